From an optimization exercise on the open Yosys and OpenROAD flow, aimed at small area; shortcuts taken in it are not production practice.
Only simulation tests tie the RTL to the original design; equivalence was not proved.
Runs are listed by start time; runs that overlapped did not see each other's results, and the first one shown may already differ from the original design.
The series may have gaps, and a smaller design here may also do less where the tests do not look.

==> flow/design.v <==
package wsrt_pkg;
  localparam int MAX_WINDOW_DEF = 32;
  localparam int SEQ_W      = 32;
  localparam int SEGB_W     = 14;
  localparam int HDR_W      = 8;
  localparam int WIN_W      = 6;
  localparam int SACK_CNT_W = 6;
  localparam int LEN_W      = 14;
  localparam int KIND_W     = 2;
  localparam int CFG_IDX_W  = 3;
  localparam int CFG_DATA_W = 32;
  localparam int SACKED_W   = SACK_CNT_W + SEGB_W;
  localparam int CNT_W      = 6;
  localparam logic [KIND_W-1:0] KIND_START = 2'd0;
  localparam logic [KIND_W-1:0] KIND_ACK   = 2'd1;
  localparam logic [KIND_W-1:0] KIND_TICK  = 2'd2;
  localparam logic RES_SEG  = 1'b0;
  localparam logic RES_DONE = 1'b1;
  localparam logic [CFG_IDX_W-1:0] CFG_SEGMENT_BYTES = 3'd0;
  localparam logic [CFG_IDX_W-1:0] CFG_HEADER_BYTES  = 3'd1;
  localparam logic [CFG_IDX_W-1:0] CFG_FLOW_BYTES    = 3'd2;
  localparam logic [CFG_IDX_W-1:0] CFG_START_WINDOW  = 3'd3;
  localparam logic [CFG_IDX_W-1:0] CFG_WINDOW_LIMIT  = 3'd4;
  localparam logic [CFG_IDX_W-1:0] CFG_RETX_TICKS    = 3'd5;
  localparam logic [CFG_IDX_W-1:0] CFG_PRIORITY_MODE = 3'd6;
  localparam logic [SEGB_W-1:0] RST_SEGMENT_BYTES = 14'd1460;
  localparam logic [HDR_W-1:0]  RST_HEADER_BYTES  = 8'd40;
  localparam logic [SEQ_W-1:0]  RST_FLOW_BYTES    = 32'd1460;
  localparam logic [WIN_W-1:0]  RST_START_WINDOW  = 6'd1;
  localparam logic [WIN_W-1:0]  RST_WINDOW_LIMIT  = 6'd32;
  localparam logic [SEQ_W-1:0]  RST_RETX_TICKS    = 32'd1000;
  localparam logic [CNT_W-1:0] SEG_CAP = 6'd63;
  localparam logic [LEN_W-1:0] LEN_MAX = 14'h3FFF;
  typedef struct packed {
    logic latch;
    logic clear;
    logic ack_upd;
    logic timeout;
    logic tick_dec;
    logic setup1;
    logic setup2;
    logic gen;
    logic emit_seg;
    logic rearm;
    logic emit_done;
  } cmd_t;
  typedef struct packed {
    logic [KIND_W-1:0] kind;
    logic              flow_done;
    logic              armed;
    logic              left_le1;
    logic              new_ack;
    logic              cond;
    logic              stage_v;
    logic              done_pend;
    logic              out_free;
  } stat_t;
endpackage
module window_sender_with_retx_timer_core #(
  parameter int MAX_WINDOW = wsrt_pkg::MAX_WINDOW_DEF
) (
  input  logic        clk,
  input  logic        rst_n,
  input  logic        in_tvalid,
  output logic        in_tready,
  input  logic [39:0] in_tdata,    
  input  logic [1:0]  in_tuser,    
  output logic        out_tvalid,
  input  logic        out_tready,
  output logic [79:0] out_tdata,   
  output logic [0:0]  out_tuser,   
  output logic        out_tlast,
  input  logic                              cfg_valid,
  output logic                              cfg_ready,
  input  logic [wsrt_pkg::CFG_IDX_W-1:0]    cfg_index,
  input  logic [wsrt_pkg::CFG_DATA_W-1:0]   cfg_data
);
  localparam logic [5:0] MAXW = 6'(MAX_WINDOW);
  localparam logic [3:0] S_INIT  = 4'd0;    
  localparam logic [3:0] S_IDLE  = 4'd1;
  localparam logic [3:0] S_CLR   = 4'd2;    
  localparam logic [3:0] S_ACMP  = 4'd3;    
  localparam logic [3:0] S_AHORN = 4'd4;    
  localparam logic [3:0] S_DEC   = 4'd5;    
  localparam logic [3:0] S_LHORN = 4'd6;    
  localparam logic [3:0] S_LIM   = 4'd7;    
  localparam logic [3:0] S_PRIO  = 4'd8;    
  localparam logic [3:0] S_SEG   = 4'd9;    
  localparam logic [3:0] S_PRES  = 4'd10;   
  localparam logic [3:0] S_GAP   = 4'd11;   
  localparam logic [3:0] S_ADV   = 4'd12;   
  localparam logic [3:0] S_RETX  = 4'd13;   
  localparam logic [3:0] S_ZERO  = 4'd14;   
  localparam logic [3:0] S_PDONE = 4'd15;   
  logic [13:0] seg_r;
  logic [7:0]  hdr_r;
  logic [31:0] flow_r;
  logic [5:0]  sw_r;
  logic [5:0]  wl_r;
  logic [31:0] retx_r;
  logic        pm_r;
  assign cfg_ready = 1'b1;
  always_ff @(posedge clk) begin
    if (!rst_n) begin
      seg_r  <= wsrt_pkg::RST_SEGMENT_BYTES;
      hdr_r  <= wsrt_pkg::RST_HEADER_BYTES;
      flow_r <= wsrt_pkg::RST_FLOW_BYTES;
      sw_r   <= wsrt_pkg::RST_START_WINDOW;
      wl_r   <= wsrt_pkg::RST_WINDOW_LIMIT;
      retx_r <= wsrt_pkg::RST_RETX_TICKS;
      pm_r   <= 1'b0;
    end else if (cfg_valid) begin
      case (cfg_index)
        wsrt_pkg::CFG_SEGMENT_BYTES: seg_r  <= cfg_data[13:0];
        wsrt_pkg::CFG_HEADER_BYTES:  hdr_r  <= cfg_data[7:0];
        wsrt_pkg::CFG_FLOW_BYTES:    flow_r <= cfg_data;
        wsrt_pkg::CFG_START_WINDOW:  sw_r   <= cfg_data[5:0];
        wsrt_pkg::CFG_WINDOW_LIMIT:  wl_r   <= cfg_data[5:0];
        wsrt_pkg::CFG_RETX_TICKS:    retx_r <= cfg_data;
        wsrt_pkg::CFG_PRIORITY_MODE: pm_r   <= cfg_data[0];
        default: ;
      endcase
    end
  end
  logic [4:0]  p;           
  logic [3:0]  st;
  logic [2:0]  j;           
  logic [31:0] next_r;      
  logic [31:0] old_r;       
  logic [31:0] left_r;      
  logic        l32_r;       
  logic [19:0] sack_r;      
  logic [31:0] prio_r;      
  logic [13:0] len_r;       
  logic [5:0]  cwnd_r;
  logic [5:0]  sent_r;
  logic        armed_r, done_r;
  logic        gtn_r, new_r, dpend_r, tick_r, over_r, cond_r, adv_r, armok_r, pos_r, sat_r, last_r;
  logic        ca_r, cb_r, cc_r, cd_r, ce_r, cu_r, cl_r, cp_r, cm_r, dly_r;
  logic        kx_r, ky_r, kz_r;
  wire p0    = (p == 5'd0);
  wire plast = (p == 5'd31);
  wire in_idle  = (st == S_IDLE);
  wire is_pass  = !(st == S_IDLE || st == S_PRES || st == S_GAP || st == S_PDONE);
  wire [13:0] mssv  = (seg_r == 14'd0) ? 14'd1 : seg_r;
  wire [15:0] mss16 = {2'b00, mssv};
  wire mss_b  = !p[4] && mss16[p[3:0]];
  wire hdr_b  = (p[4:3] == 2'b00) && hdr_r[p[2:0]];
  wire flow_b = flow_r[p];
  wire retx_b = retx_r[p];
  wire a_b    = in_tdata[p];
  wire s_b    = in_tdata[6'd32 + {3'd0, j}];
  wire next_b = next_r[0];
  wire old_b  = old_r[0];
  wire left_b = left_r[0];
  wire sack_on = (p < 5'd20);
  wire sack_b = sack_on && sack_r[0];
  function automatic logic maj(input logic a, input logic b, input logic c);
    maj = (a & b) | (a & c) | (b & c);
  endfunction
  wire adv_on = (st == S_ADV) || ((st == S_SEG) && adv_r);
  wire am_b   = adv_on && mss_b;
  wire ca_i   = !p0 && ca_r;
  wire n_b    = next_b ^ am_b ^ ca_i;
  wire cb_i   = !p0 && cb_r;
  wire tail_b = flow_b ^ n_b ^ cb_i;
  wire cb_o   = (!flow_b && n_b) || (!(flow_b ^ n_b) && cb_i);
  wire pay_b  = over_r ? tail_b : mss_b;
  wire cc_i   = !p0 && cc_r;
  wire lsum_b = pay_b ^ hdr_b ^ cc_i;
  wire cc_o   = maj(pay_b, hdr_b, cc_i);
  wire cd_i   = !p0 && cd_r;
  wire s1_b   = n_b ^ mss_b ^ cd_i;
  wire cd_o   = maj(n_b, mss_b, cd_i);
  wire ce_i   = !p0 && ce_r;
  wire s2_b   = s1_b ^ mss_b ^ ce_i;
  wire ce_o   = maj(s1_b, mss_b, ce_i);
  wire cu_i   = !p0 && cu_r;
  wire u_b    = old_b ^ sack_b ^ cu_i;
  wire cu_o   = maj(old_b, sack_b, cu_i);
  wire cl_i   = !p0 && cl_r;
  wire lim_b  = left_b ^ u_b ^ cl_i;
  wire cl_o   = maj(left_b, u_b, cl_i);
  wire cp_i   = !p0 && cp_r;
  wire pd_b   = flow_b ^ u_b ^ cp_i;
  wire cp_o   = (!flow_b && u_b) || (!(flow_b ^ u_b) && cp_i);
  wire ackm   = (st == S_ACMP) || (st == S_AHORN);
  wire acc_b  = ackm ? sack_b : left_b;
  wire twice  = !p0 && (j != 3'd5) && dly_r;
  wire mbit   = ackm ? s_b : cwnd_r[j];
  wire mm_b   = mbit && mss_b;
  wire cm_i   = !p0 && cm_r;
  wire mac_b  = twice ^ mm_b ^ cm_i;
  wire cm_o   = maj(twice, mm_b, cm_i);
  wire dec_b  = left_b ^ (p0 || cm_r);
  wire dbo    = (p0 || cm_r) && !left_b;
  function automatic logic gt_step(input logic x, input logic y, input logic prev);
    gt_step = (x & ~y) | (~(x ^ y) & prev);
  endfunction
  logic kx_x, kx_y, ky_x, ky_y, kz_x, kz_y;
  always_comb begin
    kx_x = 1'b0; kx_y = 1'b0; ky_x = 1'b0; ky_y = 1'b0; kz_x = 1'b0; kz_y = 1'b0;
    case (st)
      S_ACMP: begin
        kx_x = a_b;    kx_y = next_b;
        ky_x = a_b;    ky_y = old_b;
        kz_x = a_b;    kz_y = flow_b;
      end
      S_DEC: begin
        kx_x = left_b && !p0;
      end
      S_LIM: begin
        kx_x = flow_b; kx_y = u_b;
        ky_x = flow_b; ky_y = old_b;
      end
      S_PRIO: begin
        kx_x = s1_b;   kx_y = left_b;
        ky_x = s1_b;   ky_y = flow_b;
        kz_x = flow_b; kz_y = next_b;
      end
      default: begin   
        kx_x = s2_b;   kx_y = left_b;
        ky_x = flow_b; ky_y = s1_b;
        kz_x = s2_b;   kz_y = flow_b;
      end
    endcase
  end
  wire kx_n = gt_step(kx_x, kx_y, !p0 && kx_r);
  wire ky_n = gt_step(ky_x, ky_y, !p0 && ky_r);
  wire kz_n = (st == S_ACMP) ? ((kz_x ^ kz_y) || (!p0 && kz_r)) : gt_step(kz_x, kz_y, !p0 && kz_r);
  wire le1_f  = !kx_n;                                    
  wire [1:0] s2top = {1'b0, cd_o} + {1'b0, ce_o};
  wire seg_gtl = (s2top > {1'b0, l32_r}) || ((s2top == {1'b0, l32_r}) && kx_n);
  wire seg_cond = (sent_r != 6'd62) && !over_r && !cd_o && ky_n && !seg_gtl;
  wire seg_over = cd_o || ce_o || kz_n;
  wire pr_gtl  = (cd_o && !l32_r) || ((cd_o == l32_r) && kx_n);
  wire pr_cond = kz_n && !pr_gtl;
  wire pr_over = cd_o || ky_n;
  wire [5:0] start_cl = (sw_r > MAXW) ? MAXW : sw_r;
  wire [5:0] lim_cl   = (wl_r > MAXW) ? MAXW : wl_r;
  wire [6:0] cw_inc   = {1'b0, cwnd_r} + 7'd1;
  wire [5:0] cwnd_nxt = (cw_inc > {1'b0, lim_cl}) ? lim_cl : cw_inc[5:0];
  logic emitted;
  wire  armed_fin = armok_r && (tick_r || armed_r || emitted);
  wire [3:0] st_after = armed_fin ? S_RETX : (dpend_r ? S_ZERO : S_IDLE);
  wire ign = (in_tuser == wsrt_pkg::KIND_ACK)  ? done_r :
             (in_tuser == wsrt_pkg::KIND_TICK) ? !armed_r :
             (in_tuser != wsrt_pkg::KIND_START);
  assign in_tready = (in_idle && (!in_tvalid || ign)) ||
                     (plast && ((st == S_PRIO) ||
                                ((st == S_AHORN) && (j == 3'd0) && !new_r) ||
                                ((st == S_DEC) && !le1_f)));
  assign out_tvalid = (st == S_PRES) || (st == S_PDONE);
  assign out_tuser  = (st == S_PDONE);
  assign out_tlast  = last_r || (st == S_PDONE);
  assign out_tdata  = {2'b00, prio_r, len_r, next_r};
  logic next_i, old_i, left_i, sack_i, prio_i, len_i;
  always_comb begin
    next_i = next_b;
    case (st)
      S_INIT, S_CLR, S_ZERO: next_i = 1'b0;
      S_AHORN: if (j == 3'd4) next_i = gtn_r ? a_b : next_b;
      S_LHORN: if (j == 3'd5 && tick_r) next_i = old_b;
      S_SEG:   next_i = n_b;
      S_ADV:   next_i = over_r ? flow_b : n_b;
      default: ;
    endcase
    old_i = old_b;
    case (st)
      S_INIT, S_CLR: old_i = 1'b0;
      S_AHORN: if (j == 3'd4) old_i = new_r ? a_b : old_b;
      default: ;
    endcase
    left_i = left_b;
    case (st)
      S_DEC:   left_i = dec_b;
      S_LHORN: left_i = mac_b;
      S_LIM:   left_i = lim_b;
      S_RETX:  left_i = retx_b;
      default: ;
    endcase
    sack_i = sack_r[0];
    case (st)
      S_INIT, S_CLR:   sack_i = 1'b0;
      S_ACMP, S_AHORN: sack_i = mac_b;
      default: ;
    endcase
    prio_i = (st == S_PRIO) ? (pm_r ? p0 : (pos_r && pd_b)) : 1'b0;
    len_i  = (st == S_SEG) ? (p[4:1] < 4'd7 ? lsum_b : (len_r[0] | sat_r)) : 1'b0;
  end
  wire len_sh  = ((st == S_SEG) || (st == S_ZERO)) && (p < 5'd28);
  wire prio_sh = (st == S_PRIO) || (st == S_ZERO);
  wire sack_sh = is_pass && sack_on;
  always_ff @(posedge clk) begin
    old_r  <= {old_i, old_r[31:1]};
    left_r <= {left_i, left_r[31:1]};
    if (is_pass) next_r <= {next_i, next_r[31:1]};
    if (sack_sh) sack_r <= {sack_i, sack_r[19:1]};
    if (prio_sh) prio_r <= {prio_i, prio_r[31:1]};
    if (len_sh)  len_r  <= {len_i, len_r[13:1]};
  end
  always_ff @(posedge clk) begin
    ca_r  <= maj(next_b, am_b, ca_i);
    cb_r  <= cb_o;
    cc_r  <= cc_o;
    cd_r  <= cd_o;
    ce_r  <= ce_o;
    cu_r  <= cu_o;
    cl_r  <= cl_o;
    cp_r  <= cp_o;
    cm_r  <= (st == S_DEC) ? dbo : cm_o;
    dly_r <= acc_b;
    kx_r  <= kx_n;
    ky_r  <= ky_n;
    kz_r  <= kz_n;
    if (st == S_SEG && p == 5'd13) sat_r <= cc_o;
  end
  always_comb begin
    emitted = (st == S_ADV);
  end
  always_ff @(posedge clk) begin
    if (!rst_n) begin
      p       <= 5'd0;
      st      <= S_INIT;
      cwnd_r  <= 6'd1;
      armed_r <= 1'b0;
      done_r  <= 1'b0;
      last_r  <= 1'b0;
    end else begin
      p <= p + 5'd1;
      case (st)
        S_INIT: if (plast) st <= S_IDLE;
        S_IDLE: begin
          last_r <= 1'b0;
          if (in_tvalid && !ign && plast) begin
            dpend_r <= 1'b0;
            tick_r  <= 1'b0;
            j       <= 3'd5;
            case (in_tuser)
              wsrt_pkg::KIND_START: st <= S_CLR;
              wsrt_pkg::KIND_ACK:   st <= S_ACMP;
              default:              st <= S_DEC;
            endcase
          end
        end
        S_CLR: if (plast) begin
          cwnd_r  <= start_cl;
          armed_r <= 1'b0;
          done_r  <= 1'b0;
          st      <= S_LHORN;
        end
        S_ACMP: if (plast) begin
          gtn_r   <= kx_n;
          new_r   <= ky_n;
          dpend_r <= !kz_n;
          j       <= 3'd4;
          st      <= S_AHORN;
        end
        S_AHORN: if (plast) begin
          if (j == 3'd0) begin
            j <= 3'd5;
            if (new_r) begin
              cwnd_r <= cwnd_nxt;
              st     <= S_LHORN;
            end else begin
              st     <= dpend_r ? S_ZERO : S_IDLE;
            end
          end else begin
            j <= j - 3'd1;
          end
        end
        S_DEC: if (plast) begin
          if (le1_f) begin
            armed_r <= 1'b0;
            cwnd_r  <= 6'd1;
            tick_r  <= 1'b1;
            st      <= S_LHORN;
          end else begin
            st      <= S_IDLE;
          end
        end
        S_LHORN: if (plast) begin
          if (j == 3'd0) st <= S_LIM;
          else           j  <= j - 3'd1;
        end
        S_LIM: if (plast) begin
          l32_r   <= cu_o || cl_o;
          pos_r   <= !cu_o && kx_n;
          armok_r <= ky_n;
          st      <= S_PRIO;
        end
        S_PRIO: if (plast) begin
          sent_r <= 6'd0;
          adv_r  <= 1'b0;
          over_r <= pr_over;
          if (pr_cond) begin
            st <= S_SEG;
          end else begin
            armed_r <= armed_fin;
            st      <= st_after;
          end
        end
        S_SEG: if (plast) begin
          cond_r <= seg_cond;
          if (seg_cond) over_r <= seg_over;
          last_r <= !seg_cond && !dpend_r;
          sent_r <= sent_r + 6'd1;
          adv_r  <= 1'b1;
          st     <= S_PRES;
        end
        S_PRES: if (out_tready) begin
          if (plast) st <= cond_r ? S_SEG : S_ADV;
          else       st <= S_GAP;
        end
        S_GAP: if (plast) st <= cond_r ? S_SEG : S_ADV;
        S_ADV: if (plast) begin
          armed_r <= armed_fin;
          st      <= st_after;
        end
        S_RETX: if (plast) st <= dpend_r ? S_ZERO : S_IDLE;
        S_ZERO: if (plast) begin
          last_r <= 1'b1;
          st     <= S_PDONE;
        end
        S_PDONE: if (out_tready) begin
          done_r <= 1'b1;
          last_r <= 1'b0;
          st     <= S_IDLE;
        end
        default: st <= S_IDLE;
      endcase
    end
  end
endmodule
==> flow/run.sh <==
#!/bin/bash
# synth_recipe.tcl (not shown) runs the flow's synth.tcl, then flattens the netlist and writes it again
# the make line also repeats each setting of config.mk as NAME=value (left out here)
make -C /OpenROAD-flow-scripts/flow DESIGN_CONFIG=/design/flow/config.mk WORK_HOME=/design/flow/orfs CLKGATE_MAP_FILE= SYNTH_SCRIPT=/design/flow/synth_recipe.tcl finish
==> flow/config.mk <==
export PLATFORM = sky130hd
export DESIGN_NAME = window_sender_with_retx_timer_core
export DESIGN_NICKNAME = window_sender_with_retx_timer_core
export VERILOG_FILES = /design/flow/design.v
export SDC_FILE = /design/flow/constraint.sdc
export NUM_CORES = 4
export LEC_CHECK = 0
export CAP_MARGIN = 20
export CORE_MARGIN = 2
export CORE_UTILIZATION = 40
export SLEW_MARGIN = 20
==> flow/constraint.sdc <==
create_clock -name core_clock -period 9.0 [get_ports {clk}]
set_input_delay 1.8000 -clock core_clock [delete_from_list [all_inputs] [get_ports {clk}]]
set_output_delay 1.8000 -clock core_clock [all_outputs]
set_load 0.01 [all_outputs]
==> reports/qor.yml, run 1 <==
status: "timing/DRC/antenna clean"
ys_ff_latch: 312
first_pass_iters: 5
rsz0062_at_grt: "no"
drv_cap: 0
routed_wl_mm: 29.6
hold_path_class: "reg2reg"
synth_cells: 1146
synthArstFlopShare_pct: 0
yosys-top-cells-area: "dfxtp_1, edfxtp_1, nand2_1, mux4_2, a21oi_1"
synth-edff-count: 118
rr_worst_depth: 18
synth_top_area_share_pct: 30.8
ys.flop_type: "dfxtp_1"
drv_slew: 0
htree_levels: 2
fin_skew_ps: 22.2
r2r_slack_ps: 2810
cts-resized-gates: 0
hold_depth: 0
avgSynthCellArea_sq_um: 11.0
drt-initial-drc-count: 749
numClockSinks: 312
rr_startpoint: "p[1]"
worst_pin_slew_ps: 1040
slew_headroom_pct: 30.8
yosysWarningCount: 1
drive_above_1_share_pct: 8.98
worstSetupStartpointType: "flip-flop"
die_y_um: 182
antenna_found_initial: 0
cts_hold_buf: 0
cts-root-buf: "clkbuf_16"
layout.cells.non_filler: 1716
vias: 9017
die_x_um: 182
most-common-layout-cells: "nand2_1, dfxtp_1, clkdlybuf4s50_1, edfxtp_1, a21oi_1"
post-route-min-period_ps: 8080
clkLatencyLatePin_ps: 510
fmax_mhz: 124
slowest_stage: "dfxtp_1"
hold_start: "left_r[12]"
critical_path.max_stage_delay_ps: 880
cp_data_arrival_time_ps: 6280
critPathRequiredTime_ps: 7200
tns_ps: 0
path_common_cell: "fa_1"
cts_tree: "built"
diodes: 0
finalCritPeriodShare_pct: 89.8
gp_congestion: 0.896
io_buffer_count: 163
hold_viol: 0
end_kind: "output pin"
path_buf_inv: 2
grt_pass1_wl_mm: 47.9
crit_family: "adder cells"
worstReg2RegEnd: "cwnd_r[0]"
ant_nets: 0
ys_types: 72
dp.cells: 1655
fill_cells: 2834
grt_pass1_vias: 8862
io-pin-count: 167
areaGrowthSynthToFinish_pct: 25.3
worstPathCellList: "mux4_2 > nand2_1 > o31ai_1 > nand2_1 > a21oi_1 > nand4_1 > fa_1 > fa_1 > fa_1 > nor3_1 > a31oi_1 > o311ai_0 > ha_1 > a31oi_4 > inv_4 > a211oi_1 > o32ai_1 > clkdlybuf4s50_1"
drc_errors: 0
syn_area_sq_mm: 0.0126
final_common_cell: "nand2_1"
dieArea_sq_mm: 0.0330
rows: 65
path_clk_slew_ps: 60
track_usage_pct: 18.0
path_max_fanout: 18
core_area_sq_mm: 0.0313
register_area_sq_mm: 0.00743
viasPerCell: 5.25
cts_buffer_depth: 3
min_to: "left_r[11]"
cts_setup_buffers: 0
start_util_pct: 40.3
overflow: 0
ys_seq_area_share_pct: 58.8
hpwl_mm: 20.1
wl_per_cell_um: 17.3
setup_viol: 0
critPathKind: "reg2out"
worst-path-stages: 18
multi_input_comb_area_sq_mm: 0.00479
cts_buffers: 34
fin_nets: 1404
synth_largest_area_cell: "dfxtp_1"
grt_max_degree: 83
logic make-up (layout without fill, tap and decap cells):
group / Yosys count / in the layout / synth area share [%]
and+or+nand+nor: 425 / 425 / 15.0
DFF: 312 / 312 / 58.8
AOI/OAI and AO/OA: 202 / 202 / 10.3
buffers and inverters: 106 / 273 / 3.50
muxes: 57 / 57 / 7.80
adders and majority gates: 33 / 33 / 3.81
xor gates and xnor gates: 9 / 9 / 0.624
other: 2 / 3 / 0.0595
synthesized netlist by cell type (4+ instances only):
cell	number
a21oi_1	90
nand4_1	4
inv_1	32
xnor2_1	5
nand2b_1	11
nor3_1	15
o22ai_1	4
xor2_1	4
and3b_1	4
o211ai_1	5
and2_1	6
mux2i_1	23
buf_4	4
o21ai_0	24
dfxtp_1	194
and3_1	4
o31ai_1	5
nor2b_1	10
a211oi_1	7
mux4_2	33
nor4_1	4
edfxtp_1	118
buf_2	9
nand3_1	44
o21a_1	4
a31oi_1	8
a22oi_1	10
clkbuf_1	54
a41oi_1	5
nor2_1	58
or3_1	8
fa_1	9
nand2_1	238
nor3b_1	5
ha_1	24
worst max path at each step:
stage,from,to,slack (ps)
after floorplan,p[1],in_tready,2240
after CTS,p[1],in_tready,900
after global placement,p[1],in_tready,1570
after detailed placement,p[1],in_tready,1470
final,p[1],in_tready,920
after global routing,p[1],in_tready,420
stage by stage:
step / utilization [%] / setup slack [ps] / cell area, sq um / hold slack, ps
global placement: 46.6 / 1570 / 14600 / 312
global route: 50.5 / 418 / 15800 / 318
CTS: 50.5 / 902 / 15800 / 314
detailed placement: 46.6 / 1470 / 14600 / 312
finish: 50.5 / 920 / 15800 / 319
floorplan: - / 2240 / 12600 / 310
per-layer routing:
metal | wire length [um] | share of wire [%] | vias up | track usage [%]
met2 | 13000 | 44 | 352 | 27.8
met3 | 1960 | 6.6 | 54 | 3.25
li1 | - | - | 4369 | -
met5 | 0 | 0 | - | 0
met4 | 845 | 2.9 | 0 | 5.89
met1 | 13800 | 47 | 4242 | 25.8
state kept, by name, indices dropped and copies added, names as in the netlist, 3 cells and up:
signal	flops
sent_r	6
wl_r	6
st	4
p	5
seg_r	14
prio_r	32
flow_r	32
left_r	32
retx_r	32
sack_r	20
cwnd_r	6
len_r	14
next_r	32
sw_r	6
hdr_r	8
j	3
old_r	32
area by class of cell:
type,instances,share of cell area (%)
Tap cell,402,3.18
Multi-Input combinational cell,729,30.3
Clock inverter,15,1.39
Inverter,34,0.823
Clock buffer,46,6.32
Sequential cell,312,47.0
Timing Repair Buffer,178,11.0
Power of run 1 is not shown: the default activity estimate is doubtful for this run.
==> run 2, diff against run 1 <==
--- a/flow/config.mk
+++ b/flow/config.mk
@@ -7,5 +7,7 @@
 export LEC_CHECK = 0
 export CAP_MARGIN = 20
 export CORE_MARGIN = 2
-export CORE_UTILIZATION = 40
+export CORE_UTILIZATION = 70
+export CTS_BUF_LIST = sky130_fd_sc_hd__clkbuf_4
+export CTS_CLUSTER_SIZE = 30
 export SLEW_MARGIN = 20
==> run 2 against run 1 <==
Clock skew up 26 ps; die area fell by 42%; utilization is 36 points higher; routed wire length grew 15%; hold slack got worse by 15 ps; critical path depth fell by 1; critical path type unchanged.
==> reports/qor.yml, run 2 <==
startpoint: "p[2]"  # was p[1]
numClockSinks: 312  # unchanged
wl_per_cell_um: 20.9  # was 17.3 um
status: "timing/DRC/antenna clean"  # unchanged
yosys-top-cells-area: "dfxtp_1, edfxtp_1, nand2_1, mux4_2, a21oi_1"  # unchanged
drv_cap: 0  # unchanged
grt_pass1_vias: 10300  # was 8862
hold_viol: 0  # unchanged
cts_setup_buffers: 0  # unchanged
worst_pin_slew_ps: 1050  # was 1040 ps
die_x_um: 138  # was 182 um
grt.met2_usage_pct: 58.2  # was 27.8%
synth-edff-count: 118  # unchanged
ys_types: 72  # unchanged
die_y_um: 138  # was 182 um
most-common-layout-cells: "nand2_1, dfxtp_1, clkdlybuf4s50_1, edfxtp_1, clkbuf_4"  # was nand2_1, dfxtp_1, clkdlybuf4s50_1, edfxtp_1, a21oi_1
critPathKind: "reg2out"  # unchanged
slew_headroom_pct: 28.3  # was 30.8%
hold_start: "old_r[13]"  # was left_r[12]
final_common_cell: "nand2_1"  # unchanged
synth_largest_area_cell: "dfxtp_1"  # unchanged
synth_commonest_cells: "nand2_1, dfxtp_1, edfxtp_1"  # unchanged
synthArstFlopShare_pct: 0  # unchanged
rows: 49  # was 65
finalCritPeriodShare_pct: 90.1  # was 89.8%
cts_hold_buf: 0  # unchanged
vias: 10200  # was 9017
grt_util_met1_pct: 44.8  # was 25.8%
rr_startpoint: "p[2]"  # was p[1]
dieArea_sq_mm: 0.0191  # was 0.0330 sq mm
io-pin-count: 167  # unchanged
overflow: 0  # unchanged
start_util_pct: 70.8  # was 40.3%
fin_skew_ps: 48.0  # was 22.2 ps
setup_viol: 0  # unchanged
tns_ps: 0  # unchanged
layout.cells.non_filler: 1626  # was 1716
rsz0062_at_grt: "no"  # unchanged
hold_path_class: "reg2reg"  # unchanged
first_pass_iters: 7  # was 5
crit_end: "in_tready"  # unchanged
drive_above_1_share_pct: 13.3  # was 8.98%
cts_buffers: 77  # was 34
path_clk_slew_ps: 70  # was 60 ps
ys_seq_area_share_pct: 58.8  # unchanged
worstReg2RegEnd: "cwnd_r[0]"  # unchanged
hpwl_mm: 21.4  # was 20.1 mm
ys.flop_type: "dfxtp_1"  # unchanged
critPathRequiredTime_ps: 7200  # about the same
antenna_found_initial: 1  # was 0
cts_buffer_depth: 3  # unchanged
cts_tree: "built"  # unchanged
synth_most_common_cell: "nand2_1"  # unchanged
cts-resized-gates: 0  # unchanged
synth_top_area_share_pct: 30.8  # unchanged
routed_wl_mm: 34.0  # was 29.6 mm
viasPerCell: 6.26  # was 5.25
top_usage_layer: "met2"  # unchanged
yosysWarningCount: 1  # unchanged
track_usage_pct: 35.3  # was 18.0%
clkLatencyLatePin_ps: 710  # was 510 ps
rr_worst_depth: 17  # was 18
synth_cells: 1146  # unchanged
htree_levels: 3  # was 2
drv_slew: 0  # unchanged
post-route-min-period_ps: 8110  # was 8080 ps
gr-usage-met3_pct: 8.24  # was 3.25%
syn_area_sq_mm: 0.0126  # unchanged
areaGrowthSynthToFinish_pct: 22.1  # was 25.3%
worstSetupStartpointType: "flip-flop"  # unchanged
cts-root-buf: "clkbuf_4"  # was clkbuf_16
r2r_slack_ps: 2950  # was 2810 ps
core_area_sq_mm: 0.0178  # was 0.0313 sq mm
cp_data_arrival_time_ps: 6310  # was 6280 ps
grt_pass1_wl_mm: 54.0  # was 47.9 mm
io_buffer_count: 163  # unchanged
dp.cells: 1482  # was 1655
ys_ff_latch: 312  # unchanged
fmax_mhz: 123  # was 124 MHz
fin_nets: 1448  # was 1404
drt-initial-drc-count: 1229  # was 749
drc_errors: 0  # unchanged
fin_util_pct: 86.4  # was 50.5%
avgSynthCellArea_sq_um: 11.0  # unchanged
gp_congestion: 0.935  # was 0.896
ant_nets: 0  # unchanged
grt_max_degree: 83  # unchanged
end_kind: "output pin"  # unchanged
path_max_fanout: 18  # unchanged
## run 2: how the worst min path moves through the flow
stage | end | depth (start not counted) | slack, ps
final | old_r[12] | 0 | 300
after CTS | old_r[12] | 0 | 300
after global placement | left_r[3] | 0 | 310
after floorplan | left_r[0] | 0 | 310
after detailed placement | left_r[22] | 0 | 310
after global routing | old_r[12] | 0 | 310
## run 2: layer usage
layer | up-vias | part of all wire (%)
met5 | - | 0
met4 | 0 | 4.3
met3 | 137 | 9.9
met2 | 725 | 49
met1 | 4808 | 37
li1 | 4511 | -
## run 2: final cells by class
class | instances | area (sq um)
Fill cell | 901 | 2420
Antenna cell | 2 | 5.00
Sequential cell | 312 | 7430
Multi-Input combinational cell | 729 | 4780
Clock inverter | 31 | 209
Clock buffer | 110 | 826
Tap cell | 229 | 287
Inverter | 34 | 130
Timing Repair Buffer | 179 | 1750
## run 2: cell families (layout without fill, tap and decap cells)
| logic type | after synthesis | count (layout) | synth area share (%) |
|---|---|---|---|
| compound gates | 202 | 202 | 10.3 |
| xor+xnor | 9 | 9 | 0.624 |
| fa+ha+maj | 33 | 33 | 3.81 |
| buf+inv | 106 | 354 | 3.50 |
| flops | 312 | 312 | 58.8 |
| mux | 57 | 57 | 7.80 |
| other cells | 2 | 5 | 0.0595 |
| simple gates | 425 | 425 | 15.0 |
## run 2: worst max-delay path, stage by stage (launching register included)
cell,delay (ps)
dfxtp_1,680
inv_1,220
o31ai_1,350
nand2_1,90
a21oi_1,350
nand4_1,180
fa_1,580
fa_1,630
fa_1,440
nor3_1,240
a31oi_1,70
o311ai_0,140
ha_1,320
a31oi_4,290
inv_4,100
a211oi_1,290
o32ai_1,140
clkdlybuf4s50_1,500
## run 2: per-stage QoR
step	cell area [sq um]	setup slack [ps]	hold slack, ps
after global routing	15400	481	313
final	15400	889	304
after CTS	15400	917	302
after floorplan	12600	2240	310
after detailed placement	14400	1620	312
after global placement	14400	2030	310
Power of run 2 is not shown: the default activity estimate is doubtful for this run.
==> run 3, diff against run 2 <==
--- a/flow/design.v
+++ b/flow/design.v
@@ -82,16 +82,14 @@
   localparam logic [3:0] S_ACMP  = 4'd3;    
   localparam logic [3:0] S_AHORN = 4'd4;    
   localparam logic [3:0] S_DEC   = 4'd5;    
-  localparam logic [3:0] S_LHORN = 4'd6;    
-  localparam logic [3:0] S_LIM   = 4'd7;    
+  localparam logic [3:0] S_LH    = 4'd6;    
+  localparam logic [3:0] S_LHL   = 4'd7;    
   localparam logic [3:0] S_PRIO  = 4'd8;    
   localparam logic [3:0] S_SEG   = 4'd9;    
   localparam logic [3:0] S_PRES  = 4'd10;   
-  localparam logic [3:0] S_GAP   = 4'd11;   
-  localparam logic [3:0] S_ADV   = 4'd12;   
-  localparam logic [3:0] S_RETX  = 4'd13;   
-  localparam logic [3:0] S_ZERO  = 4'd14;   
-  localparam logic [3:0] S_PDONE = 4'd15;   
+  localparam logic [3:0] S_POST  = 4'd11;   
+  localparam logic [3:0] S_ZERO  = 4'd12;   
+  localparam logic [3:0] S_PDONE = 4'd13;   
   logic [13:0] seg_r;
   logic [7:0]  hdr_r;
   logic [31:0] flow_r;
@@ -122,6 +120,7 @@
       endcase
     end
   end
+  logic [4:0]  g;           
   logic [4:0]  p;           
   logic [3:0]  st;
   logic [2:0]  j;           
@@ -136,12 +135,12 @@
   logic [5:0]  sent_r;
   logic        armed_r, done_r;
   logic        gtn_r, new_r, dpend_r, tick_r, over_r, cond_r, adv_r, armok_r, pos_r, sat_r, last_r;
-  logic        ca_r, cb_r, cc_r, cd_r, ce_r, cu_r, cl_r, cp_r, cm_r, dly_r;
+  logic        ca_r, cb_r, cc_r, cd_r, ce_r, cu_r, cl_r, cp_r, cm_r, dm_r, cn_r, dn_r;
   logic        kx_r, ky_r, kz_r;
   wire p0    = (p == 5'd0);
   wire plast = (p == 5'd31);
-  wire in_idle  = (st == S_IDLE);
-  wire is_pass  = !(st == S_IDLE || st == S_PRES || st == S_GAP || st == S_PDONE);
+  wire in_idle = (st == S_IDLE);
+  wire is_pass = !(st == S_IDLE || st == S_PRES || st == S_PDONE);
   wire [13:0] mssv  = (seg_r == 14'd0) ? 14'd1 : seg_r;
   wire [15:0] mss16 = {2'b00, mssv};
   wire mss_b  = !p[4] && mss16[p[3:0]];
@@ -158,7 +157,7 @@
   function automatic logic maj(input logic a, input logic b, input logic c);
     maj = (a & b) | (a & c) | (b & c);
   endfunction
-  wire adv_on = (st == S_ADV) || ((st == S_SEG) && adv_r);
+  wire adv_on = ((st == S_SEG) || (st == S_POST)) && adv_r;
   wire am_b   = adv_on && mss_b;
   wire ca_i   = !p0 && ca_r;
   wire n_b    = next_b ^ am_b ^ ca_i;
@@ -178,22 +177,29 @@
   wire cu_i   = !p0 && cu_r;
   wire u_b    = old_b ^ sack_b ^ cu_i;
   wire cu_o   = maj(old_b, sack_b, cu_i);
-  wire cl_i   = !p0 && cl_r;
-  wire lim_b  = left_b ^ u_b ^ cl_i;
-  wire cl_o   = maj(left_b, u_b, cl_i);
   wire cp_i   = !p0 && cp_r;
   wire pd_b   = flow_b ^ u_b ^ cp_i;
   wire cp_o   = (!flow_b && u_b) || (!(flow_b ^ u_b) && cp_i);
   wire ackm   = (st == S_ACMP) || (st == S_AHORN);
-  wire acc_b  = ackm ? sack_b : left_b;
-  wire twice  = !p0 && (j != 3'd5) && dly_r;
-  wire mbit   = ackm ? s_b : cwnd_r[j];
-  wire mm_b   = mbit && mss_b;
+  wire tw_m   = !p0 && (st != S_ACMP) && dm_r;
+  wire mm_b   = s_b && mss_b;
   wire cm_i   = !p0 && cm_r;
-  wire mac_b  = twice ^ mm_b ^ cm_i;
-  wire cm_o   = maj(twice, mm_b, cm_i);
-  wire dec_b  = left_b ^ (p0 || cm_r);
-  wire dbo    = (p0 || cm_r) && !left_b;
+  wire mac_b  = tw_m ^ mm_b ^ cm_i;
+  wire cm_o   = maj(tw_m, mm_b, cm_i);
+  wire lhl    = (st == S_LHL);
+  wire [2:0] wk = lhl ? 3'd0 : (j + 3'd1);
+  wire wbit   = cwnd_r[wk];
+  wire tw_n   = !p0 && !((st == S_AHORN || st == S_LH) && j == 3'd4) && dn_r;
+  wire wm_b   = wbit && mss_b;
+  wire cn_i   = !p0 && cn_r;
+  wire wmac_b = tw_n ^ wm_b ^ cn_i;
+  wire cn_o   = maj(tw_n, wm_b, cn_i);
+  wire cl_i   = !p0 && cl_r;
+  wire lim_b  = wmac_b ^ u_b ^ cl_i;
+  wire cl_o   = maj(wmac_b, u_b, cl_i);
+  wire dbi    = p0 || cm_r;
+  wire dec_b  = left_b ^ dbi;
+  wire dbo    = dbi && !left_b;
   function automatic logic gt_step(input logic x, input logic y, input logic prev);
     gt_step = (x & ~y) | (~(x ^ y) & prev);
   endfunction
@@ -209,7 +215,7 @@
       S_DEC: begin
         kx_x = left_b && !p0;
       end
-      S_LIM: begin
+      S_LHL: begin
         kx_x = flow_b; kx_y = u_b;
         ky_x = flow_b; ky_y = old_b;
       end
@@ -240,9 +246,7 @@
   wire [5:0] lim_cl   = (wl_r > MAXW) ? MAXW : wl_r;
   wire [6:0] cw_inc   = {1'b0, cwnd_r} + 7'd1;
   wire [5:0] cwnd_nxt = (cw_inc > {1'b0, lim_cl}) ? lim_cl : cw_inc[5:0];
-  logic emitted;
-  wire  armed_fin = armok_r && (tick_r || armed_r || emitted);
-  wire [3:0] st_after = armed_fin ? S_RETX : (dpend_r ? S_ZERO : S_IDLE);
+  wire armed_fin = armok_r && (tick_r || armed_r || adv_r);
   wire ign = (in_tuser == wsrt_pkg::KIND_ACK)  ? done_r :
              (in_tuser == wsrt_pkg::KIND_TICK) ? !armed_r :
              (in_tuser != wsrt_pkg::KIND_START);
@@ -252,7 +256,7 @@
                                 ((st == S_DEC) && !le1_f)));
   assign out_tvalid = (st == S_PRES) || (st == S_PDONE);
   assign out_tuser  = (st == S_PDONE);
-  assign out_tlast  = last_r || (st == S_PDONE);
+  assign out_tlast  = last_r;
   assign out_tdata  = {2'b00, prio_r, len_r, next_r};
   logic next_i, old_i, left_i, sack_i, prio_i, len_i;
   always_comb begin
@@ -260,9 +264,9 @@
     case (st)
       S_INIT, S_CLR, S_ZERO: next_i = 1'b0;
       S_AHORN: if (j == 3'd4) next_i = gtn_r ? a_b : next_b;
-      S_LHORN: if (j == 3'd5 && tick_r) next_i = old_b;
+      S_LH:    if (j == 3'd4 && tick_r) next_i = old_b;
       S_SEG:   next_i = n_b;
-      S_ADV:   next_i = over_r ? flow_b : n_b;
+      S_POST:  next_i = (adv_r && over_r) ? flow_b : n_b;
       default: ;
     endcase
     old_i = old_b;
@@ -274,9 +278,10 @@
     left_i = left_b;
     case (st)
       S_DEC:   left_i = dec_b;
-      S_LHORN: left_i = mac_b;
-      S_LIM:   left_i = lim_b;
-      S_RETX:  left_i = retx_b;
+      S_AHORN: left_i = new_r ? wmac_b : left_b;
+      S_LH:    left_i = wmac_b;
+      S_LHL:   left_i = lim_b;
+      S_POST:  left_i = armed_fin ? retx_b : left_b;
       default: ;
     endcase
     sack_i = sack_r[0];
@@ -292,9 +297,11 @@
   wire prio_sh = (st == S_PRIO) || (st == S_ZERO);
   wire sack_sh = is_pass && sack_on;
   always_ff @(posedge clk) begin
-    old_r  <= {old_i, old_r[31:1]};
-    left_r <= {left_i, left_r[31:1]};
-    if (is_pass) next_r <= {next_i, next_r[31:1]};
+    old_r <= {old_i, old_r[31:1]};
+    if (is_pass) begin
+      next_r <= {next_i, next_r[31:1]};
+      left_r <= {left_i, left_r[31:1]};
+    end
     if (sack_sh) sack_r <= {sack_i, sack_r[19:1]};
     if (prio_sh) prio_r <= {prio_i, prio_r[31:1]};
     if (len_sh)  len_r  <= {len_i, len_r[13:1]};
@@ -309,32 +316,32 @@
     cl_r  <= cl_o;
     cp_r  <= cp_o;
     cm_r  <= (st == S_DEC) ? dbo : cm_o;
-    dly_r <= acc_b;
+    dm_r  <= sack_b;
+    cn_r  <= cn_o;
+    dn_r  <= left_b;
     kx_r  <= kx_n;
     ky_r  <= ky_n;
     kz_r  <= kz_n;
     if (st == S_SEG && p == 5'd13) sat_r <= cc_o;
   end
-  always_comb begin
-    emitted = (st == S_ADV);
-  end
   always_ff @(posedge clk) begin
     if (!rst_n) begin
+      g       <= 5'd0;
       p       <= 5'd0;
       st      <= S_INIT;
       cwnd_r  <= 6'd1;
       armed_r <= 1'b0;
       done_r  <= 1'b0;
-      last_r  <= 1'b0;
     end else begin
-      p <= p + 5'd1;
+      g <= g + 5'd1;
+      if (is_pass) p <= p + 5'd1;
       case (st)
         S_INIT: if (plast) st <= S_IDLE;
         S_IDLE: begin
-          last_r <= 1'b0;
-          if (in_tvalid && !ign && plast) begin
+          if (in_tvalid && !ign && g == 5'd31) begin
             dpend_r <= 1'b0;
             tick_r  <= 1'b0;
+            adv_r   <= 1'b0;
             j       <= 3'd5;
             case (in_tuser)
               wsrt_pkg::KIND_START: st <= S_CLR;
@@ -347,24 +354,21 @@
           cwnd_r  <= start_cl;
           armed_r <= 1'b0;
           done_r  <= 1'b0;
-          st      <= S_LHORN;
+          j       <= 3'd4;
+          st      <= S_LH;
         end
         S_ACMP: if (plast) begin
           gtn_r   <= kx_n;
           new_r   <= ky_n;
           dpend_r <= !kz_n;
+          if (ky_n) cwnd_r <= cwnd_nxt;
           j       <= 3'd4;
           st      <= S_AHORN;
         end
         S_AHORN: if (plast) begin
           if (j == 3'd0) begin
-            j <= 3'd5;
-            if (new_r) begin
-              cwnd_r <= cwnd_nxt;
-              st     <= S_LHORN;
-            end else begin
-              st     <= dpend_r ? S_ZERO : S_IDLE;
-            end
+            if (new_r) st <= S_LHL;
+            else       st <= dpend_r ? S_ZERO : S_IDLE;
           end else begin
             j <= j - 3'd1;
           end
@@ -374,16 +378,17 @@
             armed_r <= 1'b0;
             cwnd_r  <= 6'd1;
             tick_r  <= 1'b1;
-            st      <= S_LHORN;
+            j       <= 3'd4;
+            st      <= S_LH;
           end else begin
             st      <= S_IDLE;
           end
         end
-        S_LHORN: if (plast) begin
-          if (j == 3'd0) st <= S_LIM;
+        S_LH: if (plast) begin
+          if (j == 3'd0) st <= S_LHL;
           else           j  <= j - 3'd1;
         end
-        S_LIM: if (plast) begin
+        S_LHL: if (plast) begin
           l32_r   <= cu_o || cl_o;
           pos_r   <= !cu_o && kx_n;
           armok_r <= ky_n;
@@ -391,13 +396,14 @@
         end
         S_PRIO: if (plast) begin
           sent_r <= 6'd0;
-          adv_r  <= 1'b0;
           over_r <= pr_over;
           if (pr_cond) begin
             st <= S_SEG;
+          end else if (armed_fin) begin
+            st <= S_POST;
           end else begin
-            armed_r <= armed_fin;
-            st      <= st_after;
+            armed_r <= 1'b0;
+            st      <= dpend_r ? S_ZERO : S_IDLE;
           end
         end
         S_SEG: if (plast) begin
@@ -408,23 +414,17 @@
           adv_r  <= 1'b1;
           st     <= S_PRES;
         end
-        S_PRES: if (out_tready) begin
-          if (plast) st <= cond_r ? S_SEG : S_ADV;
-          else       st <= S_GAP;
-        end
-        S_GAP: if (plast) st <= cond_r ? S_SEG : S_ADV;
-        S_ADV: if (plast) begin
+        S_PRES: if (out_tready) st <= cond_r ? S_SEG : S_POST;
+        S_POST: if (plast) begin
           armed_r <= armed_fin;
-          st      <= st_after;
+          st      <= dpend_r ? S_ZERO : S_IDLE;
         end
-        S_RETX: if (plast) st <= dpend_r ? S_ZERO : S_IDLE;
         S_ZERO: if (plast) begin
           last_r <= 1'b1;
           st     <= S_PDONE;
         end
         S_PDONE: if (out_tready) begin
           done_r <= 1'b1;
-          last_r <= 1'b0;
           st     <= S_IDLE;
         end
         default: st <= S_IDLE;
--- a/flow/config.mk
+++ b/flow/config.mk
@@ -7,7 +7,5 @@
 export LEC_CHECK = 0
 export CAP_MARGIN = 20
 export CORE_MARGIN = 2
-export CORE_UTILIZATION = 70
-export CTS_BUF_LIST = sky130_fd_sc_hd__clkbuf_4
-export CTS_CLUSTER_SIZE = 30
+export CORE_UTILIZATION = 40
 export SLEW_MARGIN = 20
==> run 3 against run 2 <==
Register-to-register slack worse by 440 ps; count of clock-buffer cells in the layout is 59 lower; final area is 6.8% higher; utilization is 36 points lower; global-route usage is 17 points lower; flip-flop and latch count is 7 higher; critical path type unchanged; highest routed layer unchanged.
==> reports/qor.yml, run 3 <==
fin_nets: 1464  # was 1448
cts_tree: "built"  # unchanged
areaGrowthSynthToFinish_pct: 23.4  # was 22.1%
finalCritPeriodShare_pct: 91.3  # was 90.1%
ys_seq_area_share_pct: 59.2  # was 58.8%
avgSynthCellArea_sq_um: 11.1  # was 11.0 sq um
rows: 66  # was 49
slew_headroom_pct: 32.9  # was 28.3%
most-common-layout-cells: "nand2_1, dfxtp_1, clkdlybuf4s50_1, edfxtp_1, a21oi_1"  # was nand2_1, dfxtp_1, clkdlybuf4s50_1, edfxtp_1, clkbuf_4
start_util_pct: 40.8  # was 70.8%
synthArstFlopShare_pct: 0  # unchanged
synth_largest_area_cell: "edfxtp_1"  # was dfxtp_1
met1Wirelength_mm: 14.7  # was 12.6 mm
synth-edff-count: 151  # was 118
hold_path_class: "reg2reg"  # unchanged
dpl_cell_area_sq_mm: 0.0153  # was 0.0144 sq mm
path_buf_inv: 1  # was 3
cts_buffers: 36  # was 77
gp_congestion: 0.899  # was 0.935
post-route-min-period_ps: 8220  # was 8110 ps
grt_pass1_wl_mm: 52.4  # was 54.0 mm
worstPathCellList: "mux4_2 > nand2_1 > o31ai_1 > nand2_1 > a21oi_1 > nand4_1 > fa_1 > fa_1 > fa_1 > nor3_1 > a21oi_1 > o2111ai_1 > ha_1 > a31oi_4 > o21ai_0 > a21o_1 > clkdlybuf4s50_1"  # was inv_1 > o31ai_1 > nand2_1 > a21oi_1 > nand4_1 > fa_1 > fa_1 > fa_1 > nor3_1 > a31oi_1 > o311ai_0 > ha_1 > a31oi_4 > inv_4 > a211oi_1 > o32ai_1 > clkdlybuf4s50_1
yosysWarningCount: 1  # unchanged
overflow: 0  # unchanged
synth-simple-area-share_pct: 15.3  # was 15.0%
htree_levels: 2  # was 3
worst_pin_slew_ps: 1010  # was 1050 ps
ant_nets: 0  # unchanged
die_x_um: 187  # was 138 um
ys.flop_type: "dfxtp_1"  # unchanged
dr_wl_met2_mm: 14.6  # was 16.6 mm
cts-resized-gates: 0  # unchanged
final_area_sq_mm: 0.0165  # was 0.0154 sq mm
crit_family: "adder cells"  # unchanged
setup_viol: 0  # unchanged
synth_xor_area_share_pct: 0.985  # was 0.624%
path_clk_slew_ps: 60  # was 70 ps
wl_per_cell_um: 18.0  # was 20.9 um
synth_comb_area_leader: "simple AND/OR/NAND/NOR gates"  # unchanged
yosys-top-cells-area: "edfxtp_1, dfxtp_1, nand2_1, mux4_2, a21oi_1"  # was dfxtp_1, edfxtp_1, nand2_1, mux4_2, a21oi_1
syn_area_sq_mm: 0.0133  # was 0.0126 sq mm
clkLatencyLatePin_ps: 530  # was 710 ps
hpwl_mm: 22.4  # was 21.4 mm
cts-root-buf: "clkbuf_16"  # was clkbuf_4
ys_ff_latch: 319  # was 312
drv_slew: 0  # unchanged
die_y_um: 187  # was 138 um
tns_ps: 0  # unchanged
dr_wl_met3_mm: 2.52  # was 3.37 mm
multi_input_comb_area_sq_mm: 0.00497  # was 0.00478 sq mm
path_max_fanout: 38  # was 18
synth_most_common_cell: "nand2_1"  # unchanged
synth_commonest_cells: "nand2_1, dfxtp_1, edfxtp_1"  # unchanged
critPathKind: "reg2out"  # unchanged
synthMuxAreaShare_pct: 6.99  # was 7.80%
fill_cells: 2979  # was 901
critPathRequiredTime_ps: 7200  # about the same
vias: 9593  # was 10200
grt_pass1_vias: 9474  # was 10300
critical_path.max_stage_delay_ps: 990  # was 680 ps
synthAdderAreaFrac_pct: 3.94  # was 3.81%
io-pin-count: 167  # unchanged
worstSetupStartpointType: "flip-flop"  # unchanged
first_pass_iters: 5  # was 7
drc_errors: 0  # unchanged
fmax_mhz: 122  # was 123 MHz
drive_above_1_share_pct: 8.96  # was 13.3%
path_common_cell: "fa_1"  # unchanged
viasPerCell: 5.29  # was 6.26
antenna_found_initial: 0  # was 1
drv_cap: 0  # unchanged
final_common_cell: "nand2_1"  # unchanged
ys_types: 72  # unchanged
maxUsedRoutingLayer: "met4"  # unchanged
synth_compound_area_share_pct: 9.94  # was 10.3%
routed_wl_mm: 32.7  # was 34.0 mm
register_area_sq_mm: 0.00790  # was 0.00743 sq mm
cts_hold_buf: 0  # unchanged
numClockSinks: 319  # was 312
synth_top_area_share_pct: 34.0  # was 30.8%
core_area_sq_mm: 0.0327  # was 0.0178 sq mm
rsz0062_at_grt: "no"  # unchanged
cts_setup_buffers: 0  # unchanged
end_kind: "output pin"  # unchanged
dieArea_sq_mm: 0.0348  # was 0.0191 sq mm
grt_max_degree: 89  # was 83
fin_skew_ps: 18.1  # was 48.0 ps
hold_viol: 0  # unchanged
io_buffer_count: 163  # unchanged
diodes: 0  # was 2
cts_buffer_depth: 3  # unchanged
slowest_stage: "dfxtp_2"  # was dfxtp_1
drt-initial-drc-count: 693  # was 1229
cp_data_arrival_time_ps: 6420  # was 6310 ps
status: "timing/DRC/antenna clean"  # unchanged
synth_cells: 1205  # was 1146
track_usage_pct: 18.7  # was 35.3%
==> run 3: worst paths after layout <==
path,start,end,slack [ps],depth (start not counted)
hold / removal,old_r[25],old_r[24],320,0
hold reg to reg,old_r[25],old_r[24],320,0
setup / recovery,p[1],in_tready,780,17
setup reg to reg,p[1],cwnd_r[0],2510,18
==> run 3: kinds of logic after synthesis <==
| group | Yosys count |
|---|---|
| multiplexers | 59 |
| AO/OA/AOI/OAI | 206 |
| XOR/XNOR | 15 |
| buffers and inverters | 115 |
| adder cells (fa/ha/maj) | 36 |
| AND/OR/NAND/NOR | 453 |
| flip-flops | 319 |
| other | 2 |
==> run 3: area by class of cell <==
| cell class | count | share of cell area, % |
|---|---|---|
| inverter | 40 | 0.912 |
| sequential | 319 | 48.0 |
| clock inverter | 14 | 0.654 |
| timing repair buffer | 177 | 10.6 |
| tap | 442 | 3.36 |
| multi-input combinational | 772 | 30.2 |
| clock buffer | 51 | 6.32 |
==> run 3: metal layers <==
metal	track usage (%)	up-vias
li1	-	4566
met1	25.7	4601
met2	29.1	352
met3	4.55	74
met4	6.04	0
met5	0	-
==> run 3: per-stage QoR <==
stage	hold WS [ps]	utilization, %	setup WS, ps	std cells
3_3_place_gp	312	46.8	1450	1749
5_1_grt	324	50.3	434	1815
4_1_cts	314	50.3	687	1815
2_1_floorplan	310	-	2110	1206
6_report	316	50.3	782	1815
3_5_place_dp	312	46.8	1260	1750
Power of run 3 is not shown: the default activity estimate is doubtful for this run.
==> run 4, diff against run 3 <==
==> flow/flow/run.sh (new file) <==
#!/bin/bash
# The standard layout (standard.sh: the ORFS flow with its synthesis), with
# two changes of how the layout is made:
#  - every port still gets a buffer, but the smallest one (buf_1) instead of the
#    delay buffer buffer_ports picks by default;
#  - clock tree synthesis clusters more sinks per buffer and adds no dummy loads.
# make's output goes to flow_make.log here; ORFS keeps each step's log under orfs/logs.
set -euo pipefail
export BUFFER_PORTS_ARGS="-buffer_cell sky130_fd_sc_hd__buf_1"
export CTS_ARGS="-sink_clustering_enable -repair_clock_nets -dont_use_dummy_load -buf_list sky130_fd_sc_hd__clkbuf_8 -sink_clustering_size 16 -sink_clustering_max_diameter 80"
bash standard.sh > flow_make.log 2>&1
==> flow/standard.sh (new file) <==
#!/bin/bash
# synth_recipe.tcl (not shown) runs the flow's synth.tcl, then flattens the netlist and writes it again
# the make line also repeats each setting of config.mk as NAME=value (left out here)
make -C /OpenROAD-flow-scripts/flow DESIGN_CONFIG=/design/flow/config.mk WORK_HOME=/design/flow/orfs CLKGATE_MAP_FILE= SYNTH_SCRIPT=/design/flow/synth_recipe.tcl "${@:-finish}"
--- a/flow/config.mk
+++ b/flow/config.mk
@@ -7,5 +7,5 @@
 export LEC_CHECK = 0
 export CAP_MARGIN = 20
 export CORE_MARGIN = 2
-export CORE_UTILIZATION = 40
+export CORE_UTILIZATION = 55
 export SLEW_MARGIN = 20
removed: flow/run.sh
==> run 4 against run 3 <==
Count of clock-buffer cells in the layout is 28 lower; critical endpoint unchanged; highest routed layer unchanged; flip-flop and latch count stayed put; global-route usage is 4.6 points higher; still clean.
==> reports/qor.yml, run 4 <==
hold_viol: 0  # unchanged
track_usage_pct: 23.2  # was 18.7%
cts-resized-gates: 0  # unchanged
final_common_cell: "nand2_1"  # unchanged
hold-worst-slack_ps: 323  # was 316 ps
worstPathCellList: "mux4_2 > nand2_1 > o31ai_1 > nand2_1 > a21oi_1 > nand4_1 > fa_1 > fa_1 > fa_1 > nor3_1 > a21oi_1 > o2111ai_1 > ha_1 > a31oi_4 > o21ai_0 > a21o_1 > buf_1"  # was mux4_2 > nand2_1 > o31ai_1 > nand2_1 > a21oi_1 > nand4_1 > fa_1 > fa_1 > fa_1 > nor3_1 > a21oi_1 > o2111ai_1 > ha_1 > a31oi_4 > o21ai_0 > a21o_1 > clkdlybuf4s50_1
grt_pass1_wl_mm: 47.8  # was 52.4 mm
synthArstFlopShare_pct: 0  # unchanged
cts_hold_buf: 0  # unchanged
synth_commonest_cells: "nand2_1, dfxtp_1, edfxtp_1"  # unchanged
drv_cap: 0  # unchanged
overflow: 0  # unchanged
tns_ps: 0  # unchanged
io-pin-count: 167  # unchanged
fin_nets: 1452  # was 1464
start_util_pct: 56.5  # was 40.8%
routed_wl_mm: 30.0  # was 32.7 mm
synth_top_area_share_pct: 34.0  # unchanged
critPathRequiredTime_ps: 7200  # about the same
cts_buffers: 23  # was 36
hpwl_mm: 20.3  # was 22.4 mm
fin_skew_ps: 49.2  # was 18.1 ps
cts_setup_buffers: 0  # unchanged
r2r_slack_ps: 2610  # was 2510 ps
worstSetupStartpointType: "flip-flop"  # unchanged
synth_most_common_cell: "nand2_1"  # unchanged
diodes: 0  # unchanged
numClockSinks: 319  # unchanged
slew_headroom_pct: 32.7  # was 32.9%
ys_ff_latch: 319  # unchanged
dieArea_sq_mm: 0.0255  # was 0.0348 sq mm
yosysWarningCount: 1  # unchanged
die_x_um: 160  # was 187 um
synth-edff-count: 151  # unchanged
ys_seq_area_share_pct: 59.2  # unchanged
vias: 9341  # was 9593
io_buffer_count: 163  # unchanged
final_area_sq_mm: 0.0145  # was 0.0165 sq mm
path_common_cell: "fa_1"  # unchanged
core_area_sq_mm: 0.0236  # was 0.0327 sq mm
fin_util_pct: 61.3  # was 50.3%
yosys-top-cells-area: "edfxtp_1, dfxtp_1, nand2_1, mux4_2, a21oi_1"  # unchanged
synth_cells: 1205  # unchanged
wl_per_cell_um: 18.2  # was 18.0 um
status: "timing/DRC/antenna clean"  # unchanged
htree_levels: 1  # was 2
path_clk_slew_ps: 110  # was 60 ps
ys.flop_type: "dfxtp_1"  # unchanged
fill_cells: 2018  # was 2979
antenna_found_initial: 0  # unchanged
syn_area_sq_mm: 0.0133  # unchanged
gp_congestion: 0.902  # was 0.899
hold_path_class: "reg2reg"  # unchanged
cts-root-buf: "clkbuf_8"  # was clkbuf_16
worst_pin_slew_ps: 1010  # about the same
ys_types: 72  # unchanged
grt_pass1_vias: 8747  # was 9474
drt-initial-drc-count: 762  # was 693
rows: 56  # was 66
path_max_fanout: 38  # unchanged
avgSynthCellArea_sq_um: 11.1  # unchanged
end_kind: "output pin"  # unchanged
viasPerCell: 5.66  # was 5.29
areaGrowthSynthToFinish_pct: 8.49  # was 23.4%
drv_slew: 0  # unchanged
post-route-min-period_ps: 7800  # was 8220 ps
slowest_stage: "dfxtp_2"  # unchanged
cp_data_arrival_time_ps: 6000  # was 6420 ps
finalCritPeriodShare_pct: 86.7  # was 91.3%
drive_above_1_share_pct: 6.83  # was 8.96%
fmax_mhz: 128  # was 122 MHz
cts_tree: "built"  # unchanged
multi_input_comb_area_sq_mm: 0.00498  # was 0.00497 sq mm
drc_errors: 0  # unchanged
synth_largest_area_cell: "edfxtp_1"  # unchanged
ant_nets: 0  # unchanged
critPathKind: "reg2out"  # unchanged
critical_path.max_stage_delay_ps: 1000  # was 990 ps
setup_viol: 0  # unchanged
grt_max_degree: 89  # unchanged
clkLatencyLatePin_ps: 580  # was 530 ps
die_y_um: 160  # was 187 um
dpl_cell_area_sq_mm: 0.0141  # was 0.0153 sq mm
cts_buffer_depth: 3  # unchanged
register_area_sq_mm: 0.00790  # unchanged
first_pass_iters: 5  # unchanged
rsz0062_at_grt: "no"  # unchanged
most-common-layout-cells: "nand2_1, dfxtp_1, buf_1, edfxtp_1, a21oi_1"  # was nand2_1, dfxtp_1, clkdlybuf4s50_1, edfxtp_1, a21oi_1
## run 4: cell types whose count changed in the layout (fill, tap and decap cells not counted), sizes merged
cell,change
buf,+164
clkdlybuf4s50,-163
inv,-4
clkinv,-10
clkbuf,-28
## run 4: cell families (layout without fill, tap and decap cells)
group | Yosys count | after routing | synth area share [%]
compound gates | 206 | 206 | 9.94
xor+xnor | 15 | 15 | 0.985
fa+ha+maj | 36 | 36 | 3.94
buf+inv | 115 | 241 | 3.60
flops | 319 | 319 | 59.2
mux | 59 | 59 | 6.99
other cells | 2 | 3 | 0.0563
simple gates | 453 | 453 | 15.3
## run 4: layout make-up
cell class              count  share of cell area [%]
flip-flops and latches    319                    54.6
multi-input cells         772                    34.4
repair buffers            178                    5.01
well taps                 319                    2.76
clock buffers              23                    2.19
inverters                  40                    1.04
## run 4: per-stage QoR
stage	cells	worst slack [ps]
final	1651	1200
after CTS	1651	1140
after detailed placement	1628	1820
after global placement	1628	1910
after floorplan	1206	2110
after global routing	1651	681
## run 4: critical path: cells and delay by family, from the launching register on
kind            cells  cell delay [ps]
mux                 1              360
fa+ha+maj           4             2060
compound gates      7             1490
flops               1             1000
simple gates        4              370
buf+inv             1              130
## run 4: per-layer routing
metal  GRT usage, %  vias up  wire length [um]
met5              0        -                 0
met4           6.16        0               771
met3           3.58       45              1930
met2           35.9      320             13300
met1           34.6     4478             14000
li1               -     4498                 -
## run 4: final timing paths
check                               from        end  depth (start not counted)
worst max-delay path                p[1]  in_tready                         17
worst min-delay path            old_r[1]   old_r[0]                          0
worst min register to register  old_r[1]   old_r[0]                          0
worst max register to register      p[1]  cwnd_r[0]                         18
Power of run 4 is not shown: the default activity estimate is doubtful for this run.
==> run 5, diff against run 4 <==
--- a/flow/flow/run.sh
+++ b/flow/flow/run.sh
@@ -7,5 +7,5 @@
 # make's output goes to flow_make.log here; ORFS keeps each step's log under orfs/logs.
 set -euo pipefail
 export BUFFER_PORTS_ARGS="-buffer_cell sky130_fd_sc_hd__buf_1"
-export CTS_ARGS="-sink_clustering_enable -repair_clock_nets -dont_use_dummy_load -buf_list sky130_fd_sc_hd__clkbuf_8 -sink_clustering_size 16 -sink_clustering_max_diameter 80"
+export CTS_ARGS="-sink_clustering_enable -repair_clock_nets -dont_use_dummy_load -buf_list sky130_fd_sc_hd__clkbuf_16 -sink_clustering_size 30 -sink_clustering_max_diameter 100"
 bash standard.sh > flow_make.log 2>&1
==> run 5 against run 4 <==
Non-clock buffer count unchanged; still clean on timing, DRC and antenna; flip-flop and latch count did not move; die area unchanged; sequential share of layout area shrank 0.13 points.
==> reports/qor.yml, run 5 <==
cts_buffer_depth: 3  # unchanged
most-common-layout-cells: "nand2_1, dfxtp_1, buf_1, edfxtp_1, a21oi_1"  # unchanged
drv_slew: 0  # unchanged
ys_seq_area_share_pct: 59.2  # unchanged
hpwl_mm: 20.3  # unchanged
synth_commonest_cells: "nand2_1, dfxtp_1, edfxtp_1"  # unchanged
cts-resized-gates: 0  # unchanged
rsz0062_at_grt: "no"  # unchanged
ys_types: 72  # unchanged
fin_skew_ps: 24.4  # was 49.2 ps
gp_congestion: 0.902  # unchanged
die_x_um: 160  # unchanged
areaGrowthSynthToFinish_pct: 8.74  # was 8.49%
numClockSinks: 319  # unchanged
io-pin-count: 167  # unchanged
status: "timing/DRC/antenna clean"  # unchanged
cts_hold_buf: 0  # unchanged
drc_errors: 0  # unchanged
synth_top_area_share_pct: 34.0  # unchanged
track_usage_pct: 23.0  # was 23.2%
cts_setup_buffers: 0  # unchanged
start_util_pct: 56.5  # unchanged
hold_viol: 0  # unchanged
cts-root-buf: "clkbuf_16"  # was clkbuf_8
yosysWarningCount: 1  # unchanged
fmax_mhz: 129  # was 128 MHz
critPathKind: "reg2out"  # unchanged
antenna_found_initial: 0  # unchanged
worst_pin_slew_ps: 1000  # was 1010 ps
dieArea_sq_mm: 0.0255  # unchanged
routed_wl_mm: 29.7  # was 30.0 mm
tns_ps: 0  # unchanged
drv_cap: 0  # unchanged
synth-edff-count: 151  # unchanged
synth_cells: 1205  # unchanged
drive_above_1_share_pct: 6.20  # was 6.83%
synthArstFlopShare_pct: 0  # unchanged
slew_headroom_pct: 33.1  # was 32.7%
io_buffer_count: 163  # unchanged
first_pass_iters: 5  # unchanged
dpl_cell_area_sq_mm: 0.0141  # unchanged
die_y_um: 160  # unchanged
yosys-top-cells-area: "edfxtp_1, dfxtp_1, nand2_1, mux4_2, a21oi_1"  # unchanged
synth_most_common_cell: "nand2_1"  # unchanged
hold_path_class: "reg2reg"  # unchanged
setup_viol: 0  # unchanged
vias: 9232  # was 9341
ys.flop_type: "dfxtp_1"  # unchanged
diodes: 0  # unchanged
worstSetupStartpointType: "flip-flop"  # unchanged
grt_pass1_vias: 8672  # was 8747
rows: 56  # unchanged
path_clk_slew_ps: 120  # was 110 ps
fin_nets: 1443  # was 1452
htree_levels: 1  # unchanged
cts_tree: "built"  # unchanged
cts_buffers: 14  # was 23
finalCritPeriodShare_pct: 86.1  # was 86.7%
avgSynthCellArea_sq_um: 11.1  # unchanged
end_kind: "output pin"  # unchanged
wl_per_cell_um: 18.1  # was 18.2 um
final_common_cell: "nand2_1"  # unchanged
viasPerCell: 5.62  # was 5.66
syn_area_sq_mm: 0.0133  # unchanged
ys_ff_latch: 319  # unchanged
cp_data_arrival_time_ps: 5950  # was 6000 ps
drt-initial-drc-count: 771  # was 762
hold-worst-slack_ps: 332  # was 323 ps
grt_pass1_wl_mm: 47.3  # was 47.8 mm
core_area_sq_mm: 0.0236  # unchanged
synth_largest_area_cell: "edfxtp_1"  # unchanged
path_max_fanout: 38  # unchanged
clkLatencyLatePin_ps: 510  # was 580 ps
final_area_sq_mm: 0.0145  # about the same
ant_nets: 0  # unchanged
overflow: 0  # unchanged
post-route-min-period_ps: 7750  # was 7800 ps
critPathRequiredTime_ps: 7200  # about the same
grt_max_degree: 89  # unchanged
## run 5: cell counts after synthesis
No cell type changed its count.
## run 5: per-layer routing
metal	global-route usage (%)	share of wire, %
met1	34.5	47
met2	35.6	45
met3	3.30	6.2
met4	5.91	2.4
met5	0	0
## run 5: logic make-up (layout without fill, tap and decap cells)
kind of cell	after synthesis	count (layout)	synth area share (%)
multiplexers	59	59	6.99
AND/OR/NAND/NOR	453	453	15.3
adder cells (fa/ha/maj)	36	36	3.94
buffers and inverters	115	232	3.60
AO/OA/AOI/OAI	206	206	9.94
other	2	3	0.0563
flip-flops	319	319	59.2
XOR/XNOR	15	15	0.985
## run 5: final cells by class
| type | instances | area (sq um) |
|---|---|---|
| clock buffers | 14 | 350 |
| fillers | 2005 | 9110 |
| inverters | 40 | 150 |
| multi-input cells | 772 | 4980 |
| flip-flops and latches | 319 | 7900 |
| well taps | 319 | 399 |
| repair buffers | 178 | 724 |
## run 5: critical path: stages, from the launching register on
cell,delay [ps]
dfxtp_2,1000
mux4_2,360
nand2_1,50
o31ai_1,80
nand2_1,80
a21oi_1,450
nand4_1,190
fa_1,640
fa_1,520
fa_1,540
nor3_1,50
a21oi_1,160
o2111ai_1,130
ha_1,360
a31oi_4,310
o21ai_0,170
a21o_1,200
buf_1,130
## run 5: metrics by stage
| stage | util, % | std cells | worst slack (ps) |
|---|---|---|---|
| finish | 61.4 | 1642 | 1250 |
| global placement | 59.9 | 1628 | 1910 |
| global route | 61.4 | 1642 | 769 |
| detailed placement | 59.9 | 1628 | 1820 |
| CTS | 61.4 | 1642 | 1240 |
| floorplan | - | 1206 | 2110 |
## run 5: path summary, 6_finish.rpt
check / from / end / slack (ps) / depth (start not counted)
setup / recovery: p[1] / in_tready / 1250 / 17
hold / removal: old_r[6] / old_r[5] / 330 / 0
setup reg to reg: p[1] / cwnd_r[0] / 2610 / 18
hold reg to reg: old_r[6] / old_r[5] / 330 / 0
Power of run 5 is not shown: the default activity estimate is doubtful for this run.
==> run 6, diff against run 5 <==
==> flow/flow/run.sh (replaced) <==
#!/bin/bash
# The standard layout (standard.sh: the ORFS flow with its synthesis script), with
# three changes of how the layout is made:
#  - synthesis maps the logic with the area-oriented ABC script flow/abc.script in place
#    of ORFS's delay-oriented abc_speed.script (a copy of ORFS's scripts folder with that
#    one file replaced; flip-flop mapping and everything else unchanged);
#  - every port still gets a buffer, but the smallest one (buf_1) instead of the
#    delay buffer buffer_ports picks by default;
#  - clock tree synthesis uses clkbuf_8 clusters of at most 16 sinks and no dummy loads.
# make's output goes to flow_make.log here; ORFS keeps each step's log under orfs/logs.
set -euo pipefail
W=$(pwd)
rm -rf "$W/scripts_mod"
cp -r "$FLOW_HOME/scripts" "$W/scripts_mod"
cp "$W/flow/abc.script" "$W/scripts_mod/abc_speed.script"
export SCRIPTS_DIR="$W/scripts_mod"
export BUFFER_PORTS_ARGS="-buffer_cell sky130_fd_sc_hd__buf_1"
export CTS_ARGS="-sink_clustering_enable -repair_clock_nets -dont_use_dummy_load -buf_list sky130_fd_sc_hd__clkbuf_8 -sink_clustering_size 16 -sink_clustering_max_diameter 80"
bash standard.sh > flow_make.log 2>&1
==> flow/flow/abc.script (new file) <==
strash
ifraig
scorr
dc2
strash
&get -n
&dch -f
&nf -R 1000 -p
&put
==> run 6 against run 5 <==
Critical path depth stayed put; highest routed layer is now met5; die area fell by 5.4%; first-iteration DRC count increased by 16%; clock skew about the same; routed wire length fell by 4.5%; final area fell by 3.8%; final cell count down 3.7%; count of clock-buffer cells in the layout rose by 9; critical endpoint unchanged; global-route usage increased by 0.099 points.
==> reports/qor.yml, run 6 <==
status: "timing/DRC/antenna clean"  # unchanged
syn_area_sq_mm: 0.0126  # was 0.0133 sq mm
hold_viol: 0  # unchanged
die_x_um: 155  # was 160 um
worstPathCellList: "mux4_2 > mux2_1 > a21oi_1 > or3b_1 > fa_1 > fa_1 > fa_1 > nor2_1 > a31oi_1 > o211ai_1 > ha_1 > a31o_1 > nand2_1 > o311ai_0 > nand2_1 > nand2_1 > buf_1"  # was mux4_2 > nand2_1 > o31ai_1 > nand2_1 > a21oi_1 > nand4_1 > fa_1 > fa_1 > fa_1 > nor3_1 > a21oi_1 > o2111ai_1 > ha_1 > a31oi_4 > o21ai_0 > a21o_1 > buf_1
synth_commonest_cells: "nor2_1, dfxtp_1, edfxtp_1"  # was nand2_1, dfxtp_1, edfxtp_1
gp_congestion: 0.915  # was 0.902
start_util_pct: 55.8  # was 56.5%
yosysWarningCount: 1  # unchanged
ys_seq_area_share_pct: 62.7  # was 59.2%
path_buf_inv: 1  # unchanged
avgSynthCellArea_sq_um: 11.4  # was 11.1 sq um
slew_headroom_pct: 33.1  # about the same
core_area_sq_mm: 0.0226  # was 0.0236 sq mm
slowest_stage: "a21oi_1"  # was dfxtp_2
path_max_fanout: 14  # was 38
critPathRequiredTime_ps: 7200  # about the same
antenna_found_initial: 1  # was 0
hold_start: "old_r[20]"  # was old_r[6]
die_y_um: 155  # was 160 um
rows: 55  # was 56
clkLatencyLatePin_ps: 570  # was 510 ps
rsz0062_at_grt: "no"  # unchanged
grt_pass1_vias: 8182  # was 8672
cts_hold_buf: 0  # unchanged
rr_worst_depth: 14  # was 18
drv_slew: 0  # unchanged
worst_pin_slew_ps: 995  # was 1000 ps
cts-resized-gates: 0  # unchanged
synth_most_common_cell: "nor2_1"  # was nand2_1
htree_levels: 1  # unchanged
diodes: 0  # unchanged
numClockSinks: 319  # unchanged
ys_ff_latch: 319  # unchanged
most-common-layout-cells: "nor2_1, dfxtp_1, buf_1, edfxtp_1, o21ai_0"  # was nand2_1, dfxtp_1, buf_1, edfxtp_1, a21oi_1
synthArstFlopShare_pct: 0  # unchanged
dieArea_sq_mm: 0.0241  # was 0.0255 sq mm
fin_nets: 1417  # was 1443
cts_buffer_depth: 3  # unchanged
yosys-top-cells-area: "edfxtp_1, dfxtp_1, nor2_1, o21ai_0, mux4_2"  # was edfxtp_1, dfxtp_1, nand2_1, mux4_2, a21oi_1
final_common_cell: "nor2_1"  # was nand2_1
crit_family: "adder cells"  # unchanged
cp_data_arrival_time_ps: 6240  # was 5950 ps
synth_cells: 1102  # was 1205
path_clk_slew_ps: 110  # was 120 ps
fill_cells: 1899  # was 2005
overflow: 0  # unchanged
io_buffer_count: 163  # unchanged
drv_cap: 0  # unchanged
ys.flop_type: "dfxtp_1"  # unchanged
grt_pass1_wl_mm: 44.4  # was 47.3 mm
synth_largest_area_cell: "edfxtp_1"  # unchanged
fin_skew_ps: 24.5  # was 24.4 ps
synth_top_area_share_pct: 36.0  # was 34.0%
setup_viol: 0  # unchanged
hpwl_mm: 19.1  # was 20.3 mm
grt_max_degree: 81  # was 89
wl_per_cell_um: 17.9  # was 18.1 um
cts-root-buf: "clkbuf_8"  # was clkbuf_16
track_usage_pct: 23.1  # was 23.0%
drive_above_1_share_pct: 5.40  # was 6.20%
cts_tree: "built"  # unchanged
areaGrowthSynthToFinish_pct: 10.8  # was 8.74%
hold_path_class: "reg2reg"  # unchanged
cts_buffers: 23  # was 14
rr_startpoint: "p[0]"  # was p[1]
fmax_mhz: 124  # was 129 MHz
end_kind: "output pin"  # unchanged
ys_types: 55  # was 72
tns_ps: 0  # unchanged
post-route-min-period_ps: 8040  # was 7750 ps
first_pass_iters: 6  # was 5
routed_wl_mm: 28.4  # was 29.7 mm
critPathKind: "reg2out"  # unchanged
cts_setup_buffers: 0  # unchanged
critical_path.max_stage_delay_ps: 680  # was 1000 ps
r2r_slack_ps: 2650  # was 2610 ps
drc_errors: 0  # unchanged
ant_nets: 0  # unchanged
drt-initial-drc-count: 896  # was 771
vias: 8995  # was 9232
worstReg2RegEnd: "last_r"  # was cwnd_r[0]
hold_depth: 0  # unchanged
synth-edff-count: 151  # unchanged
min_to: "old_r[19]"  # was old_r[5]
viasPerCell: 5.69  # was 5.62
finalCritPeriodShare_pct: 89.3  # was 86.1%
worstSetupStartpointType: "flip-flop"  # unchanged
io-pin-count: 167  # unchanged
## run 6: logic make-up (layout without fill, tap and decap cells)
logic type | after synthesis | count (layout) | share of synthesized area, %
AOI/OAI and AO/OA | 257 | 257 | 11.6
xor gates and xnor gates | 8 | 8 | 0.556
adders and majority gates | 36 | 36 | 4.17
buffers and inverters | 37 | 231 | 1.22
DFF | 319 | 319 | 62.7
muxes | 35 | 35 | 5.77
other | 2 | 3 | 0.0596
and+or+nand+nor | 408 | 408 | 13.9
## run 6: metal layers
layer | track usage (%) | vias up | wire [um]
met1 | 33.8 | 4208 | 12900
met2 | 35.7 | 343 | 12600
met5 | 0 | - | 12
met3 | 4.21 | 68 | 2070
met4 | 6.68 | 2 | 827
li1 | - | 4374 | -
## run 6: worst register-to-register path: cells and delay by family (launching register included)
family	cells	cell delay [ps]
muxes	2	850
AOI/OAI and AO/OA	6	2370
adders and majority gates	4	1910
DFF	1	610
and+or+nand+nor	2	300
## run 6: worst max path at each step
stage               cells past startpoint         to  from  slack (ps)
floorplan                              16  in_tready  p[0]        1370
global placement                       17  in_tready  p[0]        1680
detailed placement                     17  in_tready  p[0]        1590
CTS                                    17  in_tready  p[0]         930
global route                           17  in_tready  p[0]         620
finish                                 17  in_tready  p[0]         960
## run 6: cell type report
class | instances | area (sq um) | area share [%]
Multi-Input combinational cell | 747 | 4550 | 32.6
Timing Repair Buffer | 175 | 703 | 5.04
Inverter | 33 | 124 | 0.888
Tap cell | 285 | 357 | 2.56
Sequential cell | 319 | 7900 | 56.6
Clock buffer | 23 | 317 | 2.27
## run 6: stage by stage
| step | cell area, sq um | util (%) | instances | hold slack (ps) | worst slack [ps] |
|---|---|---|---|---|---|
| after CTS | 14000 | 61.8 | 1582 | 330 | 930 |
| after global placement | 13600 | 60.4 | 1559 | 312 | 1680 |
| after detailed placement | 13600 | 60.4 | 1559 | 312 | 1590 |
| after floorplan | 12600 | - | 1103 | 310 | 1370 |
| after global routing | 14000 | 61.8 | 1582 | 338 | 616 |
| final | 14000 | 61.8 | 1582 | 330 | 961 |
Power of run 6 is not shown: the default activity estimate is doubtful for this run.
==> run 7, diff against run 6 <==
==> flow/flow/abc.script (replaced) <==
strash
ifraig
scorr
dc2
strash
dch -f
amap
==> run 7 against run 6 <==
Largest cell class unchanged; routed wire length up 3.2%; die area down 1.1%; count of clock-buffer cells in the layout unchanged; sequential share of layout area up 0.15 points; via count up 4.8%; synthesized area down 1.1%; flip-flop and latch count unchanged; final area down 0.28%; global-route usage up 1.2 points.
==> reports/qor.yml, run 7 <==
overflow: 0  # unchanged
rows: 55  # unchanged
synthArstFlopShare_pct: 0  # unchanged
drive_above_1_share_pct: 3.53  # was 5.40%
final_area_sq_mm: 0.0139  # was 0.0140 sq mm
ys_seq_area_share_pct: 63.4  # was 62.7%
register_area_sq_mm: 0.00790  # about the same
final_common_cell: "nor2_1"  # unchanged
finalCritPeriodShare_pct: 92.0  # was 89.3%
cts_hold_buf: 0  # unchanged
grt.met2_usage_pct: 38.9  # was 35.7%
cts_buffers: 23  # unchanged
end_kind: "output pin"  # unchanged
drv_cap: 0  # unchanged
avgSynthCellArea_sq_um: 11.3  # was 11.4 sq um
critPathKind: "reg2out"  # unchanged
fin_util_pct: 62.0  # was 61.8%
top_usage_layer: "met2"  # unchanged
wl_per_cell_um: 18.5  # was 17.9 um
cts_setup_buffers: 0  # unchanged
path_max_fanout: 25  # was 14
slew_headroom_pct: 28.9  # was 33.1%
rsz0062_at_grt: "no"  # unchanged
grt_pass1_vias: 8943  # was 8182
yosysWarningCount: 1  # unchanged
synth-edff-count: 151  # unchanged
track_usage_pct: 24.3  # was 23.1%
start_util_pct: 55.5  # was 55.8%
critPathRequiredTime_ps: 7200  # about the same
synth_largest_area_cell: "edfxtp_1"  # unchanged
io-pin-count: 167  # unchanged
drc_errors: 0  # unchanged
dpl_cell_area_sq_mm: 0.0135  # was 0.0136 sq mm
yosys-top-cells-area: "edfxtp_1, dfxtp_1, a22oi_1, nor2_1, clkinv_1"  # was edfxtp_1, dfxtp_1, nor2_1, o21ai_0, mux4_2
htree_levels: 1  # unchanged
areaGrowthSynthToFinish_pct: 11.7  # was 10.8%
dpl_worst_slack_ps: 1370  # was 1590 ps
cp_data_arrival_time_ps: 6480  # was 6240 ps
gp_congestion: 0.933  # was 0.915
clkLatencyLatePin_ps: 570  # about the same
fin_skew_ps: 31.5  # was 24.5 ps
worstSetupStartpointType: "flip-flop"  # unchanged
diodes: 0  # unchanged
grt_max_degree: 96  # was 81
dieArea_sq_mm: 0.0239  # was 0.0241 sq mm
vias: 9431  # was 8995
ys_types: 45  # was 55
path_clk_slew_ps: 110  # about the same
drt-initial-drc-count: 748  # was 896
hold_path_class: "reg2reg"  # unchanged
numClockSinks: 319  # unchanged
most-common-layout-cells: "nor2_1, dfxtp_1, buf_1, edfxtp_1, a22oi_1"  # was nor2_1, dfxtp_1, buf_1, edfxtp_1, o21ai_0
synth_top_area_share_pct: 36.4  # was 36.0%
multi_input_comb_area_sq_mm: 0.00422  # was 0.00455 sq mm
synth_cells: 1101  # was 1102
cts-resized-gates: 0  # unchanged
hold_viol: 0  # unchanged
drv_slew: 0  # unchanged
hold_depth: 0  # unchanged
syn_area_sq_mm: 0.0125  # was 0.0126 sq mm
fill_cells: 1903  # was 1899
synth_most_common_cell: "nor2_1"  # unchanged
die_x_um: 155  # about the same
io_buffer_count: 163  # unchanged
status: "timing/DRC/antenna clean"  # unchanged
fmax_mhz: 121  # was 124 MHz
rr_worst_depth: 18  # was 14
cts_tree: "built"  # unchanged
ant_nets: 0  # unchanged
die_y_um: 155  # about the same
antenna_found_initial: 1  # unchanged
core_area_sq_mm: 0.0224  # was 0.0226 sq mm
post-route-min-period_ps: 8280  # was 8040 ps
ys_ff_latch: 319  # unchanged
fin_nets: 1422  # was 1417
setup_viol: 0  # unchanged
first_pass_iters: 6  # unchanged
setup_slack_ps: 718  # was 961 ps
grt_pass1_wl_mm: 47.0  # was 44.4 mm
synth_commonest_cells: "nor2_1, dfxtp_1, edfxtp_1"  # unchanged
grt_util_met1_pct: 34.8  # was 33.8%
tns_ps: 0  # unchanged
gr-usage-met3_pct: 3.73  # was 4.21%
routed_wl_mm: 29.3  # was 28.4 mm
viasPerCell: 5.94  # was 5.69
worst_pin_slew_ps: 1070  # was 995 ps
cts_buffer_depth: 3  # unchanged
ys.flop_type: "dfxtp_1"  # unchanged
cts-root-buf: "clkbuf_8"  # unchanged
hpwl_mm: 19.8  # was 19.1 mm
[run 7: cell count changes after synthesis, sizes merged, moves of 11 or more]
cell	delta
mux4	-30
o22a	+11
o22ai	+33
a211oi	+17
o221ai	+15
clkinv	+58
nor2	-61
nor3	+14
and3	-11
o21ai	-106
a22oi	+92
[run 7: logic make-up (layout without fill, tap and decap cells)]
| logic type | after synthesis | after routing | synth area share [%] |
|---|---|---|---|
| adders and majority gates | 36 | 36 | 4.22 |
| DFF | 319 | 319 | 63.4 |
| buffers and inverters | 95 | 295 | 2.98 |
| other | 2 | 3 | 0.0603 |
| and+or+nand+nor | 325 | 325 | 11.1 |
| AOI/OAI and AO/OA | 324 | 324 | 18.3 |
[run 7: path summary, 6_finish.rpt]
kind	startpoint	end	slack, ps
setup / recovery	p[1]	in_tready	720
hold / removal	old_r[29]	old_r[28]	330
setup reg to reg	p[1]	j[1]	2110
hold reg to reg	old_r[29]	old_r[28]	330
[run 7: routing by layer]
metal	share of wire, %	up-vias	wire length (um)
met4	2.7	2	805
met3	6.2	62	1830
met1	46	4466	13500
li1	-	4548	-
met2	45	353	13100
met5	0.024	-	7
[run 7: final cells by class]
type,count,share of cell area [%]
inverters,91,2.45
multi-input cells,688,30.3
well taps,285,2.56
repair buffers,181,5.66
clock buffers,23,2.27
flip-flops and latches,319,56.8
[run 7: critical path, cell delays in order, from the launching register on]
cell	delay, ps
dfxtp_1	940
clkinv_1	480
buf_4	330
nor2_1	270
a21oi_1	80
nand3_1	90
o21ai_0	200
nand3_1	190
fa_1	520
fa_1	560
fa_1	530
nor2_1	60
a2111o_1	380
ha_1	290
a31oi_1	320
nor2_1	100
a311oi_1	290
o21ai_0	140
buf_1	140
[run 7: stage by stage]
| step | hold WS (ps) | instances |
|---|---|---|
| floorplan | 310 | 1102 |
| global placement | 310 | 1562 |
| detailed placement | 312 | 1562 |
| CTS | 337 | 1585 |
| global route | 340 | 1587 |
| finish | 333 | 1587 |
Power of run 7 is not shown: the default activity estimate is doubtful for this run.
==> run 8, diff against run 7 <==
==> flow/flow/abc.script (replaced) <==
strash
ifraig
scorr
dc2
&get -n
&deepsyn -T 60
&put
strash
dch -f
amap -F 20 -A 40
==> run 8 against run 7 <==
Register-to-register slack hardly changed; flip-flop and latch count stayed put; fmax is 1.7% lower; hold slack worse by 5.0 ps; final area is 2.7% lower; die area is 2.4% lower; count of clock-buffer cells in the layout stayed put; final cell count is 2.3% lower; non-clock buffer count is 2 lower.
==> reports/qor.yml, run 8 <==
status: "timing/DRC/antenna clean"  # unchanged
grt_max_degree: 67  # was 96
core_area_sq_mm: 0.0218  # was 0.0224 sq mm
rr_startpoint: "p[2]"  # was p[1]
dp.cells: 1527  # was 1562
synth-edff-count: 151  # unchanged
syn_area_sq_mm: 0.0122  # was 0.0125 sq mm
vias: 9002  # was 9431
hold_viol: 0  # unchanged
fin_nets: 1390  # was 1422
yosysWarningCount: 1  # unchanged
slew_headroom_pct: 39.8  # was 28.9%
gp_congestion: 0.909  # was 0.933
cts-root-buf: "clkbuf_8"  # unchanged
areaGrowthSynthToFinish_pct: 11.4  # was 11.7%
cts-resized-gates: 0  # unchanged
cts_buffers: 23  # unchanged
grt_pass1_vias: 8568  # was 8943
ys_types: 43  # was 45
ant_nets: 0  # unchanged
hpwl_mm: 20.5  # was 19.8 mm
final_area_sq_mm: 0.0135  # was 0.0139 sq mm
drv_cap: 0  # unchanged
ys.flop_type: "dfxtp_1"  # unchanged
routed_wl_mm: 29.0  # was 29.3 mm
htree_levels: 1  # unchanged
cts_buffer_depth: 3  # unchanged
critPathKind: "reg2out"  # unchanged
first_pass_iters: 8  # was 6
synth_top_area_share_pct: 37.3  # was 36.4%
synthArstFlopShare_pct: 0  # unchanged
path_buf_inv: 5  # was 3
finalCritPeriodShare_pct: 93.7  # was 92.0%
final_common_cell: "clkinv_1"  # was nor2_1
fill_cells: 1831  # was 1903
ys_ff_latch: 319  # unchanged
numClockSinks: 319  # unchanged
start_util_pct: 55.9  # was 55.5%
rsz0062_at_grt: "no"  # unchanged
cts_setup_buffers: 0  # unchanged
diodes: 0  # unchanged
track_usage_pct: 24.5  # was 24.3%
synth_largest_area_cell: "edfxtp_1"  # unchanged
cts_tree: "built"  # unchanged
tns_ps: 0  # unchanged
slowest_stage: "fa_1"  # was dfxtp_1
path_max_fanout: 13  # was 25
synth_commonest_cells: "clkinv_1, dfxtp_1, edfxtp_1"  # was nor2_1, dfxtp_1, edfxtp_1
grt_pass1_wl_mm: 46.3  # was 47.0 mm
drc_errors: 0  # unchanged
drv_slew: 0  # unchanged
cp_data_arrival_time_ps: 6630  # was 6480 ps
hold_path_class: "reg2reg"  # unchanged
die_x_um: 153  # was 155 um
ys_seq_area_share_pct: 65.0  # was 63.4%
worstPathCellList: "clkinv_1 > nor2_1 > buf_4 > clkinv_1 > o21ai_0 > o21ai_0 > o22ai_1 > nand3_1 > fa_1 > fa_1 > fa_1 > o31ai_1 > a31oi_1 > o221ai_1 > ha_1 > a31oi_1 > clkinv_1 > nor2_1 > nor2_1 > o211ai_1 > o31ai_1 > buf_1"  # was clkinv_1 > buf_4 > nor2_1 > a21oi_1 > nand3_1 > o21ai_0 > nand3_1 > fa_1 > fa_1 > fa_1 > nor2_1 > a2111o_1 > ha_1 > a31oi_1 > nor2_1 > a311oi_1 > o21ai_0 > buf_1
synth_most_common_cell: "clkinv_1"  # was nor2_1
antenna_found_initial: 0  # was 1
dpl_worst_slack_ps: 1340  # was 1370 ps
crit_family: "adder cells"  # unchanged
worst_pin_slew_ps: 900  # was 1070 ps
clkLatencyLatePin_ps: 570  # about the same
dieArea_sq_mm: 0.0233  # was 0.0239 sq mm
avgSynthCellArea_sq_um: 11.3  # about the same
setup_viol: 0  # unchanged
fin_skew_ps: 21.8  # was 31.5 ps
die_y_um: 153  # was 155 um
setup_slack_ps: 571  # was 718 ps
overflow: 0  # unchanged
end_kind: "output pin"  # unchanged
synth_cells: 1071  # was 1101
wl_per_cell_um: 18.7  # was 18.5 um
drive_above_1_share_pct: 3.39  # was 3.53%
post-route-min-period_ps: 8430  # was 8280 ps
path_clk_slew_ps: 110  # about the same
io-pin-count: 167  # unchanged
viasPerCell: 5.81  # was 5.94
critical_path.max_stage_delay_ps: 640  # was 940 ps
layout.cells.non_filler: 1550  # was 1587
critPathRequiredTime_ps: 7200  # about the same
hold_start: "old_r[14]"  # was old_r[29]
most-common-layout-cells: "clkinv_1, dfxtp_1, buf_1, edfxtp_1, nor2_1"  # was nor2_1, dfxtp_1, buf_1, edfxtp_1, a22oi_1
worstSetupStartpointType: "flip-flop"  # unchanged
rows: 54  # was 55
yosys-top-cells-area: "edfxtp_1, dfxtp_1, clkinv_1, o22ai_1, nor2_1"  # was edfxtp_1, dfxtp_1, a22oi_1, nor2_1, clkinv_1
fmax_mhz: 119  # was 121 MHz
dpl_cell_area_sq_mm: 0.0132  # was 0.0135 sq mm
cts_hold_buf: 0  # unchanged
drt-initial-drc-count: 674  # was 748
io_buffer_count: 163  # unchanged
startpoint: "p[2]"  # was p[1]
==> run 8: layout make-up <==
cell class,count,area [sq um],share of cell area [%]
multi-input combinational,580,3610,26.6
inverter,169,634,4.68
sequential,319,7900,58.3
timing repair buffer,179,733,5.41
clock buffer,23,317,2.34
tap,280,350,2.59
==> run 8: cell families (layout without fill, tap and decap cells) <==
logic type | count (synthesis) | after routing | synth area share, %
flip-flops | 319 | 319 | 65.0
AO/OA/AOI/OAI | 297 | 297 | 16.2
AND/OR/NAND/NOR | 244 | 244 | 8.96
buffers and inverters | 173 | 371 | 5.47
adder cells (fa/ha/maj) | 36 | 36 | 4.32
other | 2 | 3 | 0.0618
==> run 8: worst paths after layout <==
kind | cells past startpoint | end | slack, ps
setup / recovery | 22 | in_tready | 570
hold / removal | 0 | old_r[13] | 330
setup reg to reg | 24 | st[3] | 2110
hold reg to reg | 0 | old_r[13] | 330
==> run 8: per-stage QoR <==
step | utilization [%] | hold WS, ps
2_1_floorplan | - | 310
3_3_place_gp | 60.8 | 311
3_5_place_dp | 60.8 | 312
4_1_cts | 62.2 | 331
5_1_grt | 62.2 | 342
6_report | 62.2 | 328
==> run 8: per-layer routing <==
metal | vias up | GRT usage, % | part of all wire (%)
li1 | 4318 | - | -
met4 | 0 | 7.36 | 2.7
met2 | 356 | 37.3 | 44
met1 | 4273 | 36.7 | 47
met5 | - | 0 | 0
met3 | 55 | 3.73 | 6.8
Power of run 8 is not shown: the default activity estimate is doubtful for this run.
==> run 9, diff against run 8 <==
--- a/flow/design.v
+++ b/flow/design.v
@@ -134,8 +134,8 @@
   logic [5:0]  cwnd_r;
   logic [5:0]  sent_r;
   logic        armed_r, done_r;
-  logic        gtn_r, new_r, dpend_r, tick_r, over_r, cond_r, adv_r, armok_r, pos_r, sat_r, last_r;
-  logic        ca_r, cb_r, cc_r, cd_r, ce_r, cu_r, cl_r, cp_r, cm_r, dm_r, cn_r, dn_r;
+  logic        gtn_r, new_r, dpend_r, tick_r, over_r, adv_r, armok_r, pos_r, sat_r, last_r;
+  logic        ca_r, cb_r, cc_r, cd_r, ce_r, cm_r, dm_r;
   logic        kx_r, ky_r, kz_r;
   wire p0    = (p == 5'd0);
   wire plast = (p == 5'd31);
@@ -174,10 +174,10 @@
   wire ce_i   = !p0 && ce_r;
   wire s2_b   = s1_b ^ mss_b ^ ce_i;
   wire ce_o   = maj(s1_b, mss_b, ce_i);
-  wire cu_i   = !p0 && cu_r;
+  wire cu_i   = !p0 && ce_r;
   wire u_b    = old_b ^ sack_b ^ cu_i;
   wire cu_o   = maj(old_b, sack_b, cu_i);
-  wire cp_i   = !p0 && cp_r;
+  wire cp_i   = !p0 && cb_r;
   wire pd_b   = flow_b ^ u_b ^ cp_i;
   wire cp_o   = (!flow_b && u_b) || (!(flow_b ^ u_b) && cp_i);
   wire ackm   = (st == S_ACMP) || (st == S_AHORN);
@@ -189,12 +189,12 @@
   wire lhl    = (st == S_LHL);
   wire [2:0] wk = lhl ? 3'd0 : (j + 3'd1);
   wire wbit   = cwnd_r[wk];
-  wire tw_n   = !p0 && !((st == S_AHORN || st == S_LH) && j == 3'd4) && dn_r;
+  wire tw_n   = !p0 && !((st == S_AHORN || st == S_LH) && j == 3'd4) && cd_r;
   wire wm_b   = wbit && mss_b;
-  wire cn_i   = !p0 && cn_r;
+  wire cn_i   = !p0 && ca_r;
   wire wmac_b = tw_n ^ wm_b ^ cn_i;
   wire cn_o   = maj(tw_n, wm_b, cn_i);
-  wire cl_i   = !p0 && cl_r;
+  wire cl_i   = !p0 && cc_r;
   wire lim_b  = wmac_b ^ u_b ^ cl_i;
   wire cl_o   = maj(wmac_b, u_b, cl_i);
   wire dbi    = p0 || cm_r;
@@ -307,18 +307,13 @@
     if (len_sh)  len_r  <= {len_i, len_r[13:1]};
   end
   always_ff @(posedge clk) begin
-    ca_r  <= maj(next_b, am_b, ca_i);
-    cb_r  <= cb_o;
-    cc_r  <= cc_o;
-    cd_r  <= cd_o;
-    ce_r  <= ce_o;
-    cu_r  <= cu_o;
-    cl_r  <= cl_o;
-    cp_r  <= cp_o;
+    ca_r  <= (st == S_SEG || st == S_PRIO || st == S_POST) ? maj(next_b, am_b, ca_i) : cn_o;
+    cb_r  <= (st == S_SEG) ? cb_o : cp_o;
+    cc_r  <= (st == S_SEG) ? cc_o : cl_o;
+    cd_r  <= (st == S_SEG || st == S_PRIO) ? cd_o : left_b;
+    ce_r  <= (st == S_SEG) ? ce_o : cu_o;
     cm_r  <= (st == S_DEC) ? dbo : cm_o;
     dm_r  <= sack_b;
-    cn_r  <= cn_o;
-    dn_r  <= left_b;
     kx_r  <= kx_n;
     ky_r  <= ky_n;
     kz_r  <= kz_n;
@@ -407,14 +402,13 @@
           end
         end
         S_SEG: if (plast) begin
-          cond_r <= seg_cond;
           if (seg_cond) over_r <= seg_over;
           last_r <= !seg_cond && !dpend_r;
           sent_r <= sent_r + 6'd1;
           adv_r  <= 1'b1;
           st     <= S_PRES;
         end
-        S_PRES: if (out_tready) st <= cond_r ? S_SEG : S_POST;
+        S_PRES: if (out_tready) st <= last_r ? S_POST : S_SEG;   
         S_POST: if (plast) begin
           armed_r <= armed_fin;
           st      <= dpend_r ? S_ZERO : S_IDLE;
==> run 9 against run 8 <==
Non-clock buffer count increased by 2; global-route usage rose by 0.96 points; worst setup slack better by 68 ps; synthesized area shrank 1.3%; largest cell class unchanged; routed wire length increased by 3.0%; still clean on timing, DRC and antenna; synthesized cell count shrank 3.8%.
==> reports/qor.yml, run 9 <==
status: "timing/DRC/antenna clean"  # unchanged
dr_wl_met2_mm: 13.5  # was 12.7 mm
path_max_fanout: 19  # was 13
cts_tree: "built"  # unchanged
areaGrowthSynthToFinish_pct: 11.8  # was 11.4%
viasPerCell: 5.94  # was 5.81
avgSynthCellArea_sq_um: 11.6  # was 11.3 sq um
track_usage_pct: 25.5  # was 24.5%
syn_area_sq_mm: 0.0120  # was 0.0122 sq mm
ys_seq_area_share_pct: 64.8  # was 65.0%
worstSetupStartpointType: "flip-flop"  # unchanged
ys.flop_type: "dfxtp_1"  # unchanged
r2r_slack_ps: 1830  # was 2110 ps
clkLatencyLatePin_ps: 590  # was 570 ps
worst_pin_slew_ps: 1070  # was 900 ps
end_kind: "output pin"  # unchanged
hold_viol: 0  # unchanged
drive_above_1_share_pct: 3.74  # was 3.39%
die_x_um: 152  # was 153 um
synthArstFlopShare_pct: 0  # unchanged
hold_start: "old_r[8]"  # was old_r[14]
core_area_sq_mm: 0.0216  # was 0.0218 sq mm
drt-initial-drc-count: 728  # was 674
antenna_found_initial: 0  # unchanged
numClockSinks: 313  # was 319
die_y_um: 152  # was 153 um
cts_buffers: 23  # unchanged
cts-root-buf: "clkbuf_8"  # unchanged
rsz0062_at_grt: "no"  # unchanged
start_util_pct: 55.5  # was 55.9%
path_clk_slew_ps: 100  # was 110 ps
synth_top_area_share_pct: 37.6  # was 37.3%
most-common-layout-cells: "dfxtp_1, buf_1, edfxtp_1, clkinv_1, nor2_1"  # was clkinv_1, dfxtp_1, buf_1, edfxtp_1, nor2_1
tns_ps: 0  # unchanged
first_pass_iters: 6  # was 8
synth_most_common_cell: "dfxtp_1"  # was clkinv_1
io-pin-count: 167  # unchanged
grt_pass1_vias: 8350  # was 8568
rr_startpoint: "p[0]"  # was p[2]
ys_types: 48  # was 43
slew_headroom_pct: 27.8  # was 39.8%
final_common_cell: "dfxtp_1"  # was clkinv_1
routed_wl_mm: 29.9  # was 29.0 mm
io_buffer_count: 163  # unchanged
startpoint: "p[0]"  # was p[2]
cts_setup_buffers: 0  # unchanged
diodes: 0  # unchanged
rows: 54  # unchanged
synth_commonest_cells: "dfxtp_1, edfxtp_1, clkinv_1"  # was clkinv_1, dfxtp_1, edfxtp_1
wl_per_cell_um: 19.8  # was 18.7 um
post-route-min-period_ps: 8360  # was 8430 ps
dieArea_sq_mm: 0.0230  # was 0.0233 sq mm
drc_errors: 0  # unchanged
grt_max_degree: 67  # unchanged
critPathKind: "reg2out"  # unchanged
grt_pass1_wl_mm: 45.3  # was 46.3 mm
ys_ff_latch: 313  # was 319
finalCritPeriodShare_pct: 92.9  # was 93.7%
fmax_mhz: 120  # was 119 MHz
hpwl_mm: 21.1  # was 20.5 mm
cts_buffer_depth: 3  # unchanged
maxUsedRoutingLayer: "met4"  # unchanged
vias: 8969  # was 9002
drv_slew: 0  # unchanged
cp_data_arrival_time_ps: 6560  # was 6630 ps
yosys-top-cells-area: "edfxtp_1, dfxtp_1, clkinv_1, nor2_1, a32o_1"  # was edfxtp_1, dfxtp_1, clkinv_1, o22ai_1, nor2_1
hold_path_class: "reg2reg"  # unchanged
critPathRequiredTime_ps: 7200  # about the same
synth_largest_area_cell: "edfxtp_1"  # unchanged
dr_wl_met3_mm: 2.28  # was 1.97 mm
synth_cells: 1030  # was 1071
gp_congestion: 0.954  # was 0.909
yosysWarningCount: 1  # unchanged
met1Wirelength_mm: 13.2  # was 13.5 mm
synth-edff-count: 150  # was 151
htree_levels: 1  # unchanged
fin_skew_ps: 67.4  # was 21.8 ps
setup_viol: 0  # unchanged
overflow: 0  # unchanged
fin_nets: 1351  # was 1390
ant_nets: 0  # unchanged
drv_cap: 0  # unchanged
## run 9: layer usage
metal	global-route usage, %	up-vias
met5	0	-
met4	8.98	0
met2	40.1	405
met1	36.2	4222
met3	3.80	76
li1	-	4266
## run 9: worst max-delay path: stages (launching register included)
cell and delay, ps:
dfxtp_1 440, clkinv_1 170, nor2_1 560, clkinv_1 140, buf_4 240, o211ai_1 180
nand2_1 80, o22ai_2 390, nand3_1 170, fa_1 580, clkinv_1 130, fa_1 600
fa_1 430, nand3_1 100, o311a_1 160, o21ai_0 70, ha_1 300, a31oi_1 310
clkinv_1 330, o21ai_0 300, o22ai_1 140, buf_1 140
## run 9: cell families after synthesis
logic type / synth area share (%)
AO/OA/AOI/OAI: 17.6
adder cells (fa/ha/maj): 4.38
buffers and inverters: 3.97
flip-flops: 64.8
other: 0.0626
AND/OR/NAND/NOR: 9.26
## run 9: final cells by class
type	instances	area, sq um
Fill cell	1771	8220
Sequential cell	313	7770
Multi-Input combinational cell	595	3770
Timing Repair Buffer	181	748
Inverter	119	447
Tap cell	280	350
Clock buffer	23	317
## run 9: timing repair
item / 4_1_cts / 5_1_grt
endpoints found under the setup margin: 0 / 1
hold buffers: 0 / 0
resized for setup: 0 / 1
hold endpoints to repair: 0 / 0
## run 9: path summary, 6_finish.rpt
check                                 end  cells past startpoint
worst min register to register   old_r[7]                      0
worst min-delay path             old_r[7]                      0
worst max register to register      st[0]                     27
worst max-delay path            in_tready                     21
## run 9: metrics by stage
stage | std cells | worst slack (ps) | util [%] | cell area (sq um) | hold slack (ps)
5_1_grt | 1511 | 19.5 | 62.0 | 13400 | 336
4_1_cts | 1511 | 417 | 62.0 | 13400 | 324
2_1_floorplan | 1031 | 1940 | - | 12000 | 310
3_3_place_gp | 1488 | 1340 | 60.5 | 13100 | 310
6_report | 1511 | 640 | 62.0 | 13400 | 329
3_5_place_dp | 1488 | 1070 | 60.5 | 13100 | 312
Power of run 9 is not shown: the default activity estimate is doubtful for this run.
==> run 10, diff against run 9 <==
--- a/flow/flow/run.sh
+++ b/flow/flow/run.sh
@@ -6,7 +6,7 @@
 #    one file replaced; flip-flop mapping and everything else unchanged);
 #  - every port still gets a buffer, but the smallest one (buf_1) instead of the
 #    delay buffer buffer_ports picks by default;
-#  - clock tree synthesis uses clkbuf_8 clusters of at most 16 sinks and no dummy loads.
+#  - clock tree synthesis uses clkbuf_8 clusters of at most 20 sinks and no dummy loads.
 # make's output goes to flow_make.log here; ORFS keeps each step's log under orfs/logs.
 set -euo pipefail
 W=$(pwd)
@@ -15,5 +15,5 @@
 cp "$W/flow/abc.script" "$W/scripts_mod/abc_speed.script"
 export SCRIPTS_DIR="$W/scripts_mod"
 export BUFFER_PORTS_ARGS="-buffer_cell sky130_fd_sc_hd__buf_1"
-export CTS_ARGS="-sink_clustering_enable -repair_clock_nets -dont_use_dummy_load -buf_list sky130_fd_sc_hd__clkbuf_8 -sink_clustering_size 16 -sink_clustering_max_diameter 80"
+export CTS_ARGS="-sink_clustering_enable -repair_clock_nets -dont_use_dummy_load -buf_list sky130_fd_sc_hd__clkbuf_8 -sink_clustering_size 20 -sink_clustering_max_diameter 90"
 bash standard.sh > flow_make.log 2>&1
--- a/flow/config.mk
+++ b/flow/config.mk
@@ -8,4 +8,5 @@
 export CAP_MARGIN = 20
 export CORE_MARGIN = 2
 export CORE_UTILIZATION = 55
+export GPL_TIMING_DRIVEN = 0
 export SLEW_MARGIN = 20
==> run 10 against run 9 <==
Register-to-register slack lost 310 ps; utilization grew 0.24 points; still clean; highest routed layer unchanged; first-iteration DRC count shrank 8.8%; fmax shrank 1.6%; global-route usage shrank 0.61 points; routed wire length shrank 3.3%; final cell count shrank 0.53%.
==> reports/qor.yml, run 10 <==
status: "timing/DRC/antenna clean"  # unchanged
diodes: 0  # unchanged
synthArstFlopShare_pct: 0  # unchanged
multi_input_comb_area_sq_mm: 0.00381  # was 0.00377 sq mm
worstPathCellList: "clkinv_1 > nor2_4 > clkinv_2 > o211ai_1 > nand2_1 > o22ai_4 > nand3_1 > fa_1 > clkinv_1 > fa_1 > fa_1 > nand3_1 > o311a_1 > o21ai_0 > ha_1 > a31oi_1 > clkinv_1 > o21ai_0 > o22ai_1 > buf_1"  # was clkinv_1 > nor2_1 > clkinv_1 > buf_4 > o211ai_1 > nand2_1 > o22ai_2 > nand3_1 > fa_1 > clkinv_1 > fa_1 > fa_1 > nand3_1 > o311a_1 > o21ai_0 > ha_1 > a31oi_1 > clkinv_1 > o21ai_0 > o22ai_1 > buf_1
avgSynthCellArea_sq_um: 11.6  # unchanged
final_common_cell: "dfxtp_1"  # unchanged
yosys-top-cells-area: "edfxtp_1, dfxtp_1, clkinv_1, nor2_1, a32o_1"  # unchanged
setup_viol: 0  # unchanged
path_clk_slew_ps: 120  # was 100 ps
clkLatencyLatePin_ps: 560  # was 590 ps
first_pass_iters: 5  # was 6
critical_path.max_stage_delay_ps: 620  # was 600 ps
htree_levels: 1  # unchanged
wl_per_cell_um: 19.2  # was 19.8 um
drv_cap: 0  # unchanged
critPathRequiredTime_ps: 7200  # about the same
gp_congestion: 0.934  # was 0.954
ys_seq_area_share_pct: 64.8  # unchanged
antenna_found_initial: 0  # unchanged
post-route-min-period_ps: 8500  # was 8360 ps
worst_pin_slew_ps: 1120  # was 1070 ps
areaGrowthSynthToFinish_pct: 12.2  # was 11.8%
cts-root-buf: "clkbuf_8"  # unchanged
ant_nets: 0  # unchanged
fin_nets: 1343  # was 1351
ys.flop_type: "dfxtp_1"  # unchanged
synth_cells: 1030  # unchanged
fmax_mhz: 118  # was 120 MHz
hold_viol: 0  # unchanged
cts_buffers: 19  # was 23
die_y_um: 152  # unchanged
core_area_sq_mm: 0.0216  # unchanged
most-common-layout-cells: "dfxtp_1, buf_1, edfxtp_1, clkinv_1, nor2_1"  # unchanged
path_buf_inv: 5  # was 6
dr_wl_met2_mm: 13.0  # was 13.5 mm
start_util_pct: 55.5  # unchanged
synth_most_common_cell: "dfxtp_1"  # unchanged
tns_ps: 0  # unchanged
grt_pass1_wl_mm: 44.4  # was 45.3 mm
cts_hold_buf: 0  # unchanged
grt_pass1_vias: 8318  # was 8350
drc_errors: 0  # unchanged
numClockSinks: 313  # unchanged
critPathKind: "reg2out"  # unchanged
slowest_stage: "fa_1"  # unchanged
dpl_worst_slack_ps: -179  # was 1070 ps
synth_commonest_cells: "dfxtp_1, edfxtp_1, clkinv_1"  # unchanged
io_buffer_count: 163  # unchanged
syn_area_sq_mm: 0.0120  # unchanged
grt_max_degree: 38  # was 67
io-pin-count: 167  # unchanged
maxUsedRoutingLayer: "met4"  # unchanged
cts-resized-gates: 4  # was 0
ys_types: 48  # unchanged
drv_slew: 0  # unchanged
cts_buffer_depth: 3  # unchanged
cts_setup_buffers: 0  # unchanged
yosysWarningCount: 1  # unchanged
die_x_um: 152  # unchanged
hpwl_mm: 20.6  # was 21.1 mm
path_max_fanout: 19  # unchanged
track_usage_pct: 24.9  # was 25.5%
synth-edff-count: 150  # unchanged
met1Wirelength_mm: 13.1  # was 13.2 mm
drt-initial-drc-count: 664  # was 728
synth_largest_area_cell: "edfxtp_1"  # unchanged
hold_path_class: "reg2reg"  # unchanged
finalCritPeriodShare_pct: 94.4  # was 92.9%
ys_ff_latch: 313  # unchanged
slew_headroom_pct: 24.0  # was 27.8%
rows: 54  # unchanged
vias: 8941  # was 8969
dr_wl_met3_mm: 2.13  # was 2.28 mm
cts_tree: "built"  # unchanged
fill_cells: 1794  # was 1771
dieArea_sq_mm: 0.0230  # unchanged
worstSetupStartpointType: "flip-flop"  # unchanged
cp_data_arrival_time_ps: 6700  # was 6560 ps
overflow: 0  # unchanged
synth_top_area_share_pct: 37.6  # unchanged
crit_family: "adder cells"  # unchanged
fin_skew_ps: 41.6  # was 67.4 ps
routed_wl_mm: 28.9  # was 29.9 mm
drive_above_1_share_pct: 3.84  # was 3.74%
viasPerCell: 5.95  # was 5.94
setup_slack_ps: 501  # was 640 ps
end_kind: "output pin"  # unchanged
register_area_sq_mm: 0.00777  # unchanged
-- run 10: worst reg2reg max path: stages (launching register included) --
cell       delay, ps
dfxtp_1          480
clkinv_1         250
nor2_4           350
clkinv_2         390
o211ai_1         280
nand2_1          110
o22ai_4          410
nand3_1          180
fa_1             580
clkinv_1         130
fa_1             620
fa_1             450
nand3_1          110
o311a_1          170
o21ai_0           90
ha_1             300
a31oi_1          300
clkinv_1         370
a2111oi_0        800
clkinv_1         200
nand2_1          140
o31ai_1           80
a211oi_1         220
a21oi_1           80
nor2_1           120
nor3_1            60
a211oi_1         170
-- run 10: final cells by class --
class / instances / area share, %
clock buffers: 19 / 1.94
well taps: 280 / 2.60
repair buffers: 173 / 5.83
inverters: 119 / 3.34
multi-input cells: 595 / 28.3
flip-flops and latches: 313 / 57.7
plain buffers: 4 / 0.223
-- run 10: routing by layer --
layer  GRT usage (%)  vias to the layer above
met3            3.77                       59
li1                -                     4274
met5               0                        -
met2            39.3                      350
met1            36.0                     4258
met4            6.76                        0
-- run 10: final timing paths --
| check | slack (ps) | endpoint | depth (start not counted) | start |
|---|---|---|---|---|
| worst max register to register | 1520 | st[0] | 26 | p[0] |
| worst min register to register | 330 | old_r[1] | 0 | old_r[2] |
| worst max-delay path | 500 | in_tready | 20 | p[0] |
| worst min-delay path | 330 | old_r[1] | 0 | old_r[2] |
-- run 10: metrics by stage --
stage | utilization [%] | instances | area [sq um] | hold slack, ps
CTS | 62.1 | 1503 | 13400 | 335
detailed placement | 60.9 | 1484 | 13200 | 312
finish | 62.2 | 1503 | 13500 | 334
global route | 62.2 | 1503 | 13500 | 343
global placement | 59.9 | 1474 | 13000 | 311
floorplan | - | 1031 | 12000 | 310
-- run 10: cell families after synthesis --
group                    Yosys count  share of synthesized area, %
buffers and inverters            123                          3.97
adder cells (fa/ha/maj)           36                          4.38
AO/OA/AOI/OAI                    303                          17.6
AND/OR/NAND/NOR                  253                          9.26
flip-flops                       313                          64.8
other                              2                        0.0626
Power of run 10 is not shown: the default activity estimate is doubtful for this run.
==> run 11, diff against run 10 <==
--- a/flow/flow/run.sh
+++ b/flow/flow/run.sh
@@ -6,7 +6,7 @@
 #    one file replaced; flip-flop mapping and everything else unchanged);
 #  - every port still gets a buffer, but the smallest one (buf_1) instead of the
 #    delay buffer buffer_ports picks by default;
-#  - clock tree synthesis uses clkbuf_8 clusters of at most 20 sinks and no dummy loads.
+#  - clock tree synthesis uses clkbuf_8 clusters of at most 16 sinks and no dummy loads.
 # make's output goes to flow_make.log here; ORFS keeps each step's log under orfs/logs.
 set -euo pipefail
 W=$(pwd)
@@ -15,5 +15,5 @@
 cp "$W/flow/abc.script" "$W/scripts_mod/abc_speed.script"
 export SCRIPTS_DIR="$W/scripts_mod"
 export BUFFER_PORTS_ARGS="-buffer_cell sky130_fd_sc_hd__buf_1"
-export CTS_ARGS="-sink_clustering_enable -repair_clock_nets -dont_use_dummy_load -buf_list sky130_fd_sc_hd__clkbuf_8 -sink_clustering_size 20 -sink_clustering_max_diameter 90"
+export CTS_ARGS="-sink_clustering_enable -repair_clock_nets -dont_use_dummy_load -buf_list sky130_fd_sc_hd__clkbuf_8 -sink_clustering_size 16 -sink_clustering_max_diameter 80"
 bash standard.sh > flow_make.log 2>&1
--- a/flow/config.mk
+++ b/flow/config.mk
@@ -7,6 +7,5 @@
 export LEC_CHECK = 0
 export CAP_MARGIN = 20
 export CORE_MARGIN = 2
-export CORE_UTILIZATION = 55
-export GPL_TIMING_DRIVEN = 0
+export CORE_UTILIZATION = 65
 export SLEW_MARGIN = 20
==> run 11 against run 10 <==
Final area shrank 1.1%; via count increased by 3.8%; routed wire length up 3.9%; utilization rose by 12 points; critical endpoint unchanged; synthesized cell count is the same; final cell count down 3.1%; still clean on timing, DRC and antenna.
==> reports/qor.yml, run 11 <==
synthArstFlopShare_pct: 0  # unchanged
synthAdderAreaFrac_pct: 4.38  # unchanged
avgSynthCellArea_sq_um: 11.6  # unchanged
rr_startpoint: "p[2]"  # was p[0]
setup_viol: 0  # unchanged
htree_levels: 1  # unchanged
synthMuxAreaShare_pct: 0  # unchanged
first_pass_iters: 9  # was 5
grt_max_degree: 67  # was 38
die_x_um: 140  # was 152 um
dieArea_sq_mm: 0.0196  # was 0.0230 sq mm
post-route-min-period_ps: 8390  # was 8500 ps
cts-root-buf: "clkbuf_8"  # unchanged
startpoint: "p[2]"  # was p[0]
cts_buffer_depth: 3  # unchanged
cts_buffers: 23  # was 19
worstPathCellList: "clkinv_1 > nor2_1 > a22oi_1 > a21oi_1 > a21oi_1 > o22ai_1 > nand3_1 > fa_1 > clkinv_1 > fa_1 > fa_1 > nand3_1 > o311a_1 > o21ai_0 > ha_1 > a31oi_1 > clkinv_1 > o21ai_0 > o22ai_1 > buf_1"  # was clkinv_1 > nor2_4 > clkinv_2 > o211ai_1 > nand2_1 > o22ai_4 > nand3_1 > fa_1 > clkinv_1 > fa_1 > fa_1 > nand3_1 > o311a_1 > o21ai_0 > ha_1 > a31oi_1 > clkinv_1 > o21ai_0 > o22ai_1 > buf_1
io_buffer_count: 163  # unchanged
die_y_um: 140  # was 152 um
syn_area_sq_mm: 0.0120  # unchanged
cts-resized-gates: 0  # was 4
hold-worst-slack_ps: 334  # about the same
status: "timing/DRC/antenna clean"  # unchanged
gp_congestion: 0.999  # was 0.934
drc_errors: 0  # unchanged
final_common_cell: "dfxtp_1"  # unchanged
cts_hold_buf: 0  # unchanged
fin_nets: 1348  # was 1343
critPathRequiredTime_ps: 7200  # about the same
synth_comb_area_leader: "compound AO/OA/AOI/OAI gates"  # unchanged
areaGrowthSynthToFinish_pct: 11.0  # was 12.2%
overflow: 0  # unchanged
path_max_fanout: 11  # was 19
hold_viol: 0  # unchanged
routed_wl_mm: 30.0  # was 28.9 mm
critical_path.max_stage_delay_ps: 670  # was 620 ps
drv_slew: 0  # unchanged
wl_per_cell_um: 20.6  # was 19.2 um
yosysWarningCount: 1  # unchanged
rsz0062_at_grt: "no"
synth-edff-count: 150  # unchanged
critPathKind: "reg2out"  # unchanged
io-pin-count: 167  # unchanged
path_buf_inv: 4  # was 5
hold_start: "old_r[12]"  # was old_r[2]
ys.flop_type: "dfxtp_1"  # unchanged
fmax_mhz: 119  # was 118 MHz
synth_xor_area_share_pct: 0  # unchanged
end_kind: "output pin"  # unchanged
synth_compound_area_share_pct: 17.6  # unchanged
crit_family: "compound AO/OA/AOI/OAI gates"  # was adder cells
synth_commonest_cells: "dfxtp_1, edfxtp_1, clkinv_1"  # unchanged
rows: 49  # was 54
path_clk_slew_ps: 100  # was 120 ps
worst_pin_slew_ps: 1030  # was 1120 ps
synth_largest_area_cell: "edfxtp_1"  # unchanged
slew_headroom_pct: 30.5  # was 24.0%
vias: 9283  # was 8941
ant_nets: 0  # unchanged
track_usage_pct: 30.2  # was 24.9%
fin_skew_ps: 32.3  # was 41.6 ps
cts_tree: "built"  # unchanged
slowest_stage: "nor2_1"  # was fa_1
viasPerCell: 6.37  # was 5.95
most-common-layout-cells: "dfxtp_1, buf_1, edfxtp_1, clkinv_1, nor2_1"  # unchanged
clkLatencyLatePin_ps: 560  # about the same
synth_most_common_cell: "dfxtp_1"  # unchanged
worstSetupStartpointType: "flip-flop"  # unchanged
hpwl_mm: 21.4  # was 20.6 mm
drt-initial-drc-count: 855  # was 664
finalCritPeriodShare_pct: 93.2  # was 94.4%
ys_seq_area_share_pct: 64.8  # unchanged
hold_path_class: "reg2reg"  # unchanged
ys_ff_latch: 313  # unchanged
yosys-top-cells-area: "edfxtp_1, dfxtp_1, clkinv_1, nor2_1, a32o_1"  # unchanged
antenna_found_initial: 0  # unchanged
cp_data_arrival_time_ps: 6590  # was 6700 ps
ys_types: 48  # unchanged
start_util_pct: 66.5  # was 55.5%
tns_ps: 0  # unchanged
synth_cells: 1030  # unchanged
numClockSinks: 313  # unchanged
diodes: 0  # unchanged
drive_above_1_share_pct: 3.42  # was 3.84%
cts_setup_buffers: 0  # unchanged
grt_pass1_vias: 8839  # was 8318
synth_top_area_share_pct: 37.6  # unchanged
grt_pass1_wl_mm: 46.7  # was 44.4 mm
core_area_sq_mm: 0.0180  # was 0.0216 sq mm
synth-simple-area-share_pct: 9.26  # unchanged
drv_cap: 0  # unchanged
run 11: cell counts after synthesis:
Identical to the previous run, type by type.
run 11: final timing paths:
path | cells past startpoint | endpoint | slack (ps)
min reg2reg | 0 | old_r[11] | 330
min | 0 | old_r[11] | 330
max | 20 | in_tready | 610
max reg2reg | 26 | st[0] | 1750
run 11: worst register-to-register path: stages, from the launching register on:
cell       delay, ps
dfxtp_1          410
clkinv_1         220
nor2_1           670
a22oi_1          150
a21oi_1          180
a21oi_1           60
o22ai_1          610
nand3_1          210
fa_1             570
clkinv_1         130
fa_1             590
fa_1             440
nand3_1          100
o311a_1          160
o21ai_0           80
ha_1             300
a31oi_1          310
clkinv_1         260
a2111oi_0        650
clkinv_1         180
nand2_1          130
o31ai_1           80
a211oi_1         240
a21oi_1           90
nor2_1           100
nor3_1            60
a211oi_1         160
run 11: cells by family after synthesis:
family	after synthesis
AO/OA/AOI/OAI	303
adder cells (fa/ha/maj)	36
buffers and inverters	123
AND/OR/NAND/NOR	253
flip-flops	313
other	2
run 11: metal layers:
layer  up-vias  track usage, %  part of all wire, %
met5         -               0                    0
met4         0            12.8                  4.6
met3       109            6.06                  8.7
met2       485            48.1                   46
met1      4414            41.1                   41
li1       4275               -                    -
run 11: layout make-up:
type	count	area, sq um
Sequential cell	313	7770
Multi-Input combinational cell	595	3770
Fill cell	1312	4710
Timing Repair Buffer	178	726
Inverter	119	447
Tap cell	229	287
Clock buffer	23	317
run 11: per-stage QoR:
stage	cells	area (sq um)	util, %	worst slack [ps]
2_1_floorplan	1031	12000	-	1940
3_3_place_gp	1434	13000	72.1	1540
3_5_place_dp	1434	13000	72.1	1290
4_1_cts	1457	13300	73.9	678
5_1_grt	1457	13300	73.9	121
6_report	1457	13300	73.9	613
Power of run 11 is not shown: the default activity estimate is doubtful for this run.
==> run 12, diff against run 11 <==
--- a/flow/design.v
+++ b/flow/design.v
@@ -132,7 +132,7 @@
   logic [31:0] prio_r;      
   logic [13:0] len_r;       
   logic [5:0]  cwnd_r;
-  logic [5:0]  sent_r;
+  logic [5:0]  sent_r;      
   logic        armed_r, done_r;
   logic        gtn_r, new_r, dpend_r, tick_r, over_r, adv_r, armok_r, pos_r, sat_r, last_r;
   logic        ca_r, cb_r, cc_r, cd_r, ce_r, cm_r, dm_r;
@@ -237,7 +237,7 @@
   wire le1_f  = !kx_n;                                    
   wire [1:0] s2top = {1'b0, cd_o} + {1'b0, ce_o};
   wire seg_gtl = (s2top > {1'b0, l32_r}) || ((s2top == {1'b0, l32_r}) && kx_n);
-  wire seg_cond = (sent_r != 6'd62) && !over_r && !cd_o && ky_n && !seg_gtl;
+  wire seg_cond = (sent_r != 6'd32) && !over_r && !cd_o && ky_n && !seg_gtl;
   wire seg_over = cd_o || ce_o || kz_n;
   wire pr_gtl  = (cd_o && !l32_r) || ((cd_o == l32_r) && kx_n);
   wire pr_cond = kz_n && !pr_gtl;
@@ -390,7 +390,7 @@
           st      <= S_PRIO;
         end
         S_PRIO: if (plast) begin
-          sent_r <= 6'd0;
+          sent_r <= 6'd1;
           over_r <= pr_over;
           if (pr_cond) begin
             st <= S_SEG;
@@ -404,7 +404,7 @@
         S_SEG: if (plast) begin
           if (seg_cond) over_r <= seg_over;
           last_r <= !seg_cond && !dpend_r;
-          sent_r <= sent_r + 6'd1;
+          sent_r <= {sent_r[4:0], sent_r[5] ^ sent_r[4]};
           adv_r  <= 1'b1;
           st     <= S_PRES;
         end
==> run 12 against run 11 <==
Die area is 0.29% lower; hold slack worse by 0.78 ps; synthesized area is 0.30% lower; critical path type unchanged.
==> reports/qor.yml, run 12 <==
dieArea_sq_mm: 0.0195  # was 0.0196 sq mm
rsz0062_at_grt: "no"  # unchanged
slew_headroom_pct: 36.2  # was 30.5%
grt_pass1_vias: 8775  # was 8839
antenna_found_initial: 0  # unchanged
areaGrowthSynthToFinish_pct: 11.2  # was 11.0%
yosysWarningCount: 1  # unchanged
most-common-layout-cells: "clkinv_1, dfxtp_1, buf_1, edfxtp_1, nor2_1"  # was dfxtp_1, buf_1, edfxtp_1, clkinv_1, nor2_1
ys.flop_type: "dfxtp_1"  # unchanged
final_area_sq_mm: 0.0133  # about the same
ant_nets: 0  # unchanged
critical_path.max_stage_delay_ps: 660  # was 670 ps
path_clk_slew_ps: 100  # about the same
drc_errors: 0  # unchanged
cts-resized-gates: 0  # unchanged
avgSynthCellArea_sq_um: 11.4  # was 11.6 sq um
hpwl_mm: 21.2  # was 21.4 mm
cts_buffer_depth: 3  # unchanged
yosys-top-cells-area: "edfxtp_1, dfxtp_1, clkinv_1, o22ai_1, nor2_1"  # was edfxtp_1, dfxtp_1, clkinv_1, nor2_1, a32o_1
synth_most_common_cell: "clkinv_1"  # was dfxtp_1
synth_largest_area_cell: "edfxtp_1"  # unchanged
post-route-min-period_ps: 8510  # was 8390 ps
io-pin-count: 167  # unchanged
dpl_cell_area_sq_mm: 0.0130  # about the same
vias: 9245  # was 9283
finalCritPeriodShare_pct: 94.6  # was 93.2%
drive_above_1_share_pct: 3.52  # was 3.42%
min_to: "old_r[18]"  # was old_r[11]
core_area_sq_mm: 0.0180  # unchanged
worstSetupStartpointType: "flip-flop"  # unchanged
cp_data_arrival_time_ps: 6710  # was 6590 ps
synth_cells: 1049  # was 1030
fmax_mhz: 118  # was 119 MHz
synth_top_area_share_pct: 37.7  # was 37.6%
slowest_stage: "clkinv_1"  # was nor2_1
drv_cap: 0  # unchanged
hold_path_class: "reg2reg"  # unchanged
cts_buffers: 23  # unchanged
cts_hold_buf: 0  # unchanged
gp_congestion: 0.944  # was 0.999
die_x_um: 140  # about the same
hold-worst-slack_ps: 333  # was 334 ps
drt-initial-drc-count: 932  # was 855
rows: 49  # unchanged
htree_levels: 1  # unchanged
clkLatencyLatePin_ps: 570  # was 560 ps
status: "timing/DRC/antenna clean"  # unchanged
critPathKind: "reg2out"  # unchanged
fill_cells: 1292  # was 1312
critPathRequiredTime_ps: 7200  # about the same
track_usage_pct: 30.3  # was 30.2%
grt_max_degree: 67  # unchanged
path_common_cell: "nor2_1"
io_buffer_count: 163  # unchanged
hold_start: "old_r[19]"  # was old_r[12]
hold_depth: 0  # unchanged
ys_seq_area_share_pct: 65.0  # was 64.8%
rr_startpoint: "p[2]"  # unchanged
start_util_pct: 66.3  # was 66.5%
diodes: 0  # unchanged
worst_pin_slew_ps: 955  # was 1030 ps
synthArstFlopShare_pct: 0  # unchanged
end_kind: "output pin"  # unchanged
drv_slew: 0  # unchanged
r2r_slack_ps: 2160  # was 1750 ps
final_common_cell: "clkinv_1"  # was dfxtp_1
viasPerCell: 6.26  # was 6.37
routed_wl_mm: 29.7  # was 30.0 mm
numClockSinks: 313  # unchanged
cts_tree: "built"  # unchanged
rr_worst_depth: 27  # was 26
fin_nets: 1368  # was 1348
overflow: 0  # unchanged
ys_types: 43  # was 48
cts-root-buf: "clkbuf_8"  # unchanged
wl_per_cell_um: 20.1  # was 20.6 um
worstReg2RegEnd: "cwnd_r[0]"  # was st[0]
syn_area_sq_mm: 0.0120  # about the same
die_y_um: 140  # about the same
cts_setup_buffers: 0  # unchanged
fin_skew_ps: 30.3  # was 32.3 ps
grt_pass1_wl_mm: 47.1  # was 46.7 mm
hold_viol: 0  # unchanged
synth-edff-count: 150  # unchanged
path_max_fanout: 17  # was 11
synth_commonest_cells: "clkinv_1, dfxtp_1, edfxtp_1"  # was dfxtp_1, edfxtp_1, clkinv_1
first_pass_iters: 8  # was 9
ys_ff_latch: 313  # unchanged
setup_viol: 0  # unchanged
tns_ps: 0  # unchanged
-- run 12: worst max-delay path by stage --
stage / from / endpoint / slack [ps] / depth (start not counted)
after floorplan: p[2] / in_tready / 1660 / 20
after global placement: p[2] / in_tready / 1390 / 25
after detailed placement: p[2] / in_tready / 1120 / 25
after CTS: p[2] / in_tready / 520 / 25
after global routing: p[2] / in_tready / 8 / 25
final: p[2] / in_tready / 490 / 25
-- run 12: metal layers --
metal / vias to the layer above / wire [um] / global-route usage, %
met4: 0 / 917 / 9.74
met2: 567 / 14000 / 50.0
met3: 68 / 2780 / 3.82
met5: - / 0 / 0
li1: 4258 / - / -
met1: 4352 / 12000 / 42.5
-- run 12: cell type report --
class | count | area, sq um | share of cell area, %
Sequential cell | 313 | 7770 | 58.4
Multi-Input combinational cell | 564 | 3550 | 26.7
Timing Repair Buffer | 180 | 741 | 5.57
Inverter | 169 | 634 | 4.77
Clock buffer | 23 | 317 | 2.38
Tap cell | 229 | 287 | 2.16
-- run 12: stage by stage --
step / util, % / instances / setup WS [ps]
5_1_grt: 73.7 / 1478 / 7.70
6_report: 73.7 / 1478 / 489
3_3_place_gp: 72.0 / 1455 / 1390
2_1_floorplan: - / 1050 / 1660
3_5_place_dp: 72.0 / 1455 / 1120
4_1_cts: 73.7 / 1478 / 515
-- run 12: cells by family after synthesis --
logic type	Yosys count	synth area share (%)
flip-flops	313	65.0
AO/OA/AOI/OAI	296	16.7
AND/OR/NAND/NOR	230	8.48
buffers and inverters	173	5.56
adder cells (fa/ha/maj)	35	4.29
other	2	0.0628
-- run 12: critical path, delay by kind of cell (launching register included) --
| kind | cells | cell delay, ps |
|---|---|---|
| AOI/OAI and AO/OA | 6 | 740 |
| DFF | 1 | 440 |
| and+or+nand+nor | 9 | 1640 |
| buffers and inverters | 6 | 1580 |
| adders and majority gates | 4 | 1720 |
Power of run 12 is not shown: the default activity estimate is doubtful for this run.

-- what the ideal ports hide --
Ports are ideal in the flow. The routed layouts listed here were re-timed in OpenROAD. Step 1, drivers: a clkbuf_16 drives clk and a buf_2 each remaining input, both assumed. Step 2 times the ports against the registers' clock, not the clock port: input delays grow and output delays shrink by t, the midpoint of the rising clock arrivals with the driver on. Slacks: ideal / step 1 / step 2; pairs: ideal / step 1.
| run | t (ns) | setup slack, ns | hold WS [ns] |
|---|---|---|---|
| run 1 | 0.548 | 0.920 / 0.870 / 1.418 | 0.319 / 0.319 / 0.319 |
| run 2 | 0.733 | 0.889 / 0.844 / 1.577 | 0.304 / 0.304 / 0.304 |
| run 3 | 0.567 | 0.782 / 0.733 / 1.299 | 0.316 / 0.316 / 0.316 |
| run 4 | 0.599 | 1.195 / 1.153 / 1.752 | 0.323 / 0.323 / 0.323 |
| run 5 | 0.538 | 1.249 / 1.203 / 1.741 | 0.332 / 0.332 / 0.332 |
| run 6 | 0.605 | 0.961 / 0.915 / 1.519 | 0.330 / 0.330 / 0.330 |
| run 7 | 0.601 | 0.718 / 0.671 / 1.272 | 0.333 / 0.333 / 0.333 |
| run 8 | 0.598 | 0.571 / 0.530 / 1.128 | 0.328 / 0.328 / 0.328 |
| run 9 | 0.594 | 0.640 / 0.597 / 1.191 | 0.329 / 0.329 / 0.329 |
| run 10 | 0.578 | 0.501 / 0.459 / 1.036 | 0.334 / 0.334 / 0.334 |
| run 11 | 0.581 | 0.613 / 0.572 / 1.153 | 0.334 / 0.334 / 0.334 |
| run 12 | 0.591 | 0.489 / 0.452 / 1.043 | 0.333 / 0.333 / 0.333 |
After both steps every run listed still meets setup and hold.
